What follows belongs to an exercise in optimizing a design on an open flow for small area, a short achievable clock period and few clock cycles per item; a production flow would make more cautious choices. Function was checked by simulation only, so behaviour that the tests miss may differ from the original. Order is by start time. A run may have started before the one above it ended, and the first run may already hold edits. The series may have gaps, and a smaller design here may also do less where the tests do not look. No activity file was given, so power comes from the tool's default toggle rates.

$ cat design/flow/config.mk
export PLATFORM = sky130hd
export DESIGN_NAME = triangle_tangent_normal
export DESIGN_NICKNAME = triangle_tangent_normal
export VERILOG_FILES = /design/flow/design.v
export SDC_FILE = /design/flow/constraint.sdc
export NUM_CORES = 4
export LEC_CHECK = 0
export CAP_MARGIN = 20
export CORE_MARGIN = 2
export CORE_UTILIZATION = 40
export SLEW_MARGIN = 20
$ cat design/flow/constraint.sdc
create_clock -name core_clock -period 11.0 [get_ports {i_clk}]
set_input_delay 2.2000 -clock core_clock [delete_from_list [all_inputs] [get_ports {i_clk}]]
set_output_delay 2.2000 -clock core_clock [all_outputs]
set_load 0.01 [all_outputs]
$ cat design/flow/design.v
`default_nettype none
package ttn_pkg;
    localparam int COORD_BITS = 32;
    localparam int FRAC_BITS  = 16;
    localparam int DW = COORD_BITS + 1;
    localparam int PW = 2 * DW;
    localparam int AW = PW + 1;
    localparam int QW = COORD_BITS - 1;
    localparam int NW = AW + FRAC_BITS;
    localparam int CW = AW + QW;
    localparam int RW = AW + 1;
    localparam int CNTW = $clog2(QW);
    localparam int NUM_FIELDS = 5;
    localparam int NUM_STEPS  = 14;
    localparam int SW         = $clog2(NUM_STEPS);
    typedef logic signed [COORD_BITS-1:0] t_coord;
    typedef logic signed [DW-1:0]         t_diff;
    localparam t_coord COORD_MAX = {1'b0, {(COORD_BITS-1){1'b1}}};
    localparam t_coord COORD_MIN = {1'b1, {(COORD_BITS-1){1'b0}}};
    function automatic t_diff f_diff(input t_coord a, input t_coord b);
        f_diff = t_diff'(a) - t_diff'(b);
    endfunction
endpackage
`default_nettype wire
`default_nettype none
module triangle_tangent_normal (
    input  wire logic            i_clk,
    input  wire logic            i_rst_n,
    input  wire logic            i_valid,
    output logic                 o_stall,
    input  wire ttn_pkg::t_coord i_pos_x,
    input  wire ttn_pkg::t_coord i_pos_y,
    input  wire ttn_pkg::t_coord i_pos_z,
    input  wire ttn_pkg::t_coord i_tex_u,
    input  wire ttn_pkg::t_coord i_tex_v,
    output logic                 o_valid,
    input  wire logic            i_stall,
    output ttn_pkg::t_coord      o_tangent_x,
    output ttn_pkg::t_coord      o_tangent_y,
    output ttn_pkg::t_coord      o_tangent_z,
    output ttn_pkg::t_coord      o_normal_x,
    output ttn_pkg::t_coord      o_normal_y,
    output ttn_pkg::t_coord      o_normal_z,
    output logic                 o_degenerate
);
    localparam logic [2:0] S_IDLE = 3'd0;
    localparam logic [2:0] S_OPS  = 3'd1;
    localparam logic [2:0] S_MUL  = 3'd2;
    localparam logic [2:0] S_ACC  = 3'd3;
    localparam logic [2:0] S_FIN  = 3'd4;
    localparam logic [2:0] S_DCHK = 3'd5;
    localparam logic [2:0] S_DIV  = 3'd6;
    localparam logic [2:0] S_DONE = 3'd7;
    localparam logic [1:0] PH_V0 = 2'd0;
    localparam logic [1:0] PH_V1 = 2'd1;
    localparam logic [1:0] PH_V2 = 2'd2;
    localparam int F_X = 0;
    localparam int F_Y = 1;
    localparam int F_Z = 2;
    localparam int F_U = 3;
    localparam int F_V = 4;
    localparam logic [ttn_pkg::SW-1:0] ST_DET  = ttn_pkg::SW'(1);
    localparam logic [ttn_pkg::SW-1:0] ST_TAN  = ttn_pkg::SW'(9);
    localparam logic [ttn_pkg::SW-1:0] ST_LAST = ttn_pkg::SW'(ttn_pkg::NUM_STEPS - 1);
    logic [2:0]           r_state;
    logic [1:0]           r_phase;
    logic [ttn_pkg::SW-1:0]        r_step;
    ttn_pkg::t_coord               r_v0 [ttn_pkg::NUM_FIELDS];
    ttn_pkg::t_coord               r_v1 [ttn_pkg::NUM_FIELDS];
    ttn_pkg::t_coord               r_v2 [ttn_pkg::NUM_FIELDS];
    ttn_pkg::t_diff                r_opa;
    ttn_pkg::t_diff                r_opb;
    logic signed [ttn_pkg::PW-1:0] r_prod;
    logic signed [ttn_pkg::AW-1:0] r_acc;
    logic [ttn_pkg::AW-1:0]        r_den;
    logic                 r_dneg;
    logic                 r_degen;
    logic [ttn_pkg::AW-1:0]        r_num;
    logic                 r_tneg;
    logic [ttn_pkg::RW-1:0]        r_rem;
    logic [ttn_pkg::QW-1:0]        r_nlo;
    logic [ttn_pkg::QW-1:0]        r_q;
    logic [ttn_pkg::CNTW-1:0]      r_cnt;
    ttn_pkg::t_coord               r_tan [3];
    ttn_pkg::t_coord               r_nrm [3];
    logic                 r_ovalid;
    ttn_pkg::t_coord               r_otan [3];
    ttn_pkg::t_coord               r_onrm [3];
    logic                 r_odeg;
    ttn_pkg::t_coord  w_in [ttn_pkg::NUM_FIELDS];
    ttn_pkg::t_diff   w_opa;
    ttn_pkg::t_diff   w_opb;
    ttn_pkg::t_diff   w_du1u, w_du1v, w_du2u, w_du2v;
    ttn_pkg::t_diff   w_dp1 [3];
    ttn_pkg::t_diff   w_dp2 [3];
    ttn_pkg::t_diff   w_a [3];
    ttn_pkg::t_diff   w_b [3];
    logic              w_acc_neg;
    logic [ttn_pkg::AW-1:0]     w_abs;
    logic [ttn_pkg::AW-1:0]     w_nmag;
    logic              w_nsat;
    ttn_pkg::t_coord            w_nval;
    logic [1:0]        w_nidx;
    logic [1:0]        w_tidx;
    logic              w_ovf;
    logic [ttn_pkg::RW-1:0]     w_t;
    logic              w_ge;
    logic [ttn_pkg::QW-1:0]     w_q;
    ttn_pkg::t_coord            w_qval;
    logic              w_accept;
    logic              w_oload;
    assign w_in[F_X] = i_pos_x;
    assign w_in[F_Y] = i_pos_y;
    assign w_in[F_Z] = i_pos_z;
    assign w_in[F_U] = i_tex_u;
    assign w_in[F_V] = i_tex_v;
    assign o_stall  = (r_state != S_IDLE);
    assign w_accept = i_valid && !o_stall;
    assign w_oload  = (r_state == S_DONE) && (!r_ovalid || !i_stall);
    assign w_du1u = ttn_pkg::f_diff(r_v1[F_U], r_v0[F_U]);
    assign w_du1v = ttn_pkg::f_diff(r_v1[F_V], r_v0[F_V]);
    assign w_du2u = ttn_pkg::f_diff(r_v2[F_U], r_v0[F_U]);
    assign w_du2v = ttn_pkg::f_diff(r_v2[F_V], r_v0[F_V]);
    always_comb begin
        for (int i = 0; i < 3; i++) begin
            w_dp1[i] = ttn_pkg::f_diff(r_v1[i], r_v0[i]);
            w_dp2[i] = ttn_pkg::f_diff(r_v2[i], r_v0[i]);
            w_a[i]   = ttn_pkg::f_diff(r_v0[i], r_v1[i]);
            w_b[i]   = ttn_pkg::f_diff(r_v2[i], r_v1[i]);
        end
    end
    always_comb begin
        unique case (r_step)
            ttn_pkg::SW'(0):  begin w_opa = w_du1u;     w_opb = w_du2v; end
            ttn_pkg::SW'(1):  begin w_opa = w_du1v;     w_opb = w_du2u; end
            ttn_pkg::SW'(2):  begin w_opa = w_a[F_Y];   w_opb = w_b[F_Z]; end
            ttn_pkg::SW'(3):  begin w_opa = w_a[F_Z];   w_opb = w_b[F_Y]; end
            ttn_pkg::SW'(4):  begin w_opa = w_a[F_Z];   w_opb = w_b[F_X]; end
            ttn_pkg::SW'(5):  begin w_opa = w_a[F_X];   w_opb = w_b[F_Z]; end
            ttn_pkg::SW'(6):  begin w_opa = w_a[F_X];   w_opb = w_b[F_Y]; end
            ttn_pkg::SW'(7):  begin w_opa = w_a[F_Y];   w_opb = w_b[F_X]; end
            ttn_pkg::SW'(8):  begin w_opa = w_dp1[F_X]; w_opb = w_du2v; end
            ttn_pkg::SW'(9):  begin w_opa = w_dp2[F_X]; w_opb = w_du1v; end
            ttn_pkg::SW'(10): begin w_opa = w_dp1[F_Y]; w_opb = w_du2v; end
            ttn_pkg::SW'(11): begin w_opa = w_dp2[F_Y]; w_opb = w_du1v; end
            ttn_pkg::SW'(12): begin w_opa = w_dp1[F_Z]; w_opb = w_du2v; end
            ttn_pkg::SW'(13): begin w_opa = w_dp2[F_Z]; w_opb = w_du1v; end
            default: begin w_opa = '0;         w_opb = '0; end
        endcase
    end
    assign w_acc_neg = r_acc[ttn_pkg::AW-1];
    assign w_abs     = w_acc_neg ? ttn_pkg::AW'(-r_acc) : ttn_pkg::AW'(r_acc);
    assign w_nmag    = w_abs >> ttn_pkg::FRAC_BITS;
    assign w_nsat    = |w_nmag[ttn_pkg::AW-1:ttn_pkg::QW];
    assign w_nidx    = r_step[2:1] - 2'd1;
    assign w_tidx    = r_step[2:1];
    always_comb begin
        if (w_nsat) begin
            w_nval = w_acc_neg ? ttn_pkg::COORD_MIN : ttn_pkg::COORD_MAX;
        end else if (w_acc_neg) begin
            w_nval = -ttn_pkg::t_coord'({1'b0, w_nmag[ttn_pkg::QW-1:0]});
        end else begin
            w_nval = ttn_pkg::t_coord'({1'b0, w_nmag[ttn_pkg::QW-1:0]});
        end
    end
    assign w_ovf  = {{(ttn_pkg::CW-ttn_pkg::NW){1'b0}}, r_num, {ttn_pkg::FRAC_BITS{1'b0}}} >= {r_den, {ttn_pkg::QW{1'b0}}};
    assign w_t    = {r_rem[ttn_pkg::RW-2:0], r_nlo[ttn_pkg::QW-1]};
    assign w_ge   = w_t >= ttn_pkg::RW'(r_den);
    assign w_q    = {r_q[ttn_pkg::QW-2:0], w_ge};
    assign w_qval = r_tneg ? -ttn_pkg::t_coord'({1'b0, w_q}) : ttn_pkg::t_coord'({1'b0, w_q});
    always_ff @(posedge i_clk) begin
        if (!i_rst_n) begin
            r_state  <= S_IDLE;
            r_phase  <= PH_V0;
            r_step   <= '0;
            r_ovalid <= 1'b0;
        end else begin
            if (w_oload) begin
                r_ovalid <= 1'b1;
            end else if (r_ovalid && !i_stall) begin
                r_ovalid <= 1'b0;
            end
            unique case (r_state)
                S_IDLE: begin
                    if (w_accept) begin
                        unique case (r_phase)
                            PH_V0: begin
                                for (int f = 0; f < ttn_pkg::NUM_FIELDS; f++) r_v0[f]    <= w_in[f];
                                r_phase <= PH_V1;
                            end
                            PH_V1: begin
                                for (int f = 0; f < ttn_pkg::NUM_FIELDS; f++) r_v1[f]    <= w_in[f];
                                r_phase <= PH_V2;
                            end
                            default: begin
                                for (int f = 0; f < ttn_pkg::NUM_FIELDS; f++) r_v2[f]    <= w_in[f];
                                r_phase <= PH_V0;
                                r_step  <= '0;
                                r_state <= S_OPS;
                            end
                        endcase
                    end
                end
                S_OPS: begin
                    r_opa   <= w_opa;
                    r_opb   <= w_opb;
                    r_state <= S_MUL;
                end
                S_MUL: begin
                    r_prod  <= r_opa * r_opb;
                    r_state <= S_ACC;
                end
                S_ACC: begin
                    if (!r_step[0]) begin
                        r_acc   <= ttn_pkg::AW'(r_prod);
                        r_step  <= r_step + ttn_pkg::SW'(1);
                        r_state <= S_OPS;
                    end else begin
                        r_acc   <= r_acc - ttn_pkg::AW'(r_prod);
                        r_state <= S_FIN;
                    end
                end
                S_FIN: begin
                    if (r_step == ST_DET) begin
                        r_den   <= w_abs;
                        r_dneg  <= w_acc_neg;
                        r_degen <= (r_acc == '0);
                        r_step  <= r_step + ttn_pkg::SW'(1);
                        r_state <= S_OPS;
                    end else if (r_step < ST_TAN) begin
                        r_nrm[w_nidx] <= w_nval;
                        r_step        <= r_step + ttn_pkg::SW'(1);
                        r_state       <= S_OPS;
                    end else if (r_degen) begin
                        r_tan[w_tidx] <= '0;
                        r_step        <= r_step + ttn_pkg::SW'(1);
                        r_state       <= (r_step == ST_LAST) ? S_DONE : S_OPS;
                    end else begin
                        r_num   <= w_abs;
                        r_tneg  <= w_acc_neg ^ r_dneg;
                        r_state <= S_DCHK;
                    end
                end
                S_DCHK: begin
                    if (w_ovf) begin
                        r_tan[w_tidx] <= r_tneg ? ttn_pkg::COORD_MIN : ttn_pkg::COORD_MAX;
                        r_step        <= r_step + ttn_pkg::SW'(1);
                        r_state       <= (r_step == ST_LAST) ? S_DONE : S_OPS;
                    end else begin
                        r_rem   <= ttn_pkg::RW'(r_num >> (ttn_pkg::QW - ttn_pkg::FRAC_BITS));
                        r_nlo   <= {r_num[ttn_pkg::QW-ttn_pkg::FRAC_BITS-1:0], {ttn_pkg::FRAC_BITS{1'b0}}};
                        r_q     <= '0;
                        r_cnt   <= ttn_pkg::CNTW'(ttn_pkg::QW - 1);
                        r_state <= S_DIV;
                    end
                end
                S_DIV: begin
                    r_rem <= w_ge ? (w_t - ttn_pkg::RW'(r_den)) : w_t;
                    r_nlo <= {r_nlo[ttn_pkg::QW-2:0], 1'b0};
                    r_q   <= w_q;
                    r_cnt <= r_cnt - ttn_pkg::CNTW'(1);
                    if (r_cnt == '0) begin
                        r_tan[w_tidx] <= w_qval;
                        r_step        <= r_step + ttn_pkg::SW'(1);
                        r_state       <= (r_step == ST_LAST) ? S_DONE : S_OPS;
                    end
                end
                S_DONE: begin
                    if (w_oload) begin
                        for (int c = 0; c < 3; c++) r_otan[c] <= r_tan[c];
                        for (int c = 0; c < 3; c++) r_onrm[c] <= r_nrm[c];
                        r_odeg  <= r_degen;
                        r_state <= S_IDLE;
                    end
                end
                default: begin
                    r_state <= S_IDLE;
                end
            endcase
        end
    end
    assign o_valid      = r_ovalid;
    assign o_tangent_x  = r_otan[F_X];
    assign o_tangent_y  = r_otan[F_Y];
    assign o_tangent_z  = r_otan[F_Z];
    assign o_normal_x   = r_onrm[F_X];
    assign o_normal_y   = r_onrm[F_Y];
    assign o_normal_z   = r_onrm[F_Z];
    assign o_degenerate = r_odeg;
endmodule
`default_nettype wire
$ cat design/flow/run.sh
#!/bin/bash
# synth_recipe.tcl (not shown) runs the flow's synth.tcl, then flattens the netlist and writes it again
# the make line also repeats each setting of config.mk as NAME=value (left out here)
make -C /OpenROAD-flow-scripts/flow DESIGN_CONFIG=/design/flow/config.mk WORK_HOME=/design/flow/orfs CLKGATE_MAP_FILE= SYNTH_SCRIPT=/design/flow/synth_recipe.tcl finish
==> metrics.csv, run 1 <==
metric,value,unit
Initial Utilization,0.402,
CP Capture Type,register,
top post-synthesis cells by area,"edfxtp_1 (33%), fa_1 (19%), ha_1 (8.7%)",
Post-CTS Setup Bufs,0,
Critical R2R Launch,r_opa[17]$_DFFE_PP_,
syn_area_per_cell,10.2,µm²
warnings from Yosys,11,
R2R Setup Slk,1.63,ns
DR iter-0 viols,7696,
CTS tree,built,
H-tree levels,4,
Cell Rows,200,
CORE AREA,297000,µm²
Max-Cap Viols,0,
pin count of the biggest net entering global routing,148,
die width,550,µm
Layout Nets,14100,
Die Ht,550,µm
Worst Hold Launch,r_tan[0][27]$_DFFE_PP_,
P&R area growth vs syn,11.6,%
Post-CTS Resized,0,
"slowest stage delay, CP",1.09,ns
outcome,"complete, no violations",
clock buffer count from CTS,167,
Vias,89100,
final setup TNS,0,ns
worst reg-to-reg path cell count,25,
share of the synthesized area in the top cell type,0.332,
Synth Register Bits,1328,
WP data required,11.58,ns
WHS Endpoint,o_tangent_x[27]$_DFFE_PP_,
Max Clk Rate,107,MHz
Syn Nets,13900,
drt pass-1 iters,6,
R2R Path End,r_prod[64]$_DFFE_PP_,
top_reg_cell synth,edfxtp_1,
# hold bufs at CTS,0,
total global-route track usage,0.240,
sequential share of the synthesized area,0.334,
Critical Path Slowest Stage Cell,edfxtp_1,
Worst Path Max Fanout,22,
hold depth,0,
Slew Limit Fails,0,
fraction of registers with async set/reset,0,
DRC violations left,0,
Fin. Hold Viols,0,
Clock Sinks,1328,
gpl congestion,0.961,
ratio of cells with drive above 1 in the final layout,0.0506,
actual slew at the worst max-slew pin,1.20,ns
Synth area leader,edfxtp_1,
worst hold slack,0.366,ns
number of buffer and inverter stages on the critical path,5,
Worst Skew,0.0966,ns
Hold Path Class,reg2reg,
fin crit share,0.852,
Finish-stage setup viols,0,
Clock Latency Late Sink,0.88,ns
Mapped Area,119000,µm²
post-synthesis instance total,11700,
Vias/cell,5.57,
cell repeated most along the worst path,fa_1,
crit path DAT,9.95,ns
CP startpoint kind,register,
DP HPWL,289000,µm
normalized max-slew margin,0.198,
first-pass GRT wire length,555000,µm
Die Area,302000,µm²
root buf cell,clkbuf_16,
Post-Route WL,367000,µm
Routed Antenna Nets,0,
CP Class,reg2reg,
"EDFF count, synth",1318,
FILL cells,27900,
unrepaired setup endpoints after global routing,false,
global route overflow,0,
drt wl/cell,22.9,µm
Clock Pin Slew Worst Setup and Hold Paths,0.06,ns
Clock Path Buffers,4,
"CP delay by family, top",adder cells,
vias in the first global route,92500,
"Distinct cells, synth",90,
# IOs,359,
Final Critical Period,9.37,ns
initial antenna violation count,19,
Port Buffers,358,
==> cell usage in the layout (no fill, tap or decap), types with 26 or more instances in the layout <==
cell type / count
o31ai_1: 56
and3_1: 90
fa_1: 1160
nand4_1: 102
a211oi_1: 98
a21o_1: 319
nor3_1: 152
nor4_1: 47
nand2b_1: 115
clkbuf_16: 167
nand3_1: 154
edfxtp_1: 1318
nand2_1: 1020
o21bai_1: 86
or2_2: 27
mux2_2: 95
o21a_1: 98
or3_1: 50
buf_4: 152
a21oi_1: 644
nor2b_1: 99
o211ai_1: 67
a31oi_1: 88
a211o_1: 28
mux2i_1: 70
inv_1: 1678
clkdlybuf4s50_1: 358
a221oi_1: 33
o22ai_1: 121
nor2_1: 496
xor2_1: 197
o31a_1: 28
clkbuf_1: 27
xnor2_1: 370
and2_1: 575
o221ai_1: 26
ha_1: 828
o21ai_0: 489
==> layer usage <==
layer / global-route usage / wire length, µm
met5: 0 / 44
met1: 0.315 / 155000
met2: 0.402 / 172000
met3: 0.0318 / 24400
met4: 0.0920 / 15600
==> worst max path at each step <==
| stage | from | end | slack, ns | depth (start not counted) |
|---|---|---|---|---|
| finish | r_opa[17]$_DFFE_PP_ | r_prod[64]$_DFFE_PP_ | 1.63 | 25 |
| detailed placement | r_opb[8]$_DFFE_PP_ | r_prod[64]$_DFFE_PP_ | 1.70 | 26 |
| CTS | r_opb[8]$_DFFE_PP_ | r_prod[64]$_DFFE_PP_ | 1.66 | 26 |
| floorplan | i_rst_n | r_opa[0]$_DFFE_PP_ | 1.37 | 4 |
| global route | r_opa[17]$_DFFE_PP_ | r_prod[64]$_DFFE_PP_ | 1.06 | 26 |
| global placement | r_opb[6]$_DFFE_PP_ | r_prod[64]$_DFFE_PP_ | 1.31 | 27 |
==> cell usage after synthesis, drive strengths merged, types with 95 or more instances <==
library cell / n
nor2: 502
nand3: 156
o22ai: 121
a211oi: 98
o21a: 99
ha: 828
and2: 577
o21ai: 494
nand2b: 115
a21o: 321
nand4: 103
edfxtp: 1318
nand2: 1024
xnor2: 370
fa: 1160
nor3: 163
nor2b: 99
xor2: 197
mux2: 95
inv: 1678
clkbuf: 428
a21oi: 649
==> final cells by class <==
cell class / count / area [µm²] / area share
diodes: 5 / 12.5 / 0.0000941
clock buffers: 194 / 4280 / 0.0322
clock inverters: 98 / 1230 / 0.00924
inverters: 1679 / 6300 / 0.0474
multi-input cells: 8238 / 71600 / 0.538
flip-flops and latches: 1328 / 39800 / 0.299
well taps: 3939 / 4930 / 0.0370
repair buffers: 518 / 4870 / 0.0366
==> stage by stage <==
stage | cells | cell area [µm²] | utilization | setup WS (ns)
2_1_floorplan | 11700 | 119000 | - | 1.37
3_3_place_gp | 15700 | 127000 | 0.429 | 1.31
3_5_place_dp | 15700 | 127000 | 0.430 | 1.70
4_1_cts | 16000 | 133000 | 0.448 | 1.66
5_1_grt | 16000 | 133000 | 0.448 | 1.06
6_report | 16000 | 133000 | 0.448 | 1.63
==> logic make-up (layout without fill, tap and decap cells) <==
logic type / count (synthesis) / after routing / synth area share
simple gates: 3065 / 3065 / 0.128
compound gates: 2453 / 2453 / 0.133
flops: 1328 / 1328 / 0.334
other cells: 0 / 5 / 0
buf+inv: 2140 / 2489 / 0.0675
mux: 165 / 165 / 0.0149
fa+ha+maj: 1988 / 1988 / 0.282
xor+xnor: 567 / 567 / 0.0417
==> sequential cells by signal, indices dropped and copies added (netlist names), 33 cells and up <==
| signal | flops |
|---|---|
| r_v1 | 160 |
| r_opa | 33 |
| r_rem | 67 |
| r_v2 | 160 |
| r_prod | 66 |
| r_den | 67 |
| r_nrm | 96 |
| r_num | 67 |
| r_tan | 96 |
| r_opb | 33 |
| r_v0 | 160 |
| r_acc | 67 |
Testbench counts, summed over its fixed seeds: cycles 54,827, items 384.
Power of run 1 is left out: the tool's default activity adds up to more than one toggle a clock period on the data nets, which glitch-free logic cannot reach.
==> run 2: too many edits to list; what changed since run 1 <==
design/flow/design.v: 291 -> 7491 lines; modules unchanged: 0
  ttn_div: new, 183 lines
  triangle_tangent_normal: edited, 265 -> 338 lines
  ttn_dmul: new, 6951 lines, shown in part
  code outside the modules changed too, not shown
==> module ttn_div as of run 2 <==
module ttn_div (
    input  wire logic                    i_clk,
    input  wire logic                    i_rst_n,
    input  wire logic                    i_load,
    input  wire logic [ttn_pkg::GW:0]    i_v1,
    input  wire logic [13:0]             i_inj,
    input  wire logic [ttn_pkg::GW-1:0]  i_dn,
    input  wire logic                    i_tneg,
    input  wire logic                    i_ovf,
    input  wire logic                    i_degen,
    input  wire logic                    i_take,
    output logic                         o_ready,
    output logic                         o_done,
    output logic                         o_degen,
    output ttn_pkg::t_coord              o_val
);
    localparam int RW = ttn_pkg::RW;
    localparam int GW = ttn_pkg::GW;
    function automatic logic [3:0] f_sel(input logic [6:0] est, input logic [2:0] dd);
        logic signed [6:0] e, m2, m1, m0, mm;
        e = est;
        unique case (dd)
            3'd0:    begin m2 = 7'sd12; m1 = 7'sd3; m0 = -7'sd5;  mm = -7'sd13; end
            3'd1:    begin m2 = 7'sd14; m1 = 7'sd4; m0 = -7'sd6;  mm = -7'sd15; end
            3'd2:    begin m2 = 7'sd15; m1 = 7'sd4; m0 = -7'sd6;  mm = -7'sd16; end
            3'd3:    begin m2 = 7'sd16; m1 = 7'sd4; m0 = -7'sd7;  mm = -7'sd18; end
            3'd4:    begin m2 = 7'sd18; m1 = 7'sd5; m0 = -7'sd8;  mm = -7'sd20; end
            3'd5:    begin m2 = 7'sd19; m1 = 7'sd5; m0 = -7'sd8;  mm = -7'sd21; end
            3'd6:    begin m2 = 7'sd20; m1 = 7'sd5; m0 = -7'sd9;  mm = -7'sd23; end
            default: begin m2 = 7'sd22; m1 = 7'sd6; m0 = -7'sd10; mm = -7'sd25; end
        endcase
        f_sel = {e >= m2, (e >= m1) && (e < m2), (e < m0) && (e >= mm), e < mm};
    endfunction
    function automatic logic [3:0] f_cand(input logic [7:0] vs, input logic [7:0] vc,
                                          input logic [7:0] ad, input logic [2:0] dd);
        logic [7:0] s, cy;
        logic [6:0] est;
        s   = vs ^ vc ^ ad;
        cy  = (vs & vc) | (vs & ad) | (vc & ad);
        est = s[7:1] + cy[6:0];
        f_cand = f_sel(est, dd);
    endfunction
    logic          r_busy;
    logic          r_done;
    logic [2:0]    r_cnt;
    logic [RW-1:0] r_vs;
    logic [RW-1:0] r_vc;
    logic [3:0]    r_q;
    logic [13:0]   r_inj;
    logic [31:0]   r_p;
    logic [31:0]   r_m;
    logic [GW-1:0] r_dn;
    logic          r_tneg;
    logic          r_ovf;
    logic          r_degen;
    logic [RW-1:0] w_dx, w_d2;
    logic [RW-1:0] w_vs [3];
    logic [RW-1:0] w_vc [3];
    logic [3:0]    w_dg [3];
    logic [RW-1:0] w_add, w_s, w_cy;
    logic [13:0]   w_inj;
    logic [31:0]   w_p, w_m;
    logic [3:0]    w_cp2, w_cp1, w_c0, w_cn1, w_cn2;
    assign w_dx = {3'b000, r_dn};
    assign w_d2 = {2'b00, r_dn, 1'b0};
    always_comb begin
        w_vs[0] = r_vs;
        w_vc[0] = r_vc;
        w_dg[0]  = r_q;
        w_inj   = r_inj;
        w_p     = r_p;
        w_m     = r_m;
        for (int i = 0; i < 2; i++) begin
            w_add = (({RW{w_dg[i][2] | w_dg[i][1]}} & w_dx) | ({RW{w_dg[i][3] | w_dg[i][0]}} & w_d2))
                    ^ {RW{w_dg[i][3] | w_dg[i][2]}};
            w_s   = w_vs[i] ^ w_vc[i] ^ w_add;
            w_cy  = (w_vs[i] & w_vc[i]) | (w_vs[i] & w_add) | (w_vc[i] & w_add);
            w_p   = {w_p[29:0], w_dg[i][3], w_dg[i][2]};
            w_m   = {w_m[29:0], w_dg[i][0], w_dg[i][1]};
            w_vs[i+1] = {w_s[RW-3:0], w_inj[13:12]};
            w_vc[i+1] = {w_cy[RW-4:0], w_dg[i][3] | w_dg[i][2], 2'b00};
            w_inj = {w_inj[11:0], 2'b00};
            if (i == 0) begin
                w_dg[1] = f_sel(w_vs[1][RW-1:RW-7] + w_vc[1][RW-1:RW-7], r_dn[GW-2:GW-4]);
            end
        end
        w_cp2 = f_cand(w_vs[1][RW-3:RW-10], w_vc[1][RW-3:RW-10], ~r_dn[GW-1:GW-8],
                       r_dn[GW-2:GW-4]);
        w_cp1 = f_cand(w_vs[1][RW-3:RW-10], w_vc[1][RW-3:RW-10], ~{1'b0, r_dn[GW-1:GW-7]},
                       r_dn[GW-2:GW-4]);
        w_c0  = f_cand(w_vs[1][RW-3:RW-10], w_vc[1][RW-3:RW-10], 8'd0, r_dn[GW-2:GW-4]);
        w_cn1 = f_cand(w_vs[1][RW-3:RW-10], w_vc[1][RW-3:RW-10], {1'b0, r_dn[GW-1:GW-7]},
                       r_dn[GW-2:GW-4]);
        w_cn2 = f_cand(w_vs[1][RW-3:RW-10], w_vc[1][RW-3:RW-10], r_dn[GW-1:GW-8],
                       r_dn[GW-2:GW-4]);
        unique case (1'b1)
            w_dg[1][3]: w_dg[2] = w_cp2;
            w_dg[1][2]: w_dg[2] = w_cp1;
            w_dg[1][1]: w_dg[2] = w_cn1;
            w_dg[1][0]: w_dg[2] = w_cn2;
            default:   w_dg[2] = w_c0;
        endcase
    end
    logic [RW-1:0] w_rem;
    logic          w_move;
    logic          r_rv;
    logic [31:0]   r_res;
    logic          r_rneg;
    logic          r_rtneg;
    logic          r_rovf;
    logic          r_rdegen;
    logic [31:0]   w_qs;
    assign w_rem  = r_vs + r_vc;
    assign w_move = r_done && (!r_rv || i_take);
    assign w_qs   = (r_res ^ {32{r_rtneg}})
                  + (r_rtneg ? {30'd0, r_rneg, !r_rneg} : {32{r_rneg}});
    always_comb begin
        if (r_rdegen) begin
            o_val = '0;
        end else if (r_rovf) begin
            o_val = r_rtneg ? ttn_pkg::COORD_MIN : ttn_pkg::COORD_MAX;
        end else begin
            o_val = w_qs;
        end
    end
    assign o_done  = r_rv;
    assign o_degen = r_rdegen;
    assign o_ready = !r_busy && (!r_done || w_move);
    always_ff @(posedge i_clk) begin
        if (!i_rst_n) begin
            r_busy <= 1'b0;
            r_done <= 1'b0;
            r_cnt  <= '0;
            r_rv   <= 1'b0;
        end else begin
            if (i_load) begin
                r_busy  <= 1'b1;
                r_done  <= 1'b0;
                r_cnt   <= '0;
            end else if (r_busy) begin
                r_cnt <= r_cnt + 3'd1;
                if (r_cnt == 3'd7) begin
                    r_busy <= 1'b0;
                    r_done <= 1'b1;
                end
            end else if (w_move) begin
                r_done <= 1'b0;
            end
            if (w_move) r_rv <= 1'b1;
            else if (i_take) r_rv <= 1'b0;
        end
    end
    always_ff @(posedge i_clk) begin
        if (w_move) begin
            r_res    <= r_p - r_m;
            r_rneg   <= w_rem[RW-1];
            r_rtneg  <= r_tneg;
            r_rovf   <= r_ovf;
            r_rdegen <= r_degen;
        end
    end
    always_ff @(posedge i_clk) begin
        if (i_load) begin
            r_vs    <= {2'b00, i_v1};
            r_vc    <= '0;
            r_q     <= f_sel({2'b00, i_v1[GW:GW-4]}, i_dn[GW-2:GW-4]);
            r_inj   <= i_inj;
            r_p     <= '0;
            r_m     <= '0;
            r_dn    <= i_dn;
            r_tneg  <= i_tneg;
            r_ovf   <= i_ovf;
            r_degen <= i_degen;
        end else if (r_busy) begin
            r_vs  <= w_vs[2];
            r_vc  <= w_vc[2];
            r_q   <= w_dg[2];
            r_inj <= w_inj;
            r_p   <= w_p;
            r_m   <= w_m;
        end
    end
endmodule
==> module triangle_tangent_normal as of run 2 <==
module triangle_tangent_normal (
    input  wire logic            i_clk,
    input  wire logic            i_rst_n,
    input  wire logic            i_valid,
    output logic                 o_stall,
    input  wire ttn_pkg::t_coord i_pos_x,
    input  wire ttn_pkg::t_coord i_pos_y,
    input  wire ttn_pkg::t_coord i_pos_z,
    input  wire ttn_pkg::t_coord i_tex_u,
    input  wire ttn_pkg::t_coord i_tex_v,
    output logic                 o_valid,
    input  wire logic            i_stall,
    output ttn_pkg::t_coord      o_tangent_x,
    output ttn_pkg::t_coord      o_tangent_y,
    output ttn_pkg::t_coord      o_tangent_z,
    output ttn_pkg::t_coord      o_normal_x,
    output ttn_pkg::t_coord      o_normal_y,
    output ttn_pkg::t_coord      o_normal_z,
    output logic                 o_degenerate
);
    localparam int DW = ttn_pkg::DW;
    localparam int MW = ttn_pkg::MW;
    localparam int GW = ttn_pkg::GW;
    localparam int XW = ttn_pkg::XW;
    localparam int ND = (DW + 1) / 2;
    localparam int F_X = 0;
    localparam int F_Y = 1;
    localparam int F_Z = 2;
    localparam int F_U = 3;
    localparam int F_V = 4;
    logic [1:0]       r_ph;
    ttn_pkg::t_coord  r_p0 [5];
    ttn_pkg::t_coord  r_w0 [5];
    ttn_pkg::t_coord  r_w1 [5];
    ttn_pkg::t_coord  r_w2 [5];
    logic             r_wv;
    logic [2:0]       r_k;
    ttn_pkg::t_coord  w_in [5];
    logic             w_accept;
    logic             w_issue;
    logic             w_last;
    logic             s0_en;
    assign w_in[F_X] = i_pos_x;
    assign w_in[F_Y] = i_pos_y;
    assign w_in[F_Z] = i_pos_z;
    assign w_in[F_U] = i_tex_u;
    assign w_in[F_V] = i_tex_v;
    assign w_issue  = r_wv && s0_en;
    assign w_last   = w_issue && (r_k == 3'd6);
    assign o_stall  = (r_ph == 2'd1) && r_wv && !w_last;
    assign w_accept = i_valid && !o_stall;
    always_ff @(posedge i_clk) begin
        if (!i_rst_n) begin
            r_ph <= 2'd0;
            r_wv <= 1'b0;
            r_k  <= '0;
        end else begin
            if (w_issue) begin
                r_k <= (r_k == 3'd6) ? 3'd0 : r_k + 3'd1;
                if (r_k == 3'd6) r_wv <= 1'b0;
            end
            if (w_accept) begin
                r_ph <= (r_ph == 2'd2) ? 2'd0 : r_ph + 2'd1;
                if (r_ph == 2'd2) begin
                    r_wv <= 1'b1;
                    r_k  <= '0;
                end
            end
        end
    end
    always_ff @(posedge i_clk) begin
        if (w_accept) begin
            if (r_ph == 2'd0) for (int f = 0; f < 5; f++) r_p0[f] <= w_in[f];
            if (r_ph == 2'd1) for (int f = 0; f < 5; f++) r_w1[f] <= w_in[f];
            if (r_ph == 2'd2) for (int f = 0; f < 5; f++) r_w2[f] <= w_in[f];
            if (r_ph == 2'd2) for (int f = 0; f < 5; f++) r_w0[f] <= r_p0[f];
        end
    end
    logic [2:0]       w_sa, w_sb;
    ttn_pkg::t_coord  w_0a, w_1a, w_2a, w_0b, w_1b, w_2b;
    ttn_pkg::t_diff   w_a1, w_b1, w_a2, w_b2;
    always_comb begin
        unique case (r_k)
            3'd0:    begin w_sa = 3'(F_U); w_sb = 3'(F_V); end
            3'd1:    begin w_sa = 3'(F_X); w_sb = 3'(F_V); end
            3'd2:    begin w_sa = 3'(F_Y); w_sb = 3'(F_V); end
            3'd3:    begin w_sa = 3'(F_Z); w_sb = 3'(F_V); end
            3'd4:    begin w_sa = 3'(F_Z); w_sb = 3'(F_Y); end
            3'd5:    begin w_sa = 3'(F_X); w_sb = 3'(F_Z); end
            default: begin w_sa = 3'(F_Y); w_sb = 3'(F_X); end
        endcase
        w_0a = r_w0[F_X];
        w_1a = r_w1[F_X];
        w_2a = r_w2[F_X];
        w_0b = r_w0[F_X];
        w_1b = r_w1[F_X];
        w_2b = r_w2[F_X];
        for (int f = 1; f < 5; f++) begin
            if (w_sa == 3'(f)) begin w_0a = r_w0[f]; w_1a = r_w1[f]; w_2a = r_w2[f]; end
            if (w_sb == 3'(f)) begin w_0b = r_w0[f]; w_1b = r_w1[f]; w_2b = r_w2[f]; end
        end
        w_a1 = ttn_pkg::t_diff'(w_1a) - ttn_pkg::t_diff'(w_0a);
        w_a2 = ttn_pkg::t_diff'(w_2a) - ttn_pkg::t_diff'(w_0a);
        w_b1 = ttn_pkg::t_diff'(w_2b) - ttn_pkg::t_diff'(w_0b);
        w_b2 = ttn_pkg::t_diff'(w_1b) - ttn_pkg::t_diff'(w_0b);
    end
    logic [ND-1:0] w_one1, w_two1, w_neg1, w_one2, w_two2, w_neg2;
    always_comb begin
        logic [DW:0] x1, x2;
        x1 = {w_b1[DW-1], w_b1};
        x2 = {w_b2[DW-1], w_b2};
        for (int i = 0; i < ND; i++) begin
            logic h1, m1, l1, h2, m2, l2;
            h1 = x1[2*i+1];
            m1 = x1[2*i];
            l1 = (i == 0) ? 1'b0 : x1[2*i-1];
            h2 = x2[2*i+1];
            m2 = x2[2*i];
            l2 = (i == 0) ? 1'b0 : x2[2*i-1];
            w_one1[i] = m1 ^ l1;
            w_two1[i] = (h1 && !m1 && !l1) || (!h1 && m1 && l1);
            w_neg1[i] = h1;
            w_one2[i] = m2 ^ l2;
            w_two2[i] = (h2 && !m2 && !l2) || (!h2 && m2 && l2);
            w_neg2[i] = !h2;
        end
    end
    logic                 r_0v, r_1v, r_mv, r_av;
    logic [2:0]           r_0k, r_1k, r_mk, r_ak;
    logic                 s1_en, m_en, a_en, a_fire;
    ttn_pkg::t_diff       r_oa1, r_oa2;
    logic [ND-1:0]        r_one1, r_two1, r_neg1, r_one2, r_two2, r_neg2;
    logic [MW-1:0]        w_ts, w_tc;
    logic [MW-1:0]        r_ts, r_tc;
    logic signed [MW-1:0] r_mr;
    assign s0_en = !r_0v || s1_en;
    assign s1_en = !r_1v || m_en;
    assign m_en  = !r_mv || a_en;
    assign a_en  = !r_av || a_fire;
    always_ff @(posedge i_clk) begin
        if (!i_rst_n) begin
            r_0v <= 1'b0;
            r_1v <= 1'b0;
            r_mv <= 1'b0;
            r_av <= 1'b0;
        end else begin
            if (s0_en) r_0v <= r_wv;
            if (s1_en) r_1v <= r_0v;
            if (m_en)  r_mv <= r_1v;
            if (a_en)  r_av <= r_mv;
        end
    end
    always_ff @(posedge i_clk) begin
        if (w_issue) begin
            r_0k   <= r_k;
            r_oa1  <= w_a1;
            r_oa2  <= w_a2;
            r_one1 <= w_one1;
            r_two1 <= w_two1;
            r_neg1 <= w_neg1;
            r_one2 <= w_one2;
            r_two2 <= w_two2;
            r_neg2 <= w_neg2;
        end
        if (s1_en && r_0v) begin
            r_1k <= r_0k;
            r_ts <= w_ts;
            r_tc <= w_tc;
        end
        if (m_en && r_1v) begin
            r_mk <= r_1k;
            r_mr <= r_ts + r_tc;
        end
    end
    ttn_dmul u_dmul (
        .i_a1   (r_oa1),
        .i_one1 (r_one1),
        .i_two1 (r_two1),
        .i_neg1 (r_neg1),
        .i_a2   (r_oa2),
        .i_one2 (r_one2),
        .i_two2 (r_two2),
        .i_neg2 (r_neg2),
        .o_s    (w_ts),
        .o_c    (w_tc)
    );
    logic [GW-1:0] r_amag;
    logic          r_aneg;
    logic          r_azero;
    logic [6:0]    r_alz;
    logic [GW-1:0] w_mag;
    logic [6:0]    w_lz;
    logic [127:0]  w_lzv;
    assign w_mag = r_mr[MW-1] ? GW'(-r_mr) : GW'(r_mr);
    always_comb begin
        w_lzv = {w_mag, {(128-GW){1'b0}}};
        w_lz[6] = (w_lzv[127:64] == '0);  if (w_lz[6]) w_lzv = w_lzv << 64;
        w_lz[5] = (w_lzv[127:96] == '0);  if (w_lz[5]) w_lzv = w_lzv << 32;
        w_lz[4] = (w_lzv[127:112] == '0); if (w_lz[4]) w_lzv = w_lzv << 16;
        w_lz[3] = (w_lzv[127:120] == '0); if (w_lz[3]) w_lzv = w_lzv << 8;
        w_lz[2] = (w_lzv[127:124] == '0); if (w_lz[2]) w_lzv = w_lzv << 4;
        w_lz[1] = (w_lzv[127:126] == '0); if (w_lz[1]) w_lzv = w_lzv << 2;
        w_lz[0] = !w_lzv[127];
    end
    always_ff @(posedge i_clk) begin
        if (a_en && r_mv) begin
            r_ak    <= r_mk;
            r_amag  <= w_mag;
            r_aneg  <= r_mr[MW-1];
            r_azero <= (r_mr == '0);
            r_alz   <= w_lz;
        end
    end
    logic [GW-1:0] r_dn;
    logic [6:0]    r_s;
    logic          r_dneg;
    logic          r_degen;
    logic [6:0]    w_sh;
    logic [XW-1:0] w_x;
    logic          w_ovf;
    assign w_sh  = (r_ak == 3'd0) ? r_alz : r_s;
    assign w_x   = XW'({15'd0, r_amag} << w_sh);
    assign w_ovf = ({1'b0, r_s} > {1'b0, r_alz} + 8'd15) || (w_x[XW-1:15] >= r_dn);
    logic [2:0]      w_dload;
    logic [2:0]      w_dready;
    logic [2:0]      w_ddone;
    logic [2:0]      w_ddeg;
    logic [2:0]      w_take;
    ttn_pkg::t_coord w_dval [3];
    logic [2:0]       r_nhv;
    ttn_pkg::t_coord  r_nh [3];
    ttn_pkg::t_coord  w_nval;
    logic             w_nsat;
    assign w_nsat = |r_amag[GW-1:47];
    always_comb begin
        if (w_nsat) begin
            w_nval = r_aneg ? ttn_pkg::COORD_MIN : ttn_pkg::COORD_MAX;
        end else if (r_aneg) begin
            w_nval = -ttn_pkg::t_coord'({1'b0, r_amag[46:16]});
        end else begin
            w_nval = ttn_pkg::t_coord'({1'b0, r_amag[46:16]});
        end
    end
    logic w_tready;
    always_comb begin
        unique case (r_ak)
            3'd0:    w_tready = 1'b1;
            3'd1:    w_tready = w_dready[0];
            3'd2:    w_tready = w_dready[1];
            3'd3:    w_tready = w_dready[2];
            3'd4:    w_tready = !r_nhv[0];
            3'd5:    w_tready = !r_nhv[1];
            default: w_tready = !r_nhv[2];
        endcase
    end
    assign a_fire = r_av && w_tready;
    always_comb begin
        for (int c = 0; c < 3; c++) w_dload[c] = a_fire && (r_ak == 3'(c + 1));
    end
    always_ff @(posedge i_clk) begin
        if (a_fire && r_ak == 3'd0) begin
            r_dn    <= w_x[GW-1:0];
            r_s     <= r_alz;
            r_dneg  <= r_aneg;
            r_degen <= r_azero;
        end
    end
    for (genvar c = 0; c < 3; c++) begin : g_div
        ttn_div u_div (
            .i_clk   (i_clk),
            .i_rst_n (i_rst_n),
            .i_load  (w_dload[c]),
            .i_v1    (w_x[XW-1:14]),
            .i_inj   (w_x[13:0]),
            .i_dn    (r_dn),
            .i_tneg  (r_aneg ^ r_dneg),
            .i_ovf   (w_ovf),
            .i_degen (r_degen),
            .i_take  (w_take[c]),
            .o_ready (w_dready[c]),
            .o_done  (w_ddone[c]),
            .o_degen (w_ddeg[c]),
            .o_val   (w_dval[c])
        );
    end
    logic [2:0]      r_ft;
    logic [2:0]      r_fn;
    logic            r_ovalid;
    ttn_pkg::t_coord r_otan [3];
    ttn_pkg::t_coord r_onrm [3];
    logic            r_odeg;
    logic            w_xfer;
    logic [2:0]      w_nmove;
    logic [2:0]      w_nwr;
    logic [2:0]      w_ft, w_fn;
    assign w_xfer = r_ovalid && !i_stall;
    always_comb begin
        for (int c = 0; c < 3; c++) begin
            w_take[c]  = w_ddone[c] && !r_ft[c];
            w_nmove[c] = r_nhv[c] && !r_fn[c];
            w_nwr[c]   = a_fire && (r_ak == 3'(c + 4));
            w_ft[c]    = (r_ft[c] && !w_xfer) || w_take[c];
            w_fn[c]    = (r_fn[c] && !w_xfer) || w_nmove[c];
        end
    end
    always_ff @(posedge i_clk) begin
        if (!i_rst_n) begin
            r_ft     <= '0;
            r_fn     <= '0;
            r_nhv    <= '0;
            r_ovalid <= 1'b0;
        end else begin
            r_ft     <= w_ft;
            r_fn     <= w_fn;
            r_ovalid <= (&w_ft) && (&w_fn);
            for (int c = 0; c < 3; c++) begin
                if (w_nwr[c]) r_nhv[c] <= 1'b1;
                else if (w_nmove[c]) r_nhv[c] <= 1'b0;
            end
        end
    end
    always_ff @(posedge i_clk) begin
        for (int c = 0; c < 3; c++) begin
            if (w_nwr[c])   r_nh[c]   <= w_nval;
            if (w_nmove[c]) r_onrm[c] <= r_nh[c];
            if (w_take[c])  r_otan[c] <= w_dval[c];
        end
        if (w_take[0]) r_odeg <= w_ddeg[0];
    end
    assign o_valid      = r_ovalid;
    assign o_tangent_x  = r_otan[F_X];
    assign o_tangent_y  = r_otan[F_Y];
    assign o_tangent_z  = r_otan[F_Z];
    assign o_normal_x   = r_onrm[F_X];
    assign o_normal_y   = r_onrm[F_Y];
    assign o_normal_z   = r_onrm[F_Z];
    assign o_degenerate = r_odeg;
endmodule
==> module ttn_dmul as of run 2, first 84 of 6951 lines <==
module ttn_dmul (
    input  wire logic [32:0] i_a1,
    input  wire logic [16:0] i_one1,
    input  wire logic [16:0] i_two1,
    input  wire logic [16:0] i_neg1,
    input  wire logic [32:0] i_a2,
    input  wire logic [16:0] i_one2,
    input  wire logic [16:0] i_two2,
    input  wire logic [16:0] i_neg2,
    output logic [66:0] o_s,
    output logic [66:0] o_c
);
    logic p0_r0_0;
    logic p0_r0_1;
    logic p0_r0_2;
    logic p0_r0_3;
    logic p0_r0_4;
    logic p0_r0_5;
    logic p0_r0_6;
    logic p0_r0_7;
    logic p0_r0_8;
    logic p0_r0_9;
    logic p0_r0_10;
    logic p0_r0_11;
    logic p0_r0_12;
    logic p0_r0_13;
    logic p0_r0_14;
    logic p0_r0_15;
    logic p0_r0_16;
    logic p0_r0_17;
    logic p0_r0_18;
    logic p0_r0_19;
    logic p0_r0_20;
    logic p0_r0_21;
    logic p0_r0_22;
    logic p0_r0_23;
    logic p0_r0_24;
    logic p0_r0_25;
    logic p0_r0_26;
    logic p0_r0_27;
    logic p0_r0_28;
    logic p0_r0_29;
    logic p0_r0_30;
    logic p0_r0_31;
    logic p0_r0_32;
    logic p0_r0_33;
    logic p0_r1_0;
    logic p0_r1_1;
    logic p0_r1_2;
    logic p0_r1_3;
    logic p0_r1_4;
    logic p0_r1_5;
    logic p0_r1_6;
    logic p0_r1_7;
    logic p0_r1_8;
    logic p0_r1_9;
    logic p0_r1_10;
    logic p0_r1_11;
    logic p0_r1_12;
    logic p0_r1_13;
    logic p0_r1_14;
    logic p0_r1_15;
    logic p0_r1_16;
    logic p0_r1_17;
    logic p0_r1_18;
    logic p0_r1_19;
    logic p0_r1_20;
    logic p0_r1_21;
    logic p0_r1_22;
    logic p0_r1_23;
    logic p0_r1_24;
    logic p0_r1_25;
    logic p0_r1_26;
    logic p0_r1_27;
    logic p0_r1_28;
    logic p0_r1_29;
    logic p0_r1_30;
    logic p0_r1_31;
    logic p0_r1_32;
    logic p0_r1_33;
    logic p0_r2_0;
    logic p0_r2_1;
    logic p0_r2_2;
    logic p0_r2_3;
--- a/design/flow/config.mk
+++ b/design/flow/config.mk
@@ -7,5 +7,6 @@
 export LEC_CHECK = 0
 export CAP_MARGIN = 20
 export CORE_MARGIN = 2
-export CORE_UTILIZATION = 40
+export CORE_UTILIZATION = 50
+export SETUP_SLACK_MARGIN = 5
 export SLEW_MARGIN = 20
==> metrics.csv, run 2 <==
metric,value,unit,change
Clk network pwr share,0.175,,
Vias/cell,6.08,,+9.2%
Fin. Hold Viols,0,,unchanged
Final Non-Filler Cells,23700,,+48%
fin crit share,0.543,,-0.309
Max-Cap Viols,0,,unchanged
drt wl/cell,26.7,µm,+16%
DP HPWL,417000,µm,+44%
first-pass GRT wire length,928000,µm,+67%
# hold bufs at CTS,0,,unchanged
CORE AREA,385000,µm²,+30%
Clock Latency Late Sink,1.00,ns,+0.12 ns
Vias,144000,,+62%
combinational family with the most area after synthesis,adder cells,,
Worst Skew,0.0606,ns,-0.0360 ns
"EDFF count, synth",2020,,+53%
total global-route track usage,0.314,,+0.0742
vias in the first global route,144000,,+56%
gpl congestion,0.947,,-1.5%
post-synthesis compound-gate area fraction,0.145,,+0.0121
Synth Register Bits,2454,,+85%
CP Capture Type,register,,
H-tree levels,5,,+1
post-synthesis instance total,18400,,+57%
share of the synthesized area in the top cell type,0.314,,-0.0181
Power Dens Cells,256,nW/µm²,
post-synthesis mux area share,0.0275,,+0.0126
clock buffer count from CTS,284,,+70%
DR iter-0 viols,15100,,+96%
normalized max-slew margin,0.219,,+0.0205
"commonest non-fill, non-tap cell in the layout",edfxtp_1,,
dpl cells,22900,,+46%
Leakage,0.0875,µW,
Net Switching,23500,µW,
sequential share of the synthesized area,0.359,,+0.0252
actual slew at the worst max-slew pin,1.17,ns,-0.0307 ns
VDD IR-drop max,0.000332,V,
DP Worst Slack,3.08,ns,+1.38 ns
final setup margin,5.03,ns,+3.40 ns
"Non-Filler Cell Area, Final",216000,µm²,+62%
CP startpoint kind,register,,
fraction of registers with async set/reset,0,,unchanged
max reg flops,204,,
DRC violations left,0,,unchanged
top post-synthesis cells by area,"edfxtp_1 (31%), fa_1 (16%), ha_1 (7.4%)",,
Die Area,391000,µm²,+29%
pin count of the biggest net entering global routing,211,,+43%
Mapped Area,193000,µm²,+62%
most frequent cells in the layout,"edfxtp_1 (2020), nand2_1 (1874), fa_1 (1497)",,
crit path DAT,6.70,ns,-3.25 ns
global route overflow,0,,unchanged
outcome,"complete, no violations",,
Slew Limit Fails,0,,unchanged
Port Buffers,358,,unchanged
Post-Route WL,632000,µm,+72%
Initial Utilization,0.502,,+0.100
ratio of cells with drive above 1 in the final layout,0.0768,,+0.0262
most frequent cell after synthesis,edfxtp_1,,
Switching Share,0.425,,
area share of fa/ha/maj cells after synthesis,0.232,,-0.0495
CP Class,reg2reg,,
final setup TNS,0,ns,unchanged
Routed Antenna Nets,0,,unchanged
Layout Nets,21200,,+51%
Top reg by flops,g_div.u_div.r_vs,,
placed inst area,202000,µm²,+58%
die width,626,µm,+14%
Synth top cells by count,"edfxtp_1 (2020), nand2_1 (1883), fa_1 (1524)",,
# IOs,359,,unchanged
Combinational Power Share,0.595,,
worst hold slack,0.411,ns,+0.0447 ns
drt pass-1 iters,7,,+1
CTS tree,built,,
Cell Rows,228,,+14%
Clock Sinks,2454,,+85%
Max Clk Rate,167,MHz,+57%
sequential share of power,0.231,,
Die Ht,626,µm,+14%
Largest regs,"g_div.u_div.r_vs x204, g_div.u_div.r_vc x198, g_div.u_div.r_dn x195",,
Final Critical Period,5.97,ns,-3.40 ns
Clock Path Buffers,4,,unchanged
top_reg_cell synth,edfxtp_1,,
Worst Path Max Fanout,65,,+200%
"Distinct cells, synth",96,,+6.7%
Syn Nets,21200,,+53%
P&R area growth vs syn,11.7,%,
Hold Path Class,reg2reg,,
Pint,31700,µW,
WP data required,11.73,ns,+0.15 ns
Clock Pin Slew Worst Setup and Hold Paths,0.06,ns,about the same
unrepaired setup endpoints after global routing,true,,
Synth area leader,edfxtp_1,,
warnings from Yosys,22,,+11
post-synthesis xor/xnor area fraction,0.0980,,+0.0563
root buf cell,clkbuf_16,,
Finish-stage setup viols,0,,unchanged
syn_area_per_cell,10.5,µm²,+3.2%
Simple-Gate Fraction of Synth Area,0.0862,,-0.0416
initial antenna violation count,17,,-2
==> run 2: cell count changes after synthesis, sizes merged, moves of 158 or more <==
| cell | change |
|---|---|
| a22oi | +1397 |
| xor2 | +1065 |
| nand2 | +860 |
| edfxtp | +702 |
| clkbuf | +628 |
| xnor2 | +530 |
| and2 | -519 |
| o21ai | +512 |
| dfxtp | +424 |
| mux2i | +382 |
| fa | +364 |
| ha | +319 |
| inv | -243 |
| buf | +158 |
==> run 2: area by class of cell <==
cell class | count | area, µm²
antenna | 18 | 45.0
fill | 33300 | 169000
timing repair buffer | 918 | 9220
tap | 5060 | 6330
clock inverter | 158 | 1840
clock buffer | 352 | 7580
sequential | 2454 | 69400
multi-input combinational | 13300 | 116000
inverter | 1436 | 5430
==> run 2: metrics by stage <==
step | power [µW] | utilization
floorplan | 32900 | -
global placement | 40300 | 0.524
detailed placement | 41000 | 0.524
CTS | 53300 | 0.554
global route | 59300 | 0.560
finish | 55200 | 0.561
==> run 2: timing repair <==
| action | in CTS | in global routing |
|---|---|---|
| setup endpoints to repair | 524 | 470 |
| cloned | 29 | 17 |
| endpoints found under the hold margin | 0 | 0 |
| setup buffers | 93 | 96 |
| gates resized for setup | 219 | 278 |
| pin swaps | 49 | 87 |
==> run 2: power groups by stage <==
stage / logic, µW / registers [µW] / clock network, µW
2_1_floorplan: 20100 / 12800 / 0
3_3_place_gp: 27400 / 12900 / 0
3_5_place_dp: 28100 / 12900 / 0
4_1_cts: 30800 / 12700 / 9790
5_1_grt: 36400 / 12800 / 10100
6_report: 32800 / 12700 / 9640
==> run 2: final timing paths <==
kind / start / endpoint / slack (ns) / cells after the start
setup / recovery: g_div[2].u_div.r_q[3]$_DFFE_PP_ / g_div[2].u_div.r_vs[14]$_DFFE_PP_ / 5.03 / 23
hold / removal: r_p0[2][20]$_DFFE_PP_ / r_w0[2][20]$_DFFE_PP_ / 0.41 / 0
setup reg to reg: g_div[2].u_div.r_q[3]$_DFFE_PP_ / g_div[2].u_div.r_vs[14]$_DFFE_PP_ / 5.03 / 23
hold reg to reg: r_p0[2][20]$_DFFE_PP_ / r_w0[2][20]$_DFFE_PP_ / 0.41 / 0
==> run 2: cells by family (layout without fill, tap and decap cells) <==
| kind of cell | after synthesis | count (layout) |
|---|---|---|
| fa+ha+maj | 2672 | 2672 |
| other cells | 0 | 18 |
| compound gates | 4227 | 4228 |
| simple gates | 3704 | 3727 |
| buf+inv | 2683 | 2864 |
| xor+xnor | 2162 | 2162 |
| flops | 2454 | 2454 |
| mux | 494 | 495 |
==> run 2: routing by layer <==
layer	global-route usage	routed length, µm
met3	0.0733	61300
met1	0.391	241000
met5	0	46
met4	0.149	37000
met2	0.517	293000
==> run 2: critical path, cell delays in order (launching register included) <==
cell and delay [ns]:
edfxtp_1 0.42, or2_4 0.33, a22oi_1 0.23, xnor2_1 0.13, fa_2 0.59, inv_1 0.10, ha_2 0.22, fa_1 0.47
a31oi_4 0.19, o21bai_1 0.09, a21oi_2 0.24, xnor2_4 0.18, inv_1 0.11, nor2_2 0.16, o21ai_1 0.14, a31oi_2 0.29
nor2_2 0.13, or2_4 0.26, buf_12 0.17, a22oi_1 0.33, xnor2_1 0.19, fa_1 0.43, nand2_1 0.07, nand2_1 0.06
Testbench counts for the RTL of run 2, summed over its fixed seeds: cycles 3,560, items 384.
==> inputs of run 3 (changes only) <==
--- a/design/flow/design.v
+++ b/design/flow/design.v
@@ -230,80 +230,87 @@
     localparam int F_U = 3;
     localparam int F_V = 4;
     logic [1:0]       r_ph;
+    logic             r_sfull;
     ttn_pkg::t_coord  r_p0 [5];
-    ttn_pkg::t_coord  r_w0 [5];
-    ttn_pkg::t_coord  r_w1 [5];
-    ttn_pkg::t_coord  r_w2 [5];
+    ttn_pkg::t_diff   r_d1 [5];
+    ttn_pkg::t_diff   r_d2 [5];
+    ttn_pkg::t_diff   r_e1 [5];
+    ttn_pkg::t_diff   r_e2 [5];
+    ttn_pkg::t_diff   w_d  [5];
     logic             r_wv;
     logic [2:0]       r_k;
     ttn_pkg::t_coord  w_in [5];
     logic             w_accept;
     logic             w_issue;
     logic             w_last;
+    logic             w_wload;
     logic             s0_en;
     assign w_in[F_X] = i_pos_x;
     assign w_in[F_Y] = i_pos_y;
     assign w_in[F_Z] = i_pos_z;
     assign w_in[F_U] = i_tex_u;
     assign w_in[F_V] = i_tex_v;
+    always_comb begin
+        for (int f = 0; f < 5; f++) w_d[f] = ttn_pkg::t_diff'(w_in[f]) - ttn_pkg::t_diff'(r_p0[f]);
+    end
     assign w_issue  = r_wv && s0_en;
     assign w_last   = w_issue && (r_k == 3'd6);
-    assign o_stall  = (r_ph == 2'd1) && r_wv && !w_last;
-    assign w_accept = i_valid && !o_stall;
+    assign w_wload  = r_sfull && (!r_wv || w_last);
+    assign o_stall  = r_sfull;
+    assign w_accept = i_valid && !r_sfull;
     always_ff @(posedge i_clk) begin
         if (!i_rst_n) begin
-            r_ph <= 2'd0;
-            r_wv <= 1'b0;
-            r_k  <= '0;
+            r_ph    <= 2'd0;
+            r_sfull <= 1'b0;
+            r_wv    <= 1'b0;
+            r_k     <= '0;
         end else begin
             if (w_issue) begin
                 r_k <= (r_k == 3'd6) ? 3'd0 : r_k + 3'd1;
                 if (r_k == 3'd6) r_wv <= 1'b0;
             end
+            if (w_wload) begin
+                r_sfull <= 1'b0;
+                r_wv    <= 1'b1;
+                r_k     <= '0;
+            end
             if (w_accept) begin
                 r_ph <= (r_ph == 2'd2) ? 2'd0 : r_ph + 2'd1;
-                if (r_ph == 2'd2) begin
-                    r_wv <= 1'b1;
-                    r_k  <= '0;
-                end
+                if (r_ph == 2'd2) r_sfull <= 1'b1;
             end
         end
     end
     always_ff @(posedge i_clk) begin
         if (w_accept) begin
             if (r_ph == 2'd0) for (int f = 0; f < 5; f++) r_p0[f] <= w_in[f];
-            if (r_ph == 2'd1) for (int f = 0; f < 5; f++) r_w1[f] <= w_in[f];
-            if (r_ph == 2'd2) for (int f = 0; f < 5; f++) r_w2[f] <= w_in[f];
-            if (r_ph == 2'd2) for (int f = 0; f < 5; f++) r_w0[f] <= r_p0[f];
+            if (r_ph == 2'd1) for (int f = 0; f < 5; f++) r_d1[f] <= w_d[f];
+            if (r_ph == 2'd2) for (int f = 0; f < 5; f++) r_d2[f] <= w_d[f];
+        end
+        if (w_wload) begin
+            for (int f = 0; f < 5; f++) r_e1[f] <= r_d1[f];
+            for (int f = 0; f < 5; f++) r_e2[f] <= r_d2[f];
         end
     end
     logic [2:0]       w_sa, w_sb;
-    ttn_pkg::t_coord  w_0a, w_1a, w_2a, w_0b, w_1b, w_2b;
     ttn_pkg::t_diff   w_a1, w_b1, w_a2, w_b2;
     always_comb begin
         unique case (r_k)
             3'd0:    begin w_sa = 3'(F_U); w_sb = 3'(F_V); end
             3'd1:    begin w_sa = 3'(F_X); w_sb = 3'(F_V); end
-            3'd2:    begin w_sa = 3'(F_Y); w_sb = 3'(F_V); end
-            3'd3:    begin w_sa = 3'(F_Z); w_sb = 3'(F_V); end
-            3'd4:    begin w_sa = 3'(F_Z); w_sb = 3'(F_Y); end
-            3'd5:    begin w_sa = 3'(F_X); w_sb = 3'(F_Z); end
+            3'd2:    begin w_sa = 3'(F_Z); w_sb = 3'(F_Y); end
+            3'd3:    begin w_sa = 3'(F_Y); w_sb = 3'(F_V); end
+            3'd4:    begin w_sa = 3'(F_X); w_sb = 3'(F_Z); end
+            3'd5:    begin w_sa = 3'(F_Z); w_sb = 3'(F_V); end
             default: begin w_sa = 3'(F_Y); w_sb = 3'(F_X); end
         endcase
-        w_0a = r_w0[F_X];
-        w_1a = r_w1[F_X];
-        w_2a = r_w2[F_X];
-        w_0b = r_w0[F_X];
-        w_1b = r_w1[F_X];
-        w_2b = r_w2[F_X];
+        w_a1 = r_e1[F_X];
+        w_a2 = r_e2[F_X];
+        w_b1 = r_e2[F_X];
+        w_b2 = r_e1[F_X];
         for (int f = 1; f < 5; f++) begin
-            if (w_sa == 3'(f)) begin w_0a = r_w0[f]; w_1a = r_w1[f]; w_2a = r_w2[f]; end
-            if (w_sb == 3'(f)) begin w_0b = r_w0[f]; w_1b = r_w1[f]; w_2b = r_w2[f]; end
+            if (w_sa == 3'(f)) begin w_a1 = r_e1[f]; w_a2 = r_e2[f]; end
+            if (w_sb == 3'(f)) begin w_b1 = r_e2[f]; w_b2 = r_e1[f]; end
         end
-        w_a1 = ttn_pkg::t_diff'(w_1a) - ttn_pkg::t_diff'(w_0a);
-        w_a2 = ttn_pkg::t_diff'(w_2a) - ttn_pkg::t_diff'(w_0a);
-        w_b1 = ttn_pkg::t_diff'(w_2b) - ttn_pkg::t_diff'(w_0b);
-        w_b2 = ttn_pkg::t_diff'(w_1b) - ttn_pkg::t_diff'(w_0b);
     end
     logic [ND-1:0] w_one1, w_two1, w_neg1, w_one2, w_two2, w_neg2;
     always_comb begin
@@ -422,14 +429,18 @@
     assign w_sh  = (r_ak == 3'd0) ? r_alz : r_s;
     assign w_x   = XW'({15'd0, r_amag} << w_sh);
     assign w_ovf = ({1'b0, r_s} > {1'b0, r_alz} + 8'd15) || (w_x[XW-1:15] >= r_dn);
-    logic [2:0]      w_dload;
-    logic [2:0]      w_dready;
-    logic [2:0]      w_ddone;
-    logic [2:0]      w_ddeg;
-    logic [2:0]      w_take;
-    ttn_pkg::t_coord w_dval [3];
+    localparam int ND_ = 4;
+    logic [ND_-1:0]  w_dload;
+    logic [ND_-1:0]  w_dready;
+    logic [ND_-1:0]  w_ddone;
+    logic [ND_-1:0]  w_ddeg;
+    logic [ND_-1:0]  w_take;
+    ttn_pkg::t_coord w_dval [ND_];
     logic [2:0]       r_nhv;
     ttn_pkg::t_coord  r_nh [3];
+    logic [2:0]       r_nh2v;
+    ttn_pkg::t_coord  r_nh2 [3];
+    logic [2:0]       w_nadv;
     ttn_pkg::t_coord  w_nval;
     logic             w_nsat;
     assign w_nsat = |r_amag[GW-1:47];
@@ -442,21 +453,21 @@
             w_nval = ttn_pkg::t_coord'({1'b0, r_amag[46:16]});
         end
     end
+    logic       w_anum, w_anrm;
+    logic [1:0] w_anc;
+    logic [1:0] r_lp;
+    assign w_anum = r_ak[0];
+    assign w_anrm = !r_ak[0] && (r_ak != 3'd0);
+    assign w_anc  = r_ak[2:1] - {1'b0, w_anrm};
     logic w_tready;
     always_comb begin
-        unique case (r_ak)
-            3'd0:    w_tready = 1'b1;
-            3'd1:    w_tready = w_dready[0];
-            3'd2:    w_tready = w_dready[1];
-            3'd3:    w_tready = w_dready[2];
-            3'd4:    w_tready = !r_nhv[0];
-            3'd5:    w_tready = !r_nhv[1];
-            default: w_tready = !r_nhv[2];
-        endcase
+        if (w_anum) w_tready = w_dready[r_lp];
+        else if (w_anrm) w_tready = !r_nhv[w_anc];
+        else w_tready = 1'b1;
     end
     assign a_fire = r_av && w_tready;
     always_comb begin
-        for (int c = 0; c < 3; c++) w_dload[c] = a_fire && (r_ak == 3'(c + 1));
+        for (int j = 0; j < ND_; j++) w_dload[j] = a_fire && w_anum && (r_lp == 2'(j));
     end
     always_ff @(posedge i_clk) begin
         if (a_fire && r_ak == 3'd0) begin
@@ -466,22 +477,22 @@
             r_degen <= r_azero;
         end
     end
-    for (genvar c = 0; c < 3; c++) begin : g_div
+    for (genvar j = 0; j < ND_; j++) begin : g_div
         ttn_div u_div (
             .i_clk   (i_clk),
             .i_rst_n (i_rst_n),
-            .i_load  (w_dload[c]),
+            .i_load  (w_dload[j]),
             .i_v1    (w_x[XW-1:14]),
             .i_inj   (w_x[13:0]),
             .i_dn    (r_dn),
             .i_tneg  (r_aneg ^ r_dneg),
             .i_ovf   (w_ovf),
             .i_degen (r_degen),
-            .i_take  (w_take[c]),
-            .o_ready (w_dready[c]),
-            .o_done  (w_ddone[c]),
-            .o_degen (w_ddeg[c]),
-            .o_val   (w_dval[c])
+            .i_take  (w_take[j]),
+            .o_ready (w_dready[j]),
+            .o_done  (w_ddone[j]),
+            .o_degen (w_ddeg[j]),
+            .o_val   (w_dval[j])
         );
     end
     logic [2:0]      r_ft;
@@ -490,17 +501,22 @@
     ttn_pkg::t_coord r_otan [3];
     ttn_pkg::t_coord r_onrm [3];
     logic            r_odeg;
+    logic [1:0]      r_op;
+    logic [1:0]      r_oc;
     logic            w_xfer;
+    logic            w_tk;
     logic [2:0]      w_nmove;
     logic [2:0]      w_nwr;
     logic [2:0]      w_ft, w_fn;
     assign w_xfer = r_ovalid && !i_stall;
+    assign w_tk   = w_ddone[r_op] && !r_ft[r_oc];
     always_comb begin
+        for (int j = 0; j < ND_; j++) w_take[j] = w_tk && (r_op == 2'(j));
         for (int c = 0; c < 3; c++) begin
-            w_take[c]  = w_ddone[c] && !r_ft[c];
-            w_nmove[c] = r_nhv[c] && !r_fn[c];
-            w_nwr[c]   = a_fire && (r_ak == 3'(c + 4));
-            w_ft[c]    = (r_ft[c] && !w_xfer) || w_take[c];
+            w_nmove[c] = r_nh2v[c] && !r_fn[c];
+            w_nadv[c]  = r_nhv[c] && (!r_nh2v[c] || w_nmove[c]);
+            w_nwr[c]   = a_fire && w_anrm && (w_anc == 2'(c));
+            w_ft[c]    = (r_ft[c] && !w_xfer) || (w_tk && (r_oc == 2'(c)));
             w_fn[c]    = (r_fn[c] && !w_xfer) || w_nmove[c];
         end
     end
@@ -509,24 +525,36 @@
             r_ft     <= '0;
             r_fn     <= '0;
             r_nhv    <= '0;
+            r_nh2v   <= '0;
             r_ovalid <= 1'b0;
+            r_lp     <= '0;
+            r_op     <= '0;
+            r_oc     <= '0;
         end else begin
             r_ft     <= w_ft;
             r_fn     <= w_fn;
             r_ovalid <= (&w_ft) && (&w_fn);
             for (int c = 0; c < 3; c++) begin
                 if (w_nwr[c]) r_nhv[c] <= 1'b1;
-                else if (w_nmove[c]) r_nhv[c] <= 1'b0;
+                else if (w_nadv[c]) r_nhv[c] <= 1'b0;
+                if (w_nadv[c]) r_nh2v[c] <= 1'b1;
+                else if (w_nmove[c]) r_nh2v[c] <= 1'b0;
+            end
+            if (a_fire && w_anum) r_lp <= r_lp + 2'd1;
+            if (w_tk) begin
+                r_op <= r_op + 2'd1;
+                r_oc <= (r_oc == 2'd2) ? 2'd0 : r_oc + 2'd1;
             end
         end
     end
     always_ff @(posedge i_clk) begin
         for (int c = 0; c < 3; c++) begin
             if (w_nwr[c])   r_nh[c]   <= w_nval;
-            if (w_nmove[c]) r_onrm[c] <= r_nh[c];
-            if (w_take[c])  r_otan[c] <= w_dval[c];
+            if (w_nadv[c])  r_nh2[c]  <= r_nh[c];
+            if (w_nmove[c]) r_onrm[c] <= r_nh2[c];
+            if (w_tk && r_oc == 2'(c)) r_otan[c] <= w_dval[r_op];
         end
-        if (w_take[0]) r_odeg <= w_ddeg[0];
+        if (w_tk && r_oc == 2'd0) r_odeg <= w_ddeg[r_op];
     end
     assign o_valid      = r_ovalid;
     assign o_tangent_x  = r_otan[F_X];
--- a/design/flow/config.mk
+++ b/design/flow/config.mk
@@ -7,6 +7,6 @@
 export LEC_CHECK = 0
 export CAP_MARGIN = 20
 export CORE_MARGIN = 2
-export CORE_UTILIZATION = 50
+export CORE_UTILIZATION = 40
 export SETUP_SLACK_MARGIN = 5
 export SLEW_MARGIN = 20
==> metrics.csv, run 3 <==
metric,value,unit,change
DRC violations left,0,,unchanged
warnings from Yosys,28,,+27%
Max Clk Rate,166,MHz,-0.60%
final setup TNS,0,ns,unchanged
CP Capture Type,register,,
Post-Route WL,769000,µm,+22%
Synth Register Bits,3066,,+25%
"Distinct cells, synth",94,,-2.1%
global route overflow,0,,unchanged
CP Class,reg2reg,,
Synth area leader,edfxtp_1,,
Clock Pin Slew Worst Setup and Hold Paths,0.06,ns,about the same
Layout Nets,24600,,+16%
VDD IR-drop max,0.000342,V,+3.0%
CTS tree,built,,
multi-input logic area,134000,µm²,+16%
placed inst area,241000,µm²,+19%
Vias/cell,5.83,,-4.1%
"EDFF count, synth",2484,,+23%
Max-Cap Viols,0,,unchanged
gpl congestion,0.959,,+1.4%
Final Critical Period,6.01,ns,+0.0358 ns
Clock Path Buffers,4,,unchanged
initial antenna violation count,39,,+22
Fin. Hold Viols,0,,unchanged
Die Area,578000,µm²,+48%
DR iter-0 viols,19000,,+26%
Leakage,0.104,µW,+19%
vias in the first global route,168000,,+17%
top post-synthesis cells by area,"edfxtp_1 (33%), fa_1 (15%), ha_1 (8.0%)",,
drt wl/cell,26.3,µm,-1.2%
Clock Latency Late Sink,1.06,ns,+0.06 ns
final core utilization,0.455,,-0.105
CORE AREA,569000,µm²,+48%
Syn Nets,24500,,+15%
Worst Skew,0.145,ns,+0.0845 ns
Finish-stage setup viols,0,,unchanged
top_reg_cell synth,edfxtp_1,,
CP startpoint kind,register,,
Hold Path Class,reg2reg,,
Routed Antenna Nets,0,,unchanged
Slew Limit Fails,0,,unchanged
root buf cell,clkbuf_16,,
sequential share of the synthesized area,0.377,,+0.0184
normalized max-slew margin,0.133,,-0.0854
Power Dens Cells,279,nW/µm²,+9.2%
share of the synthesized area in the top cell type,0.326,,+0.0124
# IOs,359,,unchanged
drt pass-1 iters,7,,unchanged
max reg flops,272,,+33%
Cell Rows,277,,+21%
Mapped Area,229000,µm²,+18%
fin crit share,0.546,,+0.00325
first-pass GRT wire length,1120000,µm,+20%
clock buffer count from CTS,343,,+21%
actual slew at the worst max-slew pin,1.30,ns,+0.128 ns
Die Ht,760,µm,+21%
most frequent cells in the layout,"edfxtp_1 (2484), inv_1 (1791), fa_1 (1644)",,
H-tree levels,5,,unchanged
FILL cells,52300,,+57%
unrepaired setup endpoints after global routing,true,,
Initial Utilization,0.402,,-0.100
pin count of the biggest net entering global routing,173,,-18%
# hold bufs at CTS,0,,unchanged
WP data required,11.69,ns,-0.04 ns
Clock Sinks,3066,,+25%
ratio of cells with drive above 1 in the final layout,0.0868,,+0.0100
crit path DAT,6.69,ns,about the same
fraction of registers with async set/reset,0,,unchanged
Largest regs,"g_div.u_div.r_vs x272, g_div.u_div.r_vc x264, g_div.u_div.r_dn x260",,
most frequent cell after synthesis,edfxtp_1,,
Port Buffers,358,,unchanged
P&R area growth vs syn,13.4,%,
Synth top cells by count,"edfxtp_1 (2484), inv_1 (1803), fa_1 (1686)",,
syn_area_per_cell,10.8,µm²,+2.8%
worst reg-to-reg path cell count,11,,-52%
total global-route track usage,0.255,,-0.0593
Top reg by flops,g_div.u_div.r_vs,,
die width,760,µm,+21%
outcome,"complete, no violations",,
DP HPWL,509000,µm,+22%
Vias,170000,,+18%
hold depth,0,,unchanged
post-synthesis instance total,21200,,+15%
"Non-Filler Cell Area, Final",259000,µm²,+20%
"commonest non-fill, non-tap cell in the layout",edfxtp_1,,
Worst Path Max Fanout,19,,-71%
sequential cell area,86300,µm²,+24%
[run 3: cell type report]
class / instances / area share
multi-input cells: 15100 / 0.519
clock buffers: 441 / 0.0356
inverters: 1807 / 0.0264
well taps: 7533 / 0.0364
clock inverters: 189 / 0.00921
repair buffers: 1057 / 0.0405
flip-flops and latches: 3066 / 0.333
diodes: 33 / 0.000319
[run 3: worst paths after layout]
| kind | start | end | slack (ns) |
|---|---|---|---|
| worst max-delay path | r_neg2[6]$_DFFE_PP_ | r_ts[27]$_DFFE_PP_ | 4.99 |
| worst min-delay path | r_nh[2][19]$_DFFE_PP_ | r_nh2[2][19]$_DFFE_PP_ | 0.39 |
| worst max register to register | r_neg2[6]$_DFFE_PP_ | r_ts[27]$_DFFE_PP_ | 4.99 |
| worst min register to register | r_nh[2][19]$_DFFE_PP_ | r_nh2[2][19]$_DFFE_PP_ | 0.39 |
[run 3: cell families after synthesis]
logic type      Yosys count  share of synthesized area
compound gates         4445                      0.130
simple gates           4070                     0.0807
fa+ha+maj              3143                      0.227
buf+inv                3085                     0.0507
flops                  3066                      0.377
xor+xnor               2445                     0.0937
mux                     917                     0.0407
[run 3: per-layer routing]
layer / GRT usage / vias up / part of all wire / routed length, µm
li1: - / 74500 / - / -
met1: 0.341 / 83700 / 0.40 / 309000
met2: 0.386 / 9610 / 0.43 / 328000
met3: 0.0705 / 2320 / 0.11 / 87700
met4: 0.113 / 14 / 0.058 / 44300
met5: 0.00157 / - / 0.00026 / 199
[run 3: report_power, final]
| part | internal, µW | switching, µW |
|---|---|---|
| combinational | 18500 | 26100 |
| sequential | 15200 | 658 |
| clock | 6870 | 5070 |
| total | 40500 | 31800 |
[run 3: per-stage QoR]
stage	worst slack (ns)	total power, µW	cells	hold WS [ns]
2_1_floorplan	2.94	42600	21200	0.400
3_3_place_gp	2.29	52500	28200	0.400
3_5_place_dp	2.53	53400	28200	0.405
4_1_cts	4.99	68700	29000	0.388
5_1_grt	4.82	77600	29200	0.404
6_report	4.99	72400	29200	0.394
[run 3: worst max-delay path, stage by stage, from the launching register on]
cell and delay [ns]:
edfxtp_1 0.33, buf_4 0.46, buf_4 0.55, xor2_1 0.18, fa_1 0.59, fa_1 0.52, fa_1 0.49, fa_1 0.66
fa_1 0.52, fa_1 0.56, inv_1 0.05, fa_1 0.75
[run 3: repair_timing]
action                                  in CTS  in global routing
gates cloned                                40                 28
pin swaps                                   60                185
setup buffers                              119                128
gates resized for setup                    293                444
endpoints found under the setup margin    1007                789
Testbench counts for the RTL of run 3, summed over its fixed seeds: cycles 2,832, items 384.

[afterwards: timing with drivers on the ports]
No port has a modelled driver above. Below, the same layouts with a new extraction and two added sets of constraints.
Step 1 sets driving cells, clkbuf_16 on the clock port and buf_2 on the other inputs (assumed; they add their load-dependent delay and slew).
Step 2, shift: input delay + t, output delay - t, t = (earliest + latest rising clock arrival at the registers) / 2. This alone moves slack from input paths to output paths.
a / b / c = ideal ports / drivers / drivers and shift; a / b = the first two.
run | shift t [ns] | setup WS [ns] | hold WS [ns] | latest minus earliest clock arrival (ns) | worst register clock-pin slew, ns
run 1 | 0.922 | 1.631 / 1.631 / 1.631 | 0.366 / 0.366 / 0.366 | 0.108 / 0.108 | 0.07 / 0.07
run 2 | 1.082 | 5.029 / 5.029 / 5.029 | 0.411 / 0.411 / 0.411 | 0.063 / 0.063 | 0.09 / 0.09
run 3 | 1.120 | 4.993 / 4.993 / 4.110 | 0.394 / 0.394 / 0.394 | 0.152 / 0.152 | 0.07 / 0.07
After both steps every run listed still meets setup and hold. The setup slack of run 3, which loses most, moves by 0.000 ns with the drivers and by -0.883 ns with both steps.
